Background: an optimization exercise with open tools, aiming at small area. Do not read the settings as production practice. RTL that was checked went through simulation tests only; none was proved equivalent to the original. The runs stand in the order in which they began. Some may have run side by side, so a run need not build on the results above it, and the first need not be the original design. Some runs may be left out. An edit can pass the tests and still lose a function that they never use. No functional check of the RTL was part of runs 2, 8 and 10. Power figures rest on the tool's default switching activity, not on a simulated workload.

[design.v]
module pipe_reg_file #(
    parameter int unsigned DATA_W   = 32'd32,
    parameter int unsigned ADDR_W   = 32'd5,
    parameter int unsigned NUM_RD   = 32'd2,
    parameter int unsigned ZERO_REG = 32'd1
) (
    input  logic                       clock,
    input  logic                       reset,
    input  logic [NUM_RD*ADDR_W-1:0]   rd_addr,
    output logic [NUM_RD*DATA_W-1:0]   rd_data,
    output logic [NUM_RD-1:0]          rd_busy,
    input  logic                       wr_enable,
    input  logic [ADDR_W-1:0]          wr_addr,
    input  logic [DATA_W-1:0]          wr_data,
    input  logic                       issue_valid,
    input  logic [ADDR_W-1:0]          issue_addr,
    output logic [ADDR_W:0]            busy_count
);
    localparam int unsigned DEPTH     = 32'd1 << ADDR_W;
    localparam logic        ZERO_EN_C = (ZERO_REG != 32'd0);
    logic [DATA_W-1:0] regs_r [DEPTH];
    logic [DEPTH-1:0]  busy_r;
    logic [ADDR_W:0]   busy_count_r;
    logic              wr_ok_s;
    logic              iss_ok_s;
    logic [DEPTH-1:0]  wr_mask_s;
    logic [DEPTH-1:0]  iss_mask_s;
    logic [DEPTH-1:0]  busy_next_s;
    logic [NUM_RD*DATA_W-1:0] rd_data_s;
    logic [NUM_RD-1:0]        rd_busy_s;
    function automatic logic [ADDR_W:0] popcount_f(input logic [DEPTH-1:0] vec);
        logic [ADDR_W:0] cnt;
        cnt = '0;
        for (int i = 0; i < int'(DEPTH); i++) begin
            cnt = cnt + {{ADDR_W{1'b0}}, vec[i]};
        end
        popcount_f = cnt;
    endfunction
    always_comb begin
        wr_ok_s     = wr_enable   && !(ZERO_EN_C && (wr_addr    == {ADDR_W{1'b0}}));
        iss_ok_s    = issue_valid && !(ZERO_EN_C && (issue_addr == {ADDR_W{1'b0}}));
        wr_mask_s   = wr_ok_s  ? ({{(DEPTH-1){1'b0}}, 1'b1} << wr_addr)    : {DEPTH{1'b0}};
        iss_mask_s  = iss_ok_s ? ({{(DEPTH-1){1'b0}}, 1'b1} << issue_addr) : {DEPTH{1'b0}};
        busy_next_s = (busy_r & ~wr_mask_s) | iss_mask_s;
    end
    always_ff @(posedge clock) begin
        if (reset) begin
            for (int i = 0; i < int'(DEPTH); i++) begin
                regs_r[i] <= {DATA_W{1'b0}};
            end
        end else if (wr_ok_s) begin
            regs_r[wr_addr] <= wr_data;
        end
    end
    always_ff @(posedge clock) begin
        if (reset) begin
            busy_r       <= {DEPTH{1'b0}};
            busy_count_r <= {(ADDR_W+1){1'b0}};
        end else begin
            busy_r       <= busy_next_s;
            busy_count_r <= popcount_f(busy_next_s);
        end
    end
    always_comb begin
        rd_data_s = {(NUM_RD*DATA_W){1'b0}};
        rd_busy_s = {NUM_RD{1'b0}};
        for (int k = 0; k < int'(NUM_RD); k++) begin
            logic [ADDR_W-1:0] ra;
            logic              wr_hit;
            ra     = rd_addr[k*ADDR_W +: ADDR_W];
            wr_hit = wr_ok_s && (wr_addr == ra);
            if (ZERO_EN_C && (ra == {ADDR_W{1'b0}})) begin
                rd_data_s[k*DATA_W +: DATA_W] = {DATA_W{1'b0}};
                rd_busy_s[k]                  = 1'b0;
            end else begin
                rd_data_s[k*DATA_W +: DATA_W] = regs_r[ra];
                rd_busy_s[k]                  = busy_r[ra] | wr_hit;
            end
        end
    end
    assign rd_data    = rd_data_s;
    assign rd_busy    = rd_busy_s;
    assign busy_count = busy_count_r;
endmodule
[run.sh]
#!/bin/bash
# synth_recipe.tcl (not shown) runs the flow's synth.tcl, then flattens the netlist and writes it again
# the make line also repeats each setting of config.mk as NAME=value (left out here)
make -C /OpenROAD-flow-scripts/flow DESIGN_CONFIG=/design/flow/config.mk WORK_HOME=/design/flow/orfs CLKGATE_MAP_FILE= SYNTH_SCRIPT=/design/flow/synth_recipe.tcl finish
[config.mk]
export PLATFORM = sky130hd
export DESIGN_NAME = pipe_reg_file
export DESIGN_NICKNAME = pipe_reg_file
export VERILOG_FILES = /design/flow/design.v
export SDC_FILE = /design/flow/constraint.sdc
export NUM_CORES = 4
export LEC_CHECK = 0
export CAP_MARGIN = 20
export CORE_MARGIN = 2
export CORE_UTILIZATION = 40
export SLEW_MARGIN = 20
[constraint.sdc]
create_clock -name core_clock -period 8.0 [get_ports {clock}]
set_input_delay 1.6000 -clock core_clock [delete_from_list [all_inputs] [get_ports {clock}]]
set_output_delay 1.6000 -clock core_clock [all_outputs]
set_load 0.01 [all_outputs]
==> flow_metrics.tcl, run 1 <==
set metrics [dict create \
    status "no timing/DRC/antenna violations" \
    multi_input_area_um2 24060 \
    grt_antenna_before_repair 16 \
    clockPowerShare_pct 38.6 \
    crit_fanout 12 \
    grt_max_degree 80 \
    cap_violations 0 \
    setup-violations-final 0 \
    power.internal_mw 10.16 \
    synth_edf_count 1024 \
    grt_usage_pct 25.92 \
    chipHeight_um 382.2 \
    crit_top_cell "fa_1" \
    critical_path_class "in2reg" \
    final_common_cell "edfxtp_1" \
    max-vdd-ir-drop_mv 0.1906 \
    finalWorstSetupSlack_ps 977.9 \
    worst_pin_slew_ps 1129 \
    ys_seq_area_share_pct 55.08 \
    endpoint_kind "register" \
    grt_pass1_wl_um 265600 \
    dp.cells 5395 \
    place_congestion 0.8506 \
    synth.area.top_cells "edfxtp_1 54%, mux4_2 26%, and2_1 11%, clkbuf_1 1.7%, dfxtp_1 1.3%" \
    cts_tree "done" \
    slew_violations 0 \
    drc_errors 0 \
    grt_setup_unrepaired "false" \
    clock_latency_ps 720 \
    cp_slowest_stage_delay_ps 710 \
    hpwl_um 109800 \
    fp-row-count 138 \
    fin_util_pct 45.24 \
    wl_per_cell_um 33.62 \
    seqCellArea_um2 31510 \
    cp_cell_sequence "clkdlybuf4s50_1 > nor3b_1 > nand2_1 > a22o_1 > fa_1 > inv_1 > fa_1 > inv_1 > fa_1 > fa_1 > inv_1 > fa_1 > fa_1 > inv_1 > ha_1 > fa_1 > a21o_1 > a21oi_1 > xor2_1 > nor2_1" \
    syn_avg_cell_area_um2 15.88 \
    cts_resized 0 \
    hold_buffers 0 \
    synth_top_cell_area_share_pct 53.75 \
    cts.path.max_buffers 3 \
    final_hold_viol_count 0 \
    start_util_pct 40.36 \
    h-tree-depth 3 \
    io_pins 128 \
    grt.overflow.total 0 \
    vias 33730 \
    clock_skew_ps 6.352 \
    final_cells 5604 \
    synth-main-ff-cell "edfxtp_1" \
    vias_per_cell 6.019 \
    final_cell_mix "1,024 x edfxtp_1, 997 x and2_1, 652 x mux4_2, 118 x clkbuf_16, 112 x clkdlybuf4s50_1" \
    wirelength_um 188400 \
    io_buffers 127 \
    grt_pass1_vias 34360 \
    cp_slowest_cell "clkdlybuf4s50_1" \
    drtAntennaViolNets 0 \
    cp.required_ps 8590 \
    yosys.area.top_type "edfxtp_1" \
    drt_iter0_markers 4318 \
    synthToLayoutAreaGrowth_pct 12.11 \
    cp.arrival_ps 7610 \
    ys_ff_latch 1062 \
    min_period_ps 7022 \
    power_switching_mw 3.323 \
    drt_first_pass_iters 6 \
    post-cts-setup-buffer-count 0 \
    drive_above_1_share_pct 27.11 \
    finalCritPeriodShare_pct 87.78 \
    die_w_um 382.2 \
    fin_nets 3706 \
    yosysWarningCount 1 \
    cts_buffers 112 \
    crit_path_start_kind "input pin" \
    tns_ps 0 \
    seq_power_share_pct 48.6 \
    core_area_um2 141800 \
    finalPower_mw 13.49 \
    fmax_ghz 0.1424 \
    netlist_area_um2 57210 \
    combPwrFrac_pct 12.9 \
    switching_share_pct 24.64 \
    slew_headroom_pct 24.49 \
    dieArea_um2 146100 \
    dp_slack_ps 284.4 \
    cts_sinks 1062 \
    netlist_instances 3603 \
    path_clk_slew_ps 70 \
    p_leak_nw 21.69 \
    hp-class "reg2reg" \
    power.density_nw_per_um2 210.3 \
    cts_root_buffer "clkbuf_16" \
    synthArstFlopShare_pct 0 \
    nFillCells 12190 \
    ys_types 51 \
]
## synth_stat cells, types with 2 or more instances
library cell and number:
or2_2 7, nand3_1 7, nor4_1 4, a2bb2oi_1 2, o21ai_1 64, buf_2 51
nor2_1 60, nand2_1 108, or3_1 2, o211ai_1 2, nor2b_1 20, xnor2_1 6
a21oi_1 5, inv_1 87, edfxtp_1 1024, nor3b_1 7, dfxtp_1 38, and3b_1 4
buf_4 16, and2_1 997, buf_1 18, nor3_1 3, xor2_1 6, mux2_2 3
and3_1 5, clkbuf_1 261, a22oi_1 18, a21o_1 2, a31oi_1 3, nand2b_1 27
mux2i_1 8, a22o_1 12, fa_1 24, buf_6 27, nand3b_1 2, ha_1 7
mux4_2 652
## per-layer routing
metal  up-vias  GRT usage [%]  share of wire (%)
li1      13750              -                  -
met1     17960          34.07                 38
met2      1676          43.36                 50
met3       343          4.498                8.4
met4         4          9.274                3.5
met5         -              0              0.016
## flip-flops by register name (all words and copies together) (netlist names)
name	cells
regs_r	1024
busy_r	32
busy_count_r	6
## kinds of logic (layout without fill, tap and decap cells)
logic type               after synthesis  after routing  share of synthesized area [%]
AO/OA/AOI/OAI                        114            114                          1.223
XOR/XNOR                              12             12                         0.1837
adder cells (fa/ha/maj)               31             31                         0.9929
buffers and inverters                462            535                          3.602
flip-flops                          1062           1062                          55.08
multiplexers                         663            663                          25.87
other                                  1             39                       0.006555
AND/OR/NAND/NOR                     1258           1258                          13.05
## final timing paths
check	start	to	slack, ps	cells past startpoint
worst max-delay path	wr_addr[3]	busy_count_r[4]$_SDFF_PP0_	980	20
worst min-delay path	busy_r[7]$_SDFF_PP0_	busy_r[7]$_SDFF_PP0_	570	2
worst max register to register	busy_r[27]$_SDFF_PP0_	busy_count_r[4]$_SDFF_PP0_	2830	16
worst min register to register	busy_r[7]$_SDFF_PP0_	busy_r[7]$_SDFF_PP0_	570	2
## stage by stage
step / hold slack, ps / instance area, µm²
3_5_place_dp: 543.4 / 60570
5_1_grt: 592.4 / 64130
6_report: 566.8 / 64140
2_1_floorplan: 463.4 / 57330
4_1_cts: 554.1 / 64140
3_3_place_gp: 575.4 / 60570
## critical path, delay by kind of cell
kind | cells | cell delay [ps]
AO/OA/AOI/OAI | 3 | 600
XOR/XNOR | 1 | 160
adder cells (fa/ha/maj) | 8 | 3590
buffers and inverters | 5 | 930
AND/OR/NAND/NOR | 3 | 730
## power by group through the flow
stage	clock [mW]	combinational [mW]	sequential (mW)
final	5.20	1.74	6.55
after global routing	5.46	1.82	6.58
after CTS	5.27	1.75	6.55
after detailed placement	0	1.74	6.66
after global placement	0	1.74	6.64
after floorplan	0	1.09	6.61
## area by class of cell
type,instances,area share [%]
clock inverter,64,0.8447
sequential,1062,49.13
antenna,7,0.02731
inverter,89,0.5209
tap,1890,3.687
multi-input combinational,2110,37.51
clock buffer,138,4.721
timing repair buffer,244,3.562
==> run 2, diff against run 1 <==
==> design.v (replaced) <==
module pipe_reg_file #(
    parameter int unsigned DATA_W   = 32'd32,
    parameter int unsigned ADDR_W   = 32'd5,
    parameter int unsigned NUM_RD   = 32'd2,
    parameter int unsigned ZERO_REG = 32'd1
) (
    input  logic                       clock,
    input  logic                       reset,
    input  logic [NUM_RD*ADDR_W-1:0]   rd_addr,
    output logic [NUM_RD*DATA_W-1:0]   rd_data,
    output logic [NUM_RD-1:0]          rd_busy,
    input  logic                       wr_enable,
    input  logic [ADDR_W-1:0]          wr_addr,
    input  logic [DATA_W-1:0]          wr_data,
    input  logic                       issue_valid,
    input  logic [ADDR_W-1:0]          issue_addr,
    output logic [ADDR_W:0]            busy_count
);
    localparam int unsigned DEPTH = 32'd1 << ADDR_W;
    logic [DEPTH-1:1][DATA_W-1:0] regs_r;
    logic [DEPTH-1:1]  valid_r;
    logic [DEPTH-1:1]  busy_r;
    logic [ADDR_W:0]   busy_count_r;
    logic [DEPTH-1:1]  wr_dec_s;
    logic [DEPTH-1:1]  iss_dec_s;
    logic              wr_was_busy_s;
    logic              iss_was_busy_s;
    logic              cnt_inc_s;
    logic              cnt_dec_s;
    always_comb begin
        for (int i = 1; i < int'(DEPTH); i++) begin
            wr_dec_s[i]  = wr_enable   && (wr_addr    == ADDR_W'(i));
            iss_dec_s[i] = issue_valid && (issue_addr == ADDR_W'(i));
        end
    end
    always_ff @(posedge clock) begin
        for (int i = 1; i < int'(DEPTH); i++) begin
            if (wr_dec_s[i]) regs_r[i] <= wr_data;
        end
    end
    always_comb begin
        wr_was_busy_s  = |(busy_r & wr_dec_s);
        iss_was_busy_s = |(busy_r & iss_dec_s);
        cnt_inc_s      = (|iss_dec_s) && !iss_was_busy_s;
        cnt_dec_s      = wr_was_busy_s && !(|(wr_dec_s & iss_dec_s));
    end
    always_ff @(posedge clock) begin
        if (reset) begin
            valid_r      <= '0;
            busy_r       <= '0;
            busy_count_r <= '0;
        end else begin
            valid_r <= valid_r | wr_dec_s;
            busy_r  <= (busy_r & ~wr_dec_s) | iss_dec_s;
            if (cnt_inc_s && !cnt_dec_s)      busy_count_r <= busy_count_r + 1'b1;
            else if (cnt_dec_s && !cnt_inc_s) busy_count_r <= busy_count_r - 1'b1;
        end
    end
    logic [DEPTH-1:1] rd_sel_s [NUM_RD];
    logic [DEPTH-1:1] rd_bsel_s [NUM_RD];
    always_comb begin
        for (int k = 0; k < int'(NUM_RD); k++) begin
            for (int i = 1; i < int'(DEPTH); i++) begin
                rd_sel_s[k][i]  = (rd_addr[k*ADDR_W +: ADDR_W] == ADDR_W'(i)) && valid_r[i];
                rd_bsel_s[k][i] = (rd_addr[k*ADDR_W +: ADDR_W] == ADDR_W'(i)) && (busy_r[i] || wr_dec_s[i]);
            end
            rd_busy[k] = |rd_bsel_s[k];
        end
    end
    for (genvar k = 0; k < int'(NUM_RD); k++) begin : g_rd
        pipe_reg_file_rdmux #(.DATA_W(DATA_W), .N(DEPTH-1)) u_mux (
            .sel  (rd_sel_s[k]),
            .data (regs_r),
            .out  (rd_data[k*DATA_W +: DATA_W])
        );
    end
    assign busy_count = busy_count_r;
endmodule
module pipe_reg_file_rdmux #(
    parameter int unsigned DATA_W = 32'd32,
    parameter int unsigned N      = 32'd31
) (
    input  logic [N:1]        sel,
    input  logic [N:1][DATA_W-1:0] data,
    output logic [DATA_W-1:0] out
);
    always_comb begin
        out = '0;
        for (int i = 1; i <= int'(N); i++) begin
            out = out | (data[i] & {DATA_W{sel[i]}});
        end
    end
endmodule
--- a/config.mk
+++ b/config.mk
@@ -7,5 +7,8 @@
 export LEC_CHECK = 0
 export CAP_MARGIN = 20
 export CORE_MARGIN = 2
-export CORE_UTILIZATION = 40
+export CORE_UTILIZATION = 65
+export CTS_BUF_LIST = sky130_fd_sc_hd__clkbuf_4 sky130_fd_sc_hd__clkbuf_8
 export SLEW_MARGIN = 20
+export SYNTH_HIERARCHICAL = 1
+export SYNTH_MINIMUM_KEEP_SIZE = 0
==> run 2 against run 1 <==
Hold slack worse by 81 ps. Clock power down 12%. Clock skew up 2.8 ps. Non-clock buffer count up 18. Combinational power down 82%. Critical path type is now in2out. Largest cell class unchanged. Largest power group unchanged.
==> flow_metrics.tcl, run 2 <==
set metrics [dict create \
    path_clk_slew_ps 60 \
    io_buffers 127 \
    synth_edf_count 992 \
    slew_violations 0 \
    cts_buffers 165 \
    largest_register_ffs 992 \
    hpwl_um 100500 \
    ys_types 68 \
    cts_sinks 1060 \
    worst_hold_slack_ps 485.9 \
    grt.overflow.total 0 \
    synth.area.top_cells "edfxtp_1 66%, a22oi_1 13%, dfxtp_1 3.0%, a221oi_2 2.1%, nand4_1 1.9%" \
    grt_pass1_wl_um 244600 \
    finalCritPeriodShare_pct 92.21 \
    ys_ff_latch 1060 \
    max-vdd-ir-drop_mv 0.1747 \
    grt_usage_pct 48.67 \
    drt_first_pass_iters 9 \
    tns_ps 0 \
    fin_util_pct 74.82 \
    synthArstFlopShare_pct 0 \
    finalWorstSetupSlack_ps 623.4 \
    die_w_um 267.8 \
    wl_per_cell_um 40.07 \
    io_pins 128 \
    worst_pin_slew_ps 1413 \
    final_common_cell "edfxtp_1" \
    grt_setup_unrepaired "false" \
    cts_root_buffer "clkbuf_8" \
    slew_headroom_pct 5.807 \
    cts_resized 0 \
    min_period_ps 7377 \
    drt_iter0_markers 9006 \
    final_hold_viol_count 0 \
    clock_skew_ps 9.113 \
    ys_seq_area_share_pct 68.84 \
    setup-violations-final 0 \
    cts_tree "done" \
    hp-class "reg2reg" \
    dp_slack_ps 1022 \
    power.density_nw_per_um2 215.8 \
    netlist_instances 3132 \
    yosys.area.top_type "edfxtp_1" \
    synth_common_cells "992 x edfxtp_1, 796 x a22oi_1, 197 x clkbuf_1, 141 x nand3_1, 137 x nand4_1" \
    final_cell_mix "992 x edfxtp_1, 796 x a22oi_1, 170 x clkbuf_8, 141 x nand3_1, 137 x nand4_1" \
    synth_most_common_cell "edfxtp_1" \
    synth-main-ff-cell "edfxtp_1" \
    h-tree-depth 4 \
    fp-row-count 96 \
    clock_latency_ps 860 \
    chipHeight_um 267.8 \
    cp.required_ps 6400 \
    place_congestion 0.9536 \
    endpoint_kind "output port" \
    worstHoldStart "valid_r[26]$_SDFF_PP0_" \
    reg_top3 "regs_r x992, busy_r x31, valid_r x31" \
    drc_errors 0 \
    critical_path_class "in2out" \
    synthToLayoutAreaGrowth_pct 13.60 \
    top_register "regs_r" \
    fmax_ghz 0.1356 \
    vias_per_cell 8.352 \
    nFillCells 4165 \
    hold_buffers 0 \
    crit_fanout 20 \
    grt_pass1_vias 35410 \
    crit_start "rd_addr[9]" \
    cap_violations 0 \
    core_area_um2 68710 \
    status "no timing/DRC/antenna violations" \
    wirelength_um 176000 \
    r2r_start "busy_r[20]$_SDFF_PP0_" \
    cts.path.max_buffers 3 \
    drtAntennaViolNets 0 \
    cp.arrival_ps 5780 \
    vias 36680 \
    grt_max_degree 69 \
    p_leak_nw 16.66 \
    post-cts-setup-buffer-count 0 \
    crit_path_start_kind "input pin" \
    dieArea_um2 71740 \
    dp.cells 4085 \
    yosysWarningCount 12 \
    final_cells 4392 \
    fin_nets 3383 \
    drive_above_1_share_pct 16.40 \
    start_util_pct 65.86 \
    grt_antenna_before_repair 5 \
    syn_avg_cell_area_um2 14.45 \
    multi_input_area_um2 13190 \
    seqCellArea_um2 31150 \
    netlist_area_um2 45250 \
    synth_top_cell_area_share_pct 65.83 \
]
[run 2: cell types whose count changed after synthesis, sizes merged, moves of 69 or more]
cell	before	now
a222oi	0	69
nand4	1	137
a22oi	18	796
buf	112	43
nand3	7	141
and2	997	5
mux4	652	0
[run 2: final timing paths]
path                                   to  slack, ps  depth (start not counted)
min                valid_r[26]$_SDFF_PP0_        490                          2
max                           rd_data[63]        620                          8
max reg2reg  busy_count_r[5]$_SDFFE_PP0P_       4250                         13
min reg2reg        valid_r[26]$_SDFF_PP0_        490                          2
[run 2: area by class of cell]
type | instances | share of cell area (%)
antenna | 9 | 0.04381
clock buffer | 212 | 5.165
clock inverter | 86 | 1.266
inverter | 21 | 0.1533
multi-input combinational | 1811 | 25.65
sequential | 1060 | 60.60
tap | 931 | 2.266
timing repair buffer | 262 | 4.858
[run 2: through the flow]
| stage | instance area (µm²) | total power, mW |
|---|---|---|
| detailed placement | 48090 | 6.591 |
| CTS | 51390 | 11.07 |
| global route | 51390 | 11.34 |
| finish | 51400 | 11.09 |
| floorplan | 45250 | 6.398 |
| global placement | 48090 | 6.575 |
[run 2: cell families after synthesis]
kind of cell / Yosys count / synth area share [%]
AOI/OAI and AO/OA: 1148 / 20.12
xor gates and xnor gates: 7 / 0.1355
adders and majority gates: 6 / 0.1825
buffers and inverters: 261 / 2.513
DFF: 1060 / 68.84
muxes: 5 / 0.1134
and+or+nand+nor: 645 / 8.099
[run 2: critical path: stages]
cell and delay (ps):
clkdlybuf4s50_1 720, nor3b_1 940, and3_2 730, buf_4 500, a22oi_1 160, nand3_1 170
or4_1 330, clkdlybuf4s50_1 610
[run 2: power by group]
group | internal [mW] | total (mW) | switching, mW
clock network | 2.35 | 4.60 | 2.25
logic | 0.0843 | 0.309 | 0.225
registers | 6.14 | 6.18 | 0.0427
[run 2: routing by layer]
layer / part of all wire, % / GRT usage [%] / routed length, µm
met3: 19 / 20.84 / 32690
met2: 42 / 68.30 / 73700
met5: 0.12 / 1.284 / 217
met1: 31 / 61.13 / 55060
met4: 8.1 / 33.75 / 14320
==> run 3, diff against run 2 <==
==> design.v (replaced) <==
module pipe_reg_file #(
    parameter int unsigned DATA_W   = 32'd32,
    parameter int unsigned ADDR_W   = 32'd5,
    parameter int unsigned NUM_RD   = 32'd2,
    parameter int unsigned ZERO_REG = 32'd1
) (
    input  logic                       clock,
    input  logic                       reset,
    input  logic [NUM_RD*ADDR_W-1:0]   rd_addr,
    output logic [NUM_RD*DATA_W-1:0]   rd_data,
    output logic [NUM_RD-1:0]          rd_busy,
    input  logic                       wr_enable,
    input  logic [ADDR_W-1:0]          wr_addr,
    input  logic [DATA_W-1:0]          wr_data,
    input  logic                       issue_valid,
    input  logic [ADDR_W-1:0]          issue_addr,
    output logic [ADDR_W:0]            busy_count
);
    localparam int unsigned DEPTH = 32'd1 << ADDR_W;    
    localparam int unsigned NGRP  = (DEPTH - 1) / 3;    
    logic [DEPTH-1:1][DATA_W-1:0] regs_r;
    logic [DEPTH-1:1][DATA_W-1:0] regs_next_s;
    logic [DEPTH-1:1]  valid_r;
    logic [DEPTH-1:1]  busy_r;
    logic [ADDR_W:0]   busy_count_r;
    logic [DEPTH-1:1]  wr_dec_s;
    logic [DEPTH-1:1]  wr_dec_n_s;
    logic [DEPTH-1:1]  iss_dec_s;
    logic              wr_was_busy_s;
    logic              iss_was_busy_s;
    logic              cnt_inc_s;
    logic              cnt_dec_s;
    always_comb begin
        for (int i = 1; i < int'(DEPTH); i++) begin
            wr_dec_s[i]   = wr_enable   && (wr_addr    == ADDR_W'(i));
            wr_dec_n_s[i] = !wr_dec_s[i];
            iss_dec_s[i]  = issue_valid && (issue_addr == ADDR_W'(i));
        end
    end
    for (genvar i = 1; i < int'(DEPTH); i++) begin : g_reg
        for (genvar b = 0; b < int'(DATA_W); b++) begin : g_bit
            pipe_reg_file_ld u_ld (
                .ld  (wr_dec_s[i]),
                .ldn (wr_dec_n_s[i]),
                .d   (wr_data[b]),
                .q   (regs_r[i][b]),
                .y   (regs_next_s[i][b])
            );
        end
    end
    always_ff @(posedge clock) begin
        regs_r <= regs_next_s;
    end
    always_comb begin
        wr_was_busy_s  = |(busy_r & wr_dec_s);
        iss_was_busy_s = |(busy_r & iss_dec_s);
        cnt_inc_s      = (|iss_dec_s) && !iss_was_busy_s;
        cnt_dec_s      = wr_was_busy_s && !(|(wr_dec_s & iss_dec_s));
    end
    always_ff @(posedge clock) begin
        if (reset) begin
            valid_r      <= '0;
            busy_r       <= '0;
            busy_count_r <= '0;
        end else begin
            valid_r <= valid_r | wr_dec_s;
            busy_r  <= (busy_r & ~wr_dec_s) | iss_dec_s;
            if (cnt_inc_s && !cnt_dec_s)      busy_count_r <= busy_count_r + 1'b1;
            else if (cnt_dec_s && !cnt_inc_s) busy_count_r <= busy_count_r - 1'b1;
        end
    end
    for (genvar k = 0; k < int'(NUM_RD); k++) begin : g_rd
        logic [ADDR_W-1:0] ra;
        logic [DEPTH-1:1]  dec;      
        logic [DEPTH-1:1]  sel;      
        assign ra = rd_addr[k*ADDR_W +: ADDR_W];
        always_comb begin
            for (int i = 1; i < int'(DEPTH); i++) begin
                dec[i] = (ra == ADDR_W'(i));
                sel[i] = dec[i] && valid_r[i];
            end
            rd_busy[k] = |(dec & (busy_r | wr_dec_s));
        end
        for (genvar b = 0; b < int'(DATA_W); b++) begin : g_bit
            logic [NGRP:0] part_n;   
            for (genvar g = 0; g < int'(NGRP); g++) begin : g_grp
                pipe_reg_file_aoi222 u_aoi (
                    .a1 (sel[3*g+1]), .a2 (regs_r[3*g+1][b]),
                    .b1 (sel[3*g+2]), .b2 (regs_r[3*g+2][b]),
                    .c1 (sel[3*g+3]), .c2 (regs_r[3*g+3][b]),
                    .y  (part_n[g])
                );
            end
            pipe_reg_file_nand2 u_last (
                .a (sel[DEPTH-1]), .b (regs_r[DEPTH-1][b]), .y (part_n[NGRP])
            );
            pipe_reg_file_nand11 u_or (
                .a (part_n), .y (rd_data[k*DATA_W + b])
            );
        end
    end
    assign busy_count = busy_count_r;
endmodule
module pipe_reg_file_ld (
    input  logic ld,
    input  logic ldn,
    input  logic d,
    input  logic q,
    output logic y
);
    assign y = (ld & d) | (ldn & q);
endmodule
module pipe_reg_file_aoi222 (
    input  logic a1, a2, b1, b2, c1, c2,
    output logic y
);
    assign y = !((a1 & a2) | (b1 & b2) | (c1 & c2));
endmodule
module pipe_reg_file_nand2 (
    input  logic a, b,
    output logic y
);
    assign y = !(a & b);
endmodule
module pipe_reg_file_nand11 (
    input  logic [10:0] a,
    output logic        y
);
    assign y = !(&a);
endmodule
==> config.mk (replaced) <==
export PLATFORM = sky130hd
export DESIGN_NAME = pipe_reg_file
export DESIGN_NICKNAME = pipe_reg_file
export VERILOG_FILES = /design/flow/design.v
export SDC_FILE = /design/flow/constraint.sdc
export NUM_CORES = 4
export LEC_CHECK = 0
export CAP_MARGIN = 0
export CORE_MARGIN = 2
export CORE_UTILIZATION = 45
export CTS_BUF_LIST = sky130_fd_sc_hd__clkbuf_8
export CTS_CLUSTER_DIAMETER = 60
export CTS_CLUSTER_SIZE = 14
export SLEW_MARGIN = 0
export SYNTH_HIERARCHICAL = 1
export SYNTH_MINIMUM_KEEP_SIZE = 0
==> run 3 against run 2 <==
Synthesized cell count up 15%. Still clean on timing, DRC and antenna. Design area shrank 8.0%. Sequential share of layout area fell by 16 points. Via count is 14% higher. Total power grew 3.7%.
==> flow_metrics.tcl, run 3 <==
set metrics [dict create \
    wl_met3_um 28720 \
    crit_fanout 24 \
    largest_register_ffs 992 \
    top_register "regs_r" \
    final_common_cell "dfxtp_1" \
    hpwl_um 118200 \
    synth.area.top_cells "dfxtp_1 51%, a22o_1 21%, a222oi_1 16%, nand4_1 2.0%, and3_1 1.1%" \
    vias_per_cell 8.061 \
    crit_path_start_kind "input pin" \
    synthArstFlopShare_pct 0 \
    drt_first_pass_iters 11 \
    dp_slack_ps 1005 \
    dp.cells 5051 \
    die_w_um 307.2 \
    maxUsedRoutingLayer "met5" \
    drc_errors 0 \
    finalWorstSetupSlack_ps 733.8 \
    cts_tree "done" \
    grt_pass1_vias 39060 \
    grt_antenna_before_repair 10 \
    chipHeight_um 307.2 \
    wl_per_cell_um 39.22 \
    critical_path_class "in2out" \
    hold_buffers 0 \
    fin_nets 4023 \
    cp.required_ps 6400 \
    ys_types 65 \
    yosysWarningCount 7 \
    slew_headroom_pct 19.48 \
    cp_slowest_cell "nor2_1" \
    crit_top_cell "clkdlybuf4s50_1" \
    dieArea_um2 94370 \
    fp-row-count 111 \
    synth_edf_count 0 \
    critPathBufInv 4 \
    synth_common_cells "1,060 x dfxtp_1, 996 x a22o_1, 641 x a222oi_1, 133 x nand4_1, 118 x nor2_1" \
    cp_cell_sequence "clkdlybuf4s50_1 > inv_1 > nor2_1 > and3_2 > buf_4 > a222oi_1 > nand4_1 > or3_1 > clkdlybuf4s50_1" \
    ys_ff_latch 1060 \
    post-cts-setup-buffer-count 0 \
    h-tree-depth 3 \
    clock_latency_ps 780 \
    cts_buffers 94 \
    final_hold_viol_count 0 \
    wl_met2_um 81650 \
    grt_max_degree 69 \
    cpLargestDelayFamily "buffers and inverters" \
    cts_resized 0 \
    cts_root_buffer "clkbuf_8" \
    grt_setup_unrepaired "false" \
    min_period_ps 7266 \
    final_cell_mix "1,060 x dfxtp_1, 996 x a22o_1, 641 x a222oi_1, 187 x buf_4, 133 x nand4_1" \
    clock_skew_ps 34.08 \
    io_pins 128 \
    drtAntennaViolNets 0 \
    grt.overflow.total 0 \
    start_util_pct 45.27 \
    finalCritPeriodShare_pct 90.83 \
    cp_slowest_stage_delay_ps 710 \
    drive_above_1_share_pct 11.42 \
    wirelength_met1_um 77810 \
    drt_iter0_markers 9737 \
    path_clk_slew_ps 90 \
    vias 41890 \
    power.density_nw_per_um2 243.2 \
    p_leak_nw 19.23 \
    cp.arrival_ps 5670 \
    grt_usage_pct 41.30 \
    cts_sinks 1060 \
    syn_avg_cell_area_um2 11.53 \
    io_buffers 127 \
    max-vdd-ir-drop_mv 0.1484 \
    cts.path.max_buffers 3 \
    reg_top3 "regs_r x992, busy_r x31, valid_r x31" \
    yosys.area.top_type "dfxtp_1" \
    grt_pass1_wl_um 285000 \
    slew_violations 0 \
    endpoint_kind "output port" \
    worst_pin_slew_ps 1208 \
    synth_most_common_cell "dfxtp_1" \
    tns_ps 0 \
    wirelength_um 203800 \
    netlist_instances 3588 \
    setup-violations-final 0 \
    netlist_area_um2 41370 \
    synth_top_cell_area_share_pct 51.30 \
    ys_seq_area_share_pct 51.30 \
    place_congestion 1.003 \
    synthToLayoutAreaGrowth_pct 14.36 \
    cap_violations 0 \
    hp-class "reg2reg" \
    core_area_um2 91390 \
    final_cells 5196 \
    synth-main-ff-cell "dfxtp_1" \
    fmax_ghz 0.1376 \
    status "no timing/DRC/antenna violations" \
]
[run 3: changes by cell type in the layout (fill, tap and decap cells not counted), moves of 40 or more]
| cell | change |
|---|---|
| a222oi_1 | +572 |
| nand3_1 | -63 |
| a221oi_2 | -62 |
| clkbuf_8 | -66 |
| or4_1 | -64 |
| clkbuf_4 | -42 |
| a22o_1 | +926 |
| buf_4 | +71 |
| clkinv_1 | -40 |
| edfxtp_1 | -992 |
| dfxtp_1 | +992 |
| a22oi_1 | -744 |
| or3_1 | +65 |
[run 3: logic make-up (layout without fill, tap and decap cells)]
group                      Yosys count  in the layout  synth area share, %
DFF                               1060           1060                51.30
buffers and inverters               77            492               0.7501
xor gates and xnor gates             6              6               0.1271
muxes                                3              3              0.07562
adders and majority gates            6              6               0.1996
other                                0              7                    0
AOI/OAI and AO/OA                 1807           1807                39.43
and+or+nand+nor                    629            629                8.121
[run 3: per-layer routing]
layer  vias up  GRT usage (%)
li1      16980              -
met1     20420          55.02
met2      3758          57.64
met3       728          12.45
met4         2          26.97
met5         -         0.1034
[run 3: area by class of cell]
class                      instances  area (µm²)
tap                             1186        1484
multi-input combinational       2451       20010
inverter                          38       142.6
clock inverter                    34       311.5
timing repair buffer             316        2695
clock buffer                     104        1431
fill                            8208       44080
sequential                      1060       21220
antenna                            7       17.52
[run 3: through the flow]
stage,hold WS [ps],power (mW),util [%],area [µm²]
after floorplan,446.1,7.781,-,41370
after global placement,454.7,8.241,49.84,45550
after detailed placement,464.7,8.283,49.84,45550
after CTS,485.1,11.46,51.75,47290
after global routing,513.7,11.93,51.75,47300
final,489.7,11.51,51.77,47310
[run 3: Yosys stat by module, one instance, submodules excluded]
module                copies in the design  cells
pipe_reg_file_nand11                    64      4
pipe_reg_file                            1   1636
pipe_reg_file_ld                       992      1
pipe_reg_file_aoi222                   640      1
pipe_reg_file_nand2                     64      1
[run 3: worst register-to-register path: stages (launching register included)]
cell       delay (ps)
dfxtp_1           370
and3_1            160
a2111oi_0         760
nand4_1           320
nor4_1            520
or4_1             270
ha_1              210
inv_1             140
ha_1              290
a21o_1            170
a21o_1            200
a211o_1           290
o211ai_1          100
xnor2_1           140
nor2_1             50
[run 3: report_power, final]
part	internal, mW	leakage [nW]	switching, mW
Sequential	6.27	8.81	0.790
Clock	1.32	0.898	1.93
Combinational	0.723	9.53	0.466
Total	8.32	19.2	3.19
[run 3: final timing paths]
check | start | endpoint | slack [ps] | cells after the start
max | rd_addr[2] | rd_data[21] | 730 | 9
min | valid_r[14]$_SDFF_PP0_ | valid_r[14]$_SDFF_PP0_ | 490 | 2
max reg2reg | busy_r[7]$_SDFF_PP0_ | busy_count_r[5]$_SDFFE_PP0P_ | 3840 | 14
min reg2reg | valid_r[14]$_SDFF_PP0_ | valid_r[14]$_SDFF_PP0_ | 490 | 2
==> run 4, diff against run 3 <==
--- a/config.mk
+++ b/config.mk
@@ -8,9 +8,9 @@
 export CAP_MARGIN = 0
 export CORE_MARGIN = 2
 export CORE_UTILIZATION = 45
-export CTS_BUF_LIST = sky130_fd_sc_hd__clkbuf_8
-export CTS_CLUSTER_DIAMETER = 60
-export CTS_CLUSTER_SIZE = 14
+export CTS_BUF_LIST = sky130_fd_sc_hd__clkbuf_16
+export CTS_CLUSTER_DIAMETER = 80
+export CTS_CLUSTER_SIZE = 28
 export SLEW_MARGIN = 0
 export SYNTH_HIERARCHICAL = 1
 export SYNTH_MINIMUM_KEEP_SIZE = 0
==> run 4 against run 3 <==
Utilization down 0.075 points. Die area unchanged. Sequential share of layout area up 0.065 points. Non-clock buffer count unchanged. Clock skew down 9.4 ps. Maximum frequency up 0.95%. Combinational power about the same. Wire length down 0.50%. Critical path type unchanged. Largest power group unchanged. Highest routed layer unchanged.
==> flow_metrics.tcl, run 4 <==
set metrics [dict create \
    final_cell_mix "1,060 x dfxtp_1, 996 x a22o_1, 641 x a222oi_1, 187 x buf_4, 133 x nand4_1" \
    critical_path_class "in2out" \
    holdPathStages 2 \
    cp.required_ps 6400 \
    status "no timing/DRC/antenna violations" \
    cts.path.max_buffers 3 \
    grt_usage_pct 40.89 \
    fmax_ghz 0.1389 \
    power.density_nw_per_um2 243.5 \
    wirelength_um 202800 \
    endpoint_kind "output port" \
    core_area_um2 91390 \
    cp.depth 9 \
    crit_path_start_kind "input pin" \
    top_register "regs_r" \
    synth_comb_area_leader "compound AO/OA/AOI/OAI gates" \
    ys_seq_area_share_pct 51.30 \
    synthArstFlopShare_pct 0 \
    cp.arrival_ps 5600 \
    slew_violations 0 \
    synthMuxAreaShare_pct 0.07562 \
    cp_slowest_cell "and3_2" \
    chipHeight_um 307.2 \
    grt_pass1_wl_um 282600 \
    min_period_ps 7198 \
    fp-row-count 111 \
    fin_nets 3980 \
    wl_per_cell_um 39.47 \
    cp_cell_sequence "clkdlybuf4s50_1 > inv_1 > nor2_1 > and3_2 > buf_4 > a222oi_1 > nand3_1 > or3_1 > clkdlybuf4s50_1" \
    cp_slowest_stage_delay_ps 1110 \
    drt_first_pass_iters 14 \
    finalCritPeriodShare_pct 89.97 \
    cts_sinks 1060 \
    cpLargestDelayFamily "simple AND/OR/NAND/NOR gates" \
    hpwl_um 118200 \
    clock_skew_ps 24.68 \
    cap_violations 0 \
    synth_most_common_cell "dfxtp_1" \
    finalWorstSetupSlack_ps 802.2 \
    largest_register_ffs 992 \
    dp_slack_ps 1005 \
    post-cts-setup-buffer-count 0 \
    reg_top3 "regs_r x992, busy_r x31, valid_r x31" \
    finalPower_mw 11.50 \
    multi_input_area_um2 20010 \
    crit_fanout 23 \
    ys_types 65 \
    h-tree-depth 2 \
    cts_root_buffer "clkbuf_16" \
    netlist_area_um2 41370 \
    io_pins 128 \
    cts_tree "done" \
    grt_setup_unrepaired "false" \
    worst_hold_slack_ps 489.4 \
    synth-xor-area-share_pct 0.1270 \
    grt_pass1_vias 38680 \
    dieArea_um2 94370 \
    synth_edf_count 0 \
    worst_pin_slew_ps 1213 \
    synthToLayoutAreaGrowth_pct 14.20 \
    synth.area.top_cells "dfxtp_1 51%, a22o_1 21%, a222oi_1 16%, nand4_1 2.0%, and3_1 1.1%" \
    yosysWarningCount 7 \
    clock_latency_ps 690 \
    critPathBufInv 4 \
    drc_errors 0 \
    crit_top_cell "clkdlybuf4s50_1" \
    tns_ps 0 \
    nFillCells 8168 \
    seqCellArea_um2 21220 \
    drive_above_1_share_pct 10.21 \
    path_clk_slew_ps 80 \
    grt_antenna_before_repair 7 \
    slew_headroom_pct 19.16 \
    drt_iter0_markers 9998 \
    ys_ff_latch 1060 \
    start_util_pct 45.27 \
    max-vdd-ir-drop_mv 0.1596 \
    drtAntennaViolNets 0 \
    netlist_instances 3588 \
    reg2reg_depth 14 \
    setup-violations-final 0 \
    die_w_um 307.2 \
    final_common_cell "dfxtp_1" \
    final_hold_viol_count 0 \
    cts_resized 0 \
    syn_avg_cell_area_um2 11.53 \
    vias_per_cell 8.110 \
    hold_buffers 0 \
    hp-class "reg2reg" \
    place_congestion 1.003 \
    synth-main-ff-cell "dfxtp_1" \
    synth-simple-area-share_pct 8.121 \
    synth_compound_area_share_pct 39.43 \
    synthAdderAreaFrac_pct 0.1996 \
    vias 41670 \
    io_buffers 127 \
    cts_buffers 51 \
    p_leak_nw 19.14 \
    synth_common_cells "1,060 x dfxtp_1, 996 x a22o_1, 641 x a222oi_1, 133 x nand4_1, 118 x nor2_1" \
    yosys.area.top_type "dfxtp_1" \
    synth_top_cell_area_share_pct 51.30 \
    grt.overflow.total 0 \
    grt_max_degree 69 \
]
## run 4: worst reg2reg max path, delay by kind of cell (launching register included)
| family | cells | cell delay (ps) |
|---|---|---|
| DFF | 1 | 380 |
| and+or+nand+nor | 5 | 1350 |
| buffers and inverters | 1 | 140 |
| adders and majority gates | 2 | 500 |
| xor gates and xnor gates | 1 | 140 |
| AOI/OAI and AO/OA | 5 | 1560 |
## run 4: Yosys stat by module (local to each module, per instance)
module	cells	times used	flops+latches	area, µm²
pipe_reg_file_nand2	1	64	0	3.754
pipe_reg_file_aoi222	1	640	0	10.01
pipe_reg_file	1636	1	1060	24510
pipe_reg_file_nand11	4	64	0	23.77
pipe_reg_file_ld	1	992	0	8.758
## run 4: final cells by class
| cell class | instances | area share [%] |
|---|---|---|
| Antenna cell | 6 | 0.03178 |
| Clock buffer | 53 | 2.808 |
| Clock inverter | 28 | 0.7416 |
| Inverter | 38 | 0.3019 |
| Multi-Input combinational cell | 2451 | 42.35 |
| Sequential cell | 1060 | 44.92 |
| Tap cell | 1186 | 3.141 |
| Timing Repair Buffer | 316 | 5.705 |
## run 4: per-stage QoR
| stage | cells | utilization (%) | instance area (µm²) |
|---|---|---|---|
| final | 5138 | 51.69 | 47240 |
| after global routing | 5133 | 51.68 | 47230 |
| after CTS | 5132 | 51.68 | 47220 |
| after detailed placement | 5051 | 49.84 | 45550 |
| after global placement | 5051 | 49.84 | 45550 |
| after floorplan | 3588 | - | 41370 |
## run 4: per-layer routing
metal,up-vias,global-route usage [%],wire [µm]
li1,16890,-,-
met1,20380,54.48,77320
met2,3698,57.03,81180
met3,695,12.28,29060
met4,4,26.85,15200
met5,-,0,29
## run 4: path summary, 6_finish.rpt
kind | startpoint | endpoint | slack [ps]
min | valid_r[23]$_SDFF_PP0_ | valid_r[23]$_SDFF_PP0_ | 490
min reg2reg | valid_r[23]$_SDFF_PP0_ | valid_r[23]$_SDFF_PP0_ | 490
max | rd_addr[8] | rd_data[43] | 800
max reg2reg | busy_r[7]$_SDFF_PP0_ | busy_count_r[5]$_SDFFE_PP0P_ | 3820
## run 4: power breakdown
part           internal, mW  switching (mW)
logic                 0.723           0.465
registers              6.27           0.790
clock network          1.33            1.92
total                  8.32            3.18
## run 4: cell families after synthesis
logic type / count (synthesis)
simple gates: 629
xor+xnor: 6
buf+inv: 77
fa+ha+maj: 6
compound gates: 1807
mux: 3
flops: 1060
==> run 5, diff against run 4 <==
--- a/config.mk
+++ b/config.mk
@@ -11,6 +11,7 @@
 export CTS_BUF_LIST = sky130_fd_sc_hd__clkbuf_16
 export CTS_CLUSTER_DIAMETER = 80
 export CTS_CLUSTER_SIZE = 28
+export GPL_TIMING_DRIVEN = 0
 export SLEW_MARGIN = 0
 export SYNTH_HIERARCHICAL = 1
 export SYNTH_MINIMUM_KEEP_SIZE = 0
==> run 5 against run 4 <==
Now fails the layout checks on capacitance limit, slew limit, setup timing. Via count down 0.36%. Area after synthesis unchanged. Total power down 0.26%. Critical path depth unchanged. Design area up 1.7%. Non-clock buffer count down 52. Hold slack better by 3.7 ps. Combinational power about the same. Sequential share of layout area down 0.77 points. Clock power about the same. Final cell count down 0.97%. Register-to-register slack better by 150 ps. Critical endpoint is now rd_busy[1]. Largest power group unchanged.
==> flow_metrics.tcl, run 5 <==
set metrics [dict create \
    die_w_um 307.2 \
    finalCritPeriodShare_pct 101.3 \
    setup-violations-final 1 \
    synth_top_cell_area_share_pct 51.30 \
    wl_per_cell_um 39.98 \
    vias 41520 \
    final_common_cell "dfxtp_1" \
    tns_ps -106.5 \
    synth.area.top_cells "dfxtp_1 51%, a22o_1 21%, a222oi_1 16%, nand4_1 2.0%, and3_1 1.1%" \
    cp_cell_sequence "clkdlybuf4s50_1 > and4bb_2 > nand2_2 > inv_2 > o21ai_0 > nand3_1 > o311a_1 > or4b_1 > clkdlybuf4s50_1" \
    top_register "regs_r" \
    ys_seq_area_share_pct 51.30 \
    io_buffers 120 \
    cts.path.max_buffers 3 \
    cp.required_ps 6400 \
    path_clk_slew_ps 110 \
    largest_register_ffs 992 \
    place_congestion 1.007 \
    drt_iter0_markers 8883 \
    fmax_ghz 0.1234 \
    hpwl_um 124500 \
    endpoint_kind "output port" \
    clock_skew_ps 39.97 \
    max-vdd-ir-drop_mv 0.1667 \
    cts_tree "done" \
    clock_latency_ps 690 \
    netlist_area_um2 41370 \
    synth_edf_count 0 \
    wl_met3_um 29750 \
    ys_ff_latch 1060 \
    yosys.area.top_type "dfxtp_1" \
    violations "capacitance limit, slew limit, setup timing" \
    rrSetupSlack_ps 3970 \
    drtAntennaViolNets 0 \
    io_pins 128 \
    netlist_instances 3588 \
    synthToLayoutAreaGrowth_pct 16.19 \
    fin_util_pct 52.59 \
    final_cell_mix "1,060 x dfxtp_1, 996 x a22o_1, 641 x a222oi_1, 133 x nand4_1, 118 x nor2_1" \
    min_period_ps 8107 \
    drt_first_pass_iters 13 \
    power.density_nw_per_um2 238.7 \
    cap_violations 1 \
    status "failed layout checks" \
    hp-class "reg2reg" \
    nFillCells 8013 \
    p_leak_nw 19.22 \
    cts_root_buffer "clkbuf_16" \
    stdcell_area_um2 48060 \
    wl_met2_um 81230 \
    core_area_um2 91390 \
    dp.cells 4997 \
    maxUsedRoutingLayer "met5" \
    cts_sinks 1060 \
    cts_buffers 50 \
    hold_buffers 0 \
    cts_resized 0 \
    grt_max_degree 38 \
    fin_nets 3927 \
    syn_avg_cell_area_um2 11.53 \
    reg_top3 "regs_r x992, busy_r x31, valid_r x31" \
    crit_path_start_kind "input pin" \
    post_dp_cell_area_um2 46380 \
    wirelength_met1_um 75360 \
    cp_slowest_stage_delay_ps 940 \
    final_hold_viol_count 0 \
    drc_errors 0 \
    vias_per_cell 8.160 \
    critical_path_class "in2out" \
    synth-main-ff-cell "dfxtp_1" \
    synth_most_common_cell "dfxtp_1" \
    chipHeight_um 307.2 \
    cp_slowest_cell "nand2_2" \
    post-cts-setup-buffer-count 0 \
    cp.arrival_ps 6510 \
    dieArea_um2 94370 \
    grt_antenna_before_repair 13 \
    yosysWarningCount 7 \
    h-tree-depth 2 \
    grt.overflow.total 0 \
    synth_common_cells "1,060 x dfxtp_1, 996 x a22o_1, 641 x a222oi_1, 133 x nand4_1, 118 x nor2_1" \
    start_util_pct 45.27 \
    grt_pass1_vias 39490 \
    synthArstFlopShare_pct 0 \
    fp-row-count 111 \
    grt_usage_pct 41.02 \
    worst_pin_slew_ps 1536 \
    drive_above_1_share_pct 8.575 \
    crit_top_cell "clkdlybuf4s50_1" \
    slew_violations 9 \
    grt_pass1_wl_um 283700 \
    crit_fanout 36 \
    finalWorstSetupSlack_ps -106.5 \
    grt_setup_unrepaired "false" \
    slew_headroom_pct -2.603 \
    wirelength_um 203400 \
    ys_types 65 \
    final_cells 5088 \
]
-- run 5: cell count changes in the layout (fill, tap and decap cells not counted), sizes merged --
cell           before  now
clkinv             14   10
clkdlybuf4s50     123  110
buf               193  125
clkbuf             53   80
bufinv              2    4
inv                47   54
diode               6    7
clkinvlp            3    1
-- run 5: layout make-up --
| cell class | count | area [µm²] | area share [%] |
|---|---|---|---|
| sequential | 1060 | 21220 | 44.15 |
| multi-input combinational | 2451 | 19980 | 41.57 |
| timing repair buffer | 225 | 3408 | 7.091 |
| tap | 1186 | 1484 | 3.087 |
| clock buffer | 51 | 1276 | 2.655 |
| clock inverter | 31 | 367.9 | 0.7654 |
| buffer | 39 | 167.7 | 0.3488 |
| inverter | 38 | 142.6 | 0.2968 |
| antenna | 7 | 17.52 | 0.03645 |
-- run 5: path summary, 6_finish.rpt --
| kind | startpoint | to | cells after the start |
|---|---|---|---|
| worst max-delay path | wr_addr[1] | rd_busy[1] | 9 |
| worst min-delay path | valid_r[19]$_SDFF_PP0_ | valid_r[19]$_SDFF_PP0_ | 2 |
| worst max register to register | busy_r[26]$_SDFF_PP0_ | busy_count_r[5]$_SDFFE_PP0P_ | 15 |
| worst min register to register | valid_r[19]$_SDFF_PP0_ | valid_r[19]$_SDFF_PP0_ | 2 |
-- run 5: metrics by stage --
stage | worst slack, ps | hold WS [ps] | power [mW]
CTS | 191.1 | 493.0 | 11.42
global placement | -1561 | 454.9 | 8.180
floorplan | 2171 | 446.1 | 7.781
finish | -106.5 | 493.1 | 11.47
global route | 15.24 | 511.3 | 11.86
detailed placement | 213.8 | 468.2 | 8.252
-- run 5: kinds of logic after synthesis --
kind of cell             Yosys count  synth area share, %
AO/OA/AOI/OAI                   1807                39.43
flip-flops                      1060                51.30
XOR/XNOR                           6               0.1271
adder cells (fa/ha/maj)            6               0.1996
buffers and inverters             77               0.7501
AND/OR/NAND/NOR                  629                8.121
multiplexers                       3              0.07562
-- run 5: metal layers --
| metal | vias to the layer above | global-route usage (%) |
|---|---|---|
| li1 | 16820 | - |
| met1 | 20120 | 52.02 |
| met2 | 3719 | 57.84 |
| met3 | 860 | 13.83 |
| met4 | 8 | 29.88 |
| met5 | - | 0 |
-- run 5: worst max-delay path: cells and delay by family --
family                 cells  cell delay (ps)
AOI/OAI and AO/OA          2              730
and+or+nand+nor            4             2130
buffers and inverters      3             2000
-- run 5: where the power goes --
part           switching, mW  leakage (nW)  total (mW)  internal, mW
combinational          0.468          9.60        1.19         0.717
sequential             0.765          8.81        7.03          6.27
clock                   1.91         0.819        3.25          1.35
-- run 5: modules after synthesis, one instance, submodules excluded --
module	cells inside	flops+latches	area, µm²	times used
pipe_reg_file	1636	1060	24510	1
pipe_reg_file_nand11	4	0	23.77	64
pipe_reg_file_aoi222	1	0	10.01	640
pipe_reg_file_ld	1	0	8.758	992
pipe_reg_file_nand2	1	0	3.754	64
==> run 6, diff against run 5 <==
==> flow/run.sh (new file) <==
#!/bin/bash
set -e
export BUFFER_PORTS_ARGS="-buffer_cell sky130_fd_sc_hd__buf_1"
bash standard.sh > standard.log 2>&1
==> standard.sh (new file) <==
#!/bin/bash
# synth_recipe.tcl (not shown) runs the flow's synth.tcl, then flattens the netlist and writes it again
# the make line also repeats each setting of config.mk as NAME=value (left out here)
make -C /OpenROAD-flow-scripts/flow DESIGN_CONFIG=/design/flow/config.mk WORK_HOME=/design/flow/orfs CLKGATE_MAP_FILE= SYNTH_SCRIPT=/design/flow/synth_recipe.tcl "${@:-finish}"
--- a/config.mk
+++ b/config.mk
@@ -11,7 +11,6 @@
 export CTS_BUF_LIST = sky130_fd_sc_hd__clkbuf_16
 export CTS_CLUSTER_DIAMETER = 80
 export CTS_CLUSTER_SIZE = 28
-export GPL_TIMING_DRIVEN = 0
 export SLEW_MARGIN = 0
 export SYNTH_HIERARCHICAL = 1
 export SYNTH_MINIMUM_KEEP_SIZE = 0
removed: run.sh
==> run 6 against run 5 <==
The run now finishes clean. Sequential power about the same. Flip-flop and latch count unchanged. Clock-buffer cell count unchanged. First-iteration DRC count up 9.1%. Combinational power down 3%. Global-route usage down 1.1 points. Utilization down 2.6 points. Clock power down 3%. Wire length down 2.2%. Largest power group unchanged.
==> flow_metrics.tcl, run 6 <==
set metrics [dict create \
    io_pins 128 \
    final_hold_viol_count 0 \
    cts_root_buffer "clkbuf_16" \
    synth-main-ff-cell "dfxtp_1" \
    drive_above_1_share_pct 8.037 \
    cap_violations 0 \
    netlist_area_um2 41370 \
    cts_sinks 1060 \
    grt_max_degree 69 \
    combPwrFrac_pct 10.1 \
    clock_latency_ps 680 \
    cts_buffers 49 \
    hpwl_um 107400 \
    yosysWarningCount 7 \
    switching_share_pct 27.46 \
    fmax_ghz 0.1476 \
    power.internal_mw 8.236 \
    finalWorstSetupSlack_ps 1225 \
    p_leak_nw 18.33 \
    vias 41490 \
    slew_headroom_pct 9.521 \
    seqCellArea_um2 21220 \
    max-vdd-ir-drop_mv 0.2224 \
    fin_nets 3890 \
    drtAntennaViolNets 0 \
    endpoint_kind "output port" \
    grt_pass1_wl_um 278900 \
    nFillCells 8314 \
    finalCritPeriodShare_pct 84.69 \
    cp.required_ps 6400 \
    drt_first_pass_iters 11 \
    reg_top3 "regs_r x992, busy_r x31, valid_r x31" \
    start_util_pct 45.27 \
    worst_pin_slew_ps 1357 \
    core_area_um2 91390 \
    synth_common_cells "1,060 x dfxtp_1, 996 x a22o_1, 641 x a222oi_1, 133 x nand4_1, 118 x nor2_1" \
    fp-row-count 111 \
    largest_register_ffs 992 \
    wirelength_um 198900 \
    crit_start "rd_addr[7]" \
    io_buffers 127 \
    top_register "regs_r" \
    grt_setup_unrepaired "false" \
    chipHeight_um 307.2 \
    power_switching_mw 3.117 \
    worstHoldStart "valid_r[20]$_SDFF_PP0_" \
    dp_slack_ps 1479 \
    netlist_instances 3588 \
    hp-class "reg2reg" \
    min_period_ps 6775 \
    drc_errors 0 \
    synth_most_common_cell "dfxtp_1" \
    grt.overflow.total 0 \
    tns_ps 0 \
    die_w_um 307.2 \
    final_common_cell "dfxtp_1" \
    place_congestion 1.016 \
    drt_iter0_markers 9695 \
    synthToLayoutAreaGrowth_pct 10.40 \
    final_cell_mix "1,060 x dfxtp_1, 996 x a22o_1, 641 x a222oi_1, 133 x nand4_1, 123 x buf_1" \
    crit_fanout 32 \
    r2r_start "busy_r[26]$_SDFF_PP0_" \
    synth_top_cell_area_share_pct 51.30 \
    ys_types 65 \
    crit_path_start_kind "input pin" \
    slew_violations 0 \
    grt_pass1_vias 38730 \
    cts.path.max_buffers 3 \
    hold_buffers 0 \
    clockPowerShare_pct 27.8 \
    grt_usage_pct 39.96 \
    synth_edf_count 0 \
    dieArea_um2 94370 \
    h-tree-depth 2 \
    vias_per_cell 8.222 \
    wl_per_cell_um 39.42 \
    cp.arrival_ps 5170 \
    synth.area.top_cells "dfxtp_1 51%, a22o_1 21%, a222oi_1 16%, nand4_1 2.0%, and3_1 1.1%" \
    status "no timing/DRC/antenna violations" \
    grt_antenna_before_repair 8 \
    ys_ff_latch 1060 \
    ys_seq_area_share_pct 51.30 \
    critical_path_class "in2out" \
    path_clk_slew_ps 90 \
    cts_tree "done" \
    power.density_nw_per_um2 248.6 \
    seq_power_share_pct 62.1 \
    synthArstFlopShare_pct 0 \
    yosys.area.top_type "dfxtp_1" \
    multi_input_area_um2 20010 \
    post-cts-setup-buffer-count 0 \
    setup-violations-final 0 \
    syn_avg_cell_area_um2 11.53 \
    cts_resized 0 \
    clock_skew_ps 44.03 \
]
## run 6: changes by cell type in the layout (fill, tap and decap cells not counted), moves of 4 or more
cell and change:
buf_1 +123, buf_12 -84, buf_16 -20, buf_2 -18
buf_4 +98, clkbuf_1 -28, clkbuf_2 +4, clkdlybuf4s50_1 -110
diode_2 -4
## run 6: stage by stage
| stage | cells | util, % | hold WS (ps) | power [mW] | cell area [µm²] |
|---|---|---|---|---|---|
| after detailed placement | 4963 | 48.25 | 468.9 | 8.234 | 44090 |
| after CTS | 5043 | 49.96 | 490.4 | 11.28 | 45660 |
| final | 5046 | 49.97 | 488.8 | 11.35 | 45670 |
| after global placement | 4963 | 48.25 | 454.4 | 8.186 | 44090 |
| after floorplan | 3588 | - | 446.1 | 7.781 | 41370 |
| after global routing | 5043 | 49.96 | 512.2 | 11.74 | 45660 |
## run 6: metal layers
layer / share of wire (%) / GRT usage [%]
met3: 15 / 12.95
met1: 38 / 52.74
met4: 7.5 / 25.72
met5: 0.017 / 0
met2: 40 / 55.87
## run 6: final cells by class
type                       count  area share (%)
sequential                  1060           46.47
multi-input combinational   2451           43.81
tap                         1186           3.249
clock buffer                  51           2.795
timing repair buffer         228           2.715
clock inverter                29          0.6384
inverter                      38          0.3123
antenna                        3         0.01644
## run 6: power groups by stage
stage / clock network (mW) / registers (mW) / logic [mW]
6_report: 3.15 / 7.05 / 1.15
4_1_cts: 3.15 / 7.00 / 1.13
3_5_place_dp: 0 / 7.10 / 1.13
5_1_grt: 3.34 / 7.16 / 1.24
2_1_floorplan: 0 / 6.92 / 0.856
3_3_place_gp: 0 / 7.10 / 1.08
## run 6: per-module statistics from Yosys, one instance, submodules excluded
| module | copies in the design | flops+latches | cells |
|---|---|---|---|
| pipe_reg_file | 1 | 1060 | 1636 |
| pipe_reg_file_nand11 | 64 | 0 | 4 |
| pipe_reg_file_aoi222 | 640 | 0 | 1 |
| pipe_reg_file_ld | 992 | 0 | 1 |
| pipe_reg_file_nand2 | 64 | 0 | 1 |
## run 6: logic make-up after synthesis
family	count (synthesis)	synth area share, %
xor+xnor	6	0.1271
mux	3	0.07562
compound gates	1807	39.43
fa+ha+maj	6	0.1996
buf+inv	77	0.7501
flops	1060	51.30
simple gates	629	8.121
## run 6: final timing paths
check,slack (ps),cells past startpoint,endpoint
max,1230,7,rd_data[37]
min,490,2,valid_r[20]$_SDFF_PP0_
max reg2reg,4370,15,busy_count_r[5]$_SDFFE_PP0P_
min reg2reg,490,2,valid_r[20]$_SDFF_PP0_
## run 6: worst max-delay path, cell delays in order
cell      delay (ps)
buf_1            610
nor2_1           420
and3_2           700
a222oi_1         450
nand4_1          570
or3_1            620
buf_1            160
==> run 7, diff against run 6 <==
==> design.v (replaced) <==
module pipe_reg_file #(
    parameter int unsigned DATA_W   = 32'd32,
    parameter int unsigned ADDR_W   = 32'd5,
    parameter int unsigned NUM_RD   = 32'd2,
    parameter int unsigned ZERO_REG = 32'd1
) (
    input  logic                       clock,
    input  logic                       reset,
    input  logic [NUM_RD*ADDR_W-1:0]   rd_addr,
    output logic [NUM_RD*DATA_W-1:0]   rd_data,
    output logic [NUM_RD-1:0]          rd_busy,
    input  logic                       wr_enable,
    input  logic [ADDR_W-1:0]          wr_addr,
    input  logic [DATA_W-1:0]          wr_data,
    input  logic                       issue_valid,
    input  logic [ADDR_W-1:0]          issue_addr,
    output logic [ADDR_W:0]            busy_count
);
    localparam int unsigned DEPTH = 32'd1 << ADDR_W;    
    logic [DEPTH-1:1][DATA_W-1:0] regs_r;
    logic [DEPTH-1:1][DATA_W-1:0] regs_next_s;
    logic [DEPTH-1:1]  busy_r;
    logic [ADDR_W:0]   busy_count_r;
    logic              wr_ok_s;
    logic              iss_ok_s;
    logic [DEPTH-1:1]  wr_dec_s;
    logic [DEPTH-1:1]  iss_dec_s;
    logic [DEPTH-1:1]  ld_s;         
    logic [DEPTH-1:1]  ld_n_s;
    logic [DATA_W-1:0] ld_data_s;    
    logic              wr_was_busy_s;
    logic              iss_was_busy_s;
    logic              cnt_inc_s;
    logic              cnt_dec_s;
    always_comb begin
        wr_ok_s  = wr_enable   && (wr_addr    != '0);
        iss_ok_s = issue_valid && (issue_addr != '0);
        for (int i = 1; i < int'(DEPTH); i++) begin
            wr_dec_s[i]  = wr_enable   && (wr_addr    == ADDR_W'(i));
            iss_dec_s[i] = issue_valid && (issue_addr == ADDR_W'(i));
            ld_s[i]      = reset || wr_dec_s[i];
            ld_n_s[i]    = !ld_s[i];
        end
        ld_data_s = reset ? '0 : wr_data;
    end
    for (genvar i = 1; i < int'(DEPTH); i++) begin : g_reg
        for (genvar b = 0; b < int'(DATA_W); b++) begin : g_bit
            pipe_reg_file_ld u_ld (
                .ld  (ld_s[i]),
                .ldn (ld_n_s[i]),
                .d   (ld_data_s[b]),
                .q   (regs_r[i][b]),
                .y   (regs_next_s[i][b])
            );
        end
    end
    always_ff @(posedge clock) begin
        regs_r <= regs_next_s;
    end
    pipe_reg_file_sel1 u_wr_busy  (.sel(wr_dec_s),  .d(busy_r), .y(wr_was_busy_s));
    pipe_reg_file_sel1 u_iss_busy (.sel(iss_dec_s), .d(busy_r), .y(iss_was_busy_s));
    always_comb begin
        cnt_inc_s = iss_ok_s && !iss_was_busy_s;
        cnt_dec_s = wr_was_busy_s && !(iss_ok_s && (issue_addr == wr_addr));
    end
    always_ff @(posedge clock) begin
        if (reset) begin
            busy_r       <= '0;
            busy_count_r <= '0;
        end else begin
            busy_r  <= (busy_r & ~wr_dec_s) | iss_dec_s;
            if (cnt_inc_s && !cnt_dec_s)      busy_count_r <= busy_count_r + 1'b1;
            else if (cnt_dec_s && !cnt_inc_s) busy_count_r <= busy_count_r - 1'b1;
        end
    end
    for (genvar k = 0; k < int'(NUM_RD); k++) begin : g_rd
        logic [ADDR_W-1:0] ra;
        logic [DEPTH-1:1]  dec;      
        logic              busy_lk;
        assign ra = rd_addr[k*ADDR_W +: ADDR_W];
        always_comb begin
            for (int i = 1; i < int'(DEPTH); i++) begin
                dec[i] = (ra == ADDR_W'(i));
            end
        end
        pipe_reg_file_sel1 u_busy (.sel(dec), .d(busy_r), .y(busy_lk));
        assign rd_busy[k] = busy_lk || (wr_ok_s && (wr_addr == ra));
        for (genvar b = 0; b < int'(DATA_W); b++) begin : g_bit
            logic [DEPTH-1:1] col;
            for (genvar i = 1; i < int'(DEPTH); i++) begin : g_col
                assign col[i] = regs_r[i][b];
            end
            pipe_reg_file_sel1 u_sel (.sel(dec), .d(col), .y(rd_data[k*DATA_W + b]));
        end
    end
    assign busy_count = busy_count_r;
endmodule
module pipe_reg_file_ld (
    input  logic ld,
    input  logic ldn,
    input  logic d,
    input  logic q,
    output logic y
);
    assign y = (ld & d) | (ldn & q);
endmodule
module pipe_reg_file_sel1 (
    input  logic [31:1] sel,
    input  logic [31:1] d,
    output logic        y
);
    logic [10:0] part_n;
    for (genvar g = 0; g < 10; g++) begin : g_grp
        pipe_reg_file_aoi222 u_aoi (
            .a1 (sel[3*g+1]), .a2 (d[3*g+1]),
            .b1 (sel[3*g+2]), .b2 (d[3*g+2]),
            .c1 (sel[3*g+3]), .c2 (d[3*g+3]),
            .y  (part_n[g])
        );
    end
    pipe_reg_file_nand2  u_last (.a(sel[31]), .b(d[31]), .y(part_n[10]));
    pipe_reg_file_nand11 u_or   (.a(part_n), .y(y));
endmodule
module pipe_reg_file_aoi222 (
    input  logic a1, a2, b1, b2, c1, c2,
    output logic y
);
    assign y = !((a1 & a2) | (b1 & b2) | (c1 & c2));
endmodule
module pipe_reg_file_nand2 (
    input  logic a, b,
    output logic y
);
    assign y = !(a & b);
endmodule
module pipe_reg_file_nand11 (
    input  logic [10:0] a,
    output logic        y
);
    assign y = !(&a);
endmodule
==> run.sh (new file) <==
#!/bin/bash
# synth_recipe.tcl (not shown) runs the flow's synth.tcl, then flattens the netlist and writes it again
# the make line also repeats each setting of config.mk as NAME=value (left out here)
make -C /OpenROAD-flow-scripts/flow DESIGN_CONFIG=/design/flow/config.mk WORK_HOME=/design/flow/orfs CLKGATE_MAP_FILE= SYNTH_SCRIPT=/design/flow/synth_recipe.tcl finish
--- a/config.mk
+++ b/config.mk
@@ -8,9 +8,9 @@
 export CAP_MARGIN = 0
 export CORE_MARGIN = 2
 export CORE_UTILIZATION = 45
-export CTS_BUF_LIST = sky130_fd_sc_hd__clkbuf_16
-export CTS_CLUSTER_DIAMETER = 80
-export CTS_CLUSTER_SIZE = 28
+export CTS_BUF_LIST = sky130_fd_sc_hd__clkbuf_4
+export CTS_CLUSTER_DIAMETER = 40
+export CTS_CLUSTER_SIZE = 10
 export SLEW_MARGIN = 0
 export SYNTH_HIERARCHICAL = 1
 export SYNTH_MINIMUM_KEEP_SIZE = 0
removed: flow/run.sh
removed: standard.sh
==> run 7 against run 6 <==
Maximum frequency is 6.9% lower. Still clean. Flip-flop and latch count down 31. Critical endpoint is now rd_data[0]. Via count grew 3.0%.
==> flow_metrics.tcl, run 7 <==
set metrics [dict create \
    fmax_ghz 0.1374 \
    netlist_instances 3530 \
    setup.worst_path.end "rd_data[0]" \
    synth-main-ff-cell "dfxtp_1" \
    synthArstFlopShare_pct 0 \
    ys_ff_latch 1029 \
    reg2reg_depth 11 \
    fin_nets 3960 \
    min_period_ps 7278 \
    drt_first_pass_iters 13 \
    grt_pass1_vias 41370 \
    rrSetupSlack_ps 4470 \
    cp.required_ps 6400 \
    fp-row-count 110 \
    max-vdd-ir-drop_mv 0.1371 \
    cts_root_buffer "clkbuf_4" \
    wl_per_cell_um 39.31 \
    core_area_um2 89600 \
    synthToLayoutAreaGrowth_pct 15.82 \
    finalCritPeriodShare_pct 90.98 \
    synth_common_cells "1,029 x dfxtp_1, 992 x a22o_1, 680 x a222oi_1, 138 x nand4_1, 123 x nor2_1" \
    ys_seq_area_share_pct 50.88 \
    yosys.area.top_type "dfxtp_1" \
    multi_input_area_um2 20250 \
    worst_pin_slew_ps 1391 \
    start_util_pct 45.19 \
    crit_path_start_kind "input pin" \
    slew_violations 0 \
    seqCellArea_um2 20600 \
    reg_top3 "regs_r x992, busy_r x31, busy_count_r x6" \
    p_leak_nw 17.85 \
    netlist_area_um2 40490 \
    cts_sinks 1029 \
    setup-violations-final 0 \
    crit_fanout 17 \
    clock_skew_ps 62.91 \
    hp-class "reg2reg" \
    synth.area.top_cells "dfxtp_1 51%, a22o_1 21%, a222oi_1 17%, nand4_1 2.1%, nor2_1 1.1%" \
    syn_avg_cell_area_um2 11.47 \
    cts_buffers 147 \
    crit_start "rd_addr[0]" \
    largest_register_ffs 992 \
    path_clk_slew_ps 100 \
    grt_setup_unrepaired "false" \
    io_pins 128 \
    slew_headroom_pct 7.068 \
    grt_usage_pct 41.78 \
    h-tree-depth 4 \
    top_register "regs_r" \
    cts_tree "done" \
    vias_per_cell 8.261 \
    grt_pass1_wl_um 287100 \
    place_congestion 0.9669 \
    vias 42750 \
    cap_violations 0 \
    hpwl_um 114300 \
    io_buffers 127 \
    synth_edf_count 0 \
    drc_errors 0 \
    grt_max_degree 76 \
    final_common_cell "dfxtp_1" \
    drive_above_1_share_pct 12.93 \
    chipHeight_um 304.0 \
    critical_path_class "in2out" \
    power.density_nw_per_um2 234.2 \
    grt.overflow.total 0 \
    yosysWarningCount 7 \
    final_cell_mix "1,029 x dfxtp_1, 992 x a22o_1, 680 x a222oi_1, 176 x clkbuf_4, 138 x nand4_1" \
    tns_ps 0 \
    nFillCells 7847 \
    die_w_um 304.0 \
    status "no timing/DRC/antenna violations" \
    dieArea_um2 92390 \
    wirelength_um 203400 \
    synth_top_cell_area_share_pct 50.88 \
    worst_hold_slack_ps 503.0 \
    r2r_start "busy_r[18]$_SDFF_PP0_" \
    worstReg2RegEnd "busy_count_r[4]$_SDFFE_PP0P_" \
    clock_latency_ps 1080 \
    drtAntennaViolNets 0 \
    hold_buffers 0 \
    ys_types 46 \
    final_hold_viol_count 0 \
    post-cts-setup-buffer-count 0 \
    drt_iter0_markers 10680 \
    cts.path.max_buffers 3 \
    grt_antenna_before_repair 13 \
    cp.arrival_ps 5680 \
    cts_resized 0 \
    endpoint_kind "output port" \
    synth_most_common_cell "dfxtp_1" \
]
-- run 7: layout make-up --
cell class / count / area share (%)
clock buffers: 176 / 2.818
diodes: 8 / 0.04269
multi-input cells: 2422 / 43.17
inverters: 37 / 0.2962
repair buffers: 261 / 5.019
flip-flops and latches: 1029 / 43.93
well taps: 1176 / 3.138
clock inverters: 65 / 1.585
-- run 7: routing by layer --
metal	vias to the layer above	track usage, %	routed length [µm]
met4	10	30.65	17200
met2	4253	57.67	80680
met3	1026	16.60	33580
met1	20700	52.40	71750
met5	-	0	161
li1	16760	-	-
-- run 7: cell families after synthesis --
logic type      count (synthesis)  share of synthesized area (%)
flops                        1029                          50.88
buf+inv                        79                         0.8406
compound gates               1749                          39.35
mux                             1                        0.02472
xor+xnor                       18                         0.3894
simple gates                  648                          8.313
fa+ha+maj                       6                         0.2040
-- run 7: worst max-delay path: stages --
cell             delay [ps]
clkdlybuf4s50_1        1100
nand2_1                 440
nor3_2                  980
buf_4                   300
a222oi_1                100
nand4_1                 240
or3_1                   320
clkdlybuf4s50_1         590
-- run 7: stage by stage --
step / worst slack [ps] / power, mW / cells / instance area, µm² / utilization, %
global route: 575.2 / 11.27 / 5168 / 46880 / 52.32
floorplan: 1974 / 6.676 / 3530 / 40490 / -
finish: 722.0 / 10.98 / 5174 / 46890 / 52.34
detailed placement: 952.0 / 7.409 / 4925 / 44810 / 50.01
global placement: 1030 / 7.340 / 4925 / 44810 / 50.01
CTS: 969.4 / 10.89 / 5166 / 46870 / 52.32
-- run 7: worst min-delay path by stage --
| stage | startpoint | endpoint | cells past startpoint |
|---|---|---|---|
| 6_report | regs_r[204]$_DFF_P_ | regs_r[204]$_DFF_P_ | 1 |
| 5_1_grt | regs_r[260]$_DFF_P_ | regs_r[260]$_DFF_P_ | 1 |
| 4_1_cts | regs_r[196]$_DFF_P_ | regs_r[196]$_DFF_P_ | 1 |
| 3_5_place_dp | regs_r[405]$_DFF_P_ | regs_r[405]$_DFF_P_ | 1 |
| 3_3_place_gp | regs_r[297]$_DFF_P_ | regs_r[297]$_DFF_P_ | 1 |
| 2_1_floorplan | regs_r[0]$_DFF_P_ | regs_r[0]$_DFF_P_ | 1 |
-- run 7: per-module statistics from Yosys (local to each module, per instance), a selection --
module | times used | area, µm²
pipe_reg_file | 1 | 23120
pipe_reg_file_nand11 | 68 | 23.77
pipe_reg_file_aoi222 | 680 | 10.01
pipe_reg_file_ld | 992 | 8.758
pipe_reg_file_nand2 | 68 | 3.754
-- run 7: power breakdown --
group	internal [mW]	switching [mW]
combinational	0.570	0.918
sequential	5.55	0.354
clock	1.58	2.01
total	7.70	3.28
==> run 8, diff against run 7 <==
--- a/design.v
+++ b/design.v
@@ -23,25 +23,39 @@
     logic [ADDR_W:0]   busy_count_r;
     logic              wr_ok_s;
     logic              iss_ok_s;
-    logic [DEPTH-1:1]  wr_dec_s;
-    logic [DEPTH-1:1]  iss_dec_s;
+    logic              reset_n_s;
+    logic              iss_en_s;      
+    logic [3:0]        wlo_n_s, ilo_n_s;    
+    logic [7:0]        whi_n_s, ihi_n_s;    
+    logic [DEPTH-1:1]  iss_dec_s;    
     logic [DEPTH-1:1]  ld_s;         
     logic [DEPTH-1:1]  ld_n_s;
     logic [DATA_W-1:0] ld_data_s;    
+    logic [DEPTH-1:1]  busy_next_s;
     logic              wr_was_busy_s;
     logic              iss_was_busy_s;
     logic              cnt_inc_s;
     logic              cnt_dec_s;
     always_comb begin
-        wr_ok_s  = wr_enable   && (wr_addr    != '0);
-        iss_ok_s = issue_valid && (issue_addr != '0);
-        for (int i = 1; i < int'(DEPTH); i++) begin
-            wr_dec_s[i]  = wr_enable   && (wr_addr    == ADDR_W'(i));
-            iss_dec_s[i] = issue_valid && (issue_addr == ADDR_W'(i));
-            ld_s[i]      = reset || wr_dec_s[i];
-            ld_n_s[i]    = !ld_s[i];
+        wr_ok_s   = wr_enable   && (wr_addr    != '0);
+        iss_ok_s  = issue_valid && (issue_addr != '0);
+        reset_n_s = !reset;
+        iss_en_s  = issue_valid && !reset;
+        for (int j = 0; j < 4; j++) begin
+            wlo_n_s[j] = !(wr_addr[1:0]    == 2'(j));
+            ilo_n_s[j] = !(issue_addr[1:0] == 2'(j));
+        end
+        for (int h = 0; h < 8; h++) begin
+            whi_n_s[h] = !(wr_enable && (wr_addr[4:2]    == 3'(h)));
+            ihi_n_s[h] = !(iss_en_s  && (issue_addr[4:2] == 3'(h)));
         end
         ld_data_s = reset ? '0 : wr_data;
+    end
+    for (genvar i = 1; i < int'(DEPTH); i++) begin : g_dec
+        pipe_reg_file_o21ai u_ld  (.a1(wlo_n_s[i%4]), .a2(whi_n_s[i/4]), .b1(reset_n_s), .y(ld_s[i]));
+        pipe_reg_file_inv   u_ldn (.a(ld_s[i]), .y(ld_n_s[i]));
+        pipe_reg_file_nor2  u_iss (.a(ilo_n_s[i%4]), .b(ihi_n_s[i/4]), .y(iss_dec_s[i]));
+        pipe_reg_file_a21o  u_bsy (.a1(busy_r[i]), .a2(ld_n_s[i]), .b1(iss_dec_s[i]), .y(busy_next_s[i]));
     end
     for (genvar i = 1; i < int'(DEPTH); i++) begin : g_reg
         for (genvar b = 0; b < int'(DATA_W); b++) begin : g_bit
@@ -57,31 +71,31 @@
     always_ff @(posedge clock) begin
         regs_r <= regs_next_s;
     end
-    pipe_reg_file_sel1 u_wr_busy  (.sel(wr_dec_s),  .d(busy_r), .y(wr_was_busy_s));
+    pipe_reg_file_sel1 u_wr_busy  (.sel(ld_s),  .d(busy_r), .y(wr_was_busy_s));
     pipe_reg_file_sel1 u_iss_busy (.sel(iss_dec_s), .d(busy_r), .y(iss_was_busy_s));
     always_comb begin
         cnt_inc_s = iss_ok_s && !iss_was_busy_s;
         cnt_dec_s = wr_was_busy_s && !(iss_ok_s && (issue_addr == wr_addr));
     end
     always_ff @(posedge clock) begin
-        if (reset) begin
-            busy_r       <= '0;
-            busy_count_r <= '0;
-        end else begin
-            busy_r  <= (busy_r & ~wr_dec_s) | iss_dec_s;
-            if (cnt_inc_s && !cnt_dec_s)      busy_count_r <= busy_count_r + 1'b1;
-            else if (cnt_dec_s && !cnt_inc_s) busy_count_r <= busy_count_r - 1'b1;
-        end
+        busy_r <= busy_next_s;
+        if (reset)                        busy_count_r <= '0;
+        else if (cnt_inc_s && !cnt_dec_s) busy_count_r <= busy_count_r + 1'b1;
+        else if (cnt_dec_s && !cnt_inc_s) busy_count_r <= busy_count_r - 1'b1;
     end
     for (genvar k = 0; k < int'(NUM_RD); k++) begin : g_rd
         logic [ADDR_W-1:0] ra;
         logic [DEPTH-1:1]  dec;      
         logic              busy_lk;
         assign ra = rd_addr[k*ADDR_W +: ADDR_W];
+        logic [3:0]        lo_n;
+        logic [7:0]        hi_n;
         always_comb begin
-            for (int i = 1; i < int'(DEPTH); i++) begin
-                dec[i] = (ra == ADDR_W'(i));
-            end
+            for (int j = 0; j < 4; j++) lo_n[j] = !(ra[1:0] == 2'(j));
+            for (int h = 0; h < 8; h++) hi_n[h] = !(ra[4:2] == 3'(h));
+        end
+        for (genvar i = 1; i < int'(DEPTH); i++) begin : g_dec
+            pipe_reg_file_nor2 u_dec (.a(lo_n[i%4]), .b(hi_n[i/4]), .y(dec[i]));
         end
         pipe_reg_file_sel1 u_busy (.sel(dec), .d(busy_r), .y(busy_lk));
         assign rd_busy[k] = busy_lk || (wr_ok_s && (wr_addr == ra));
@@ -121,6 +135,30 @@
     pipe_reg_file_nand2  u_last (.a(sel[31]), .b(d[31]), .y(part_n[10]));
     pipe_reg_file_nand11 u_or   (.a(part_n), .y(y));
 endmodule
+module pipe_reg_file_o21ai (
+    input  logic a1, a2, b1,
+    output logic y
+);
+    assign y = !((a1 | a2) & b1);
+endmodule
+module pipe_reg_file_a21o (
+    input  logic a1, a2, b1,
+    output logic y
+);
+    assign y = (a1 & a2) | b1;
+endmodule
+module pipe_reg_file_nor2 (
+    input  logic a, b,
+    output logic y
+);
+    assign y = !(a | b);
+endmodule
+module pipe_reg_file_inv (
+    input  logic a,
+    output logic y
+);
+    assign y = !a;
+endmodule
 module pipe_reg_file_aoi222 (
     input  logic a1, a2, b1, b2, c1, c2,
     output logic y
==> flow/run.sh (new file) <==
#!/bin/bash
set -e
export BUFFER_PORTS_ARGS="-buffer_cell sky130_fd_sc_hd__buf_1"
bash standard.sh > standard.log 2>&1
==> standard.sh (new file) <==
#!/bin/bash
# synth_recipe.tcl (not shown) runs the flow's synth.tcl, then flattens the netlist and writes it again
# the make line also repeats each setting of config.mk as NAME=value (left out here)
make -C /OpenROAD-flow-scripts/flow DESIGN_CONFIG=/design/flow/config.mk WORK_HOME=/design/flow/orfs CLKGATE_MAP_FILE= SYNTH_SCRIPT=/design/flow/synth_recipe.tcl "${@:-finish}"
--- a/config.mk
+++ b/config.mk
@@ -8,9 +8,9 @@
 export CAP_MARGIN = 0
 export CORE_MARGIN = 2
 export CORE_UTILIZATION = 45
-export CTS_BUF_LIST = sky130_fd_sc_hd__clkbuf_4
-export CTS_CLUSTER_DIAMETER = 40
-export CTS_CLUSTER_SIZE = 10
+export CTS_BUF_LIST = sky130_fd_sc_hd__clkbuf_16
+export CTS_CLUSTER_DIAMETER = 80
+export CTS_CLUSTER_SIZE = 28
 export SLEW_MARGIN = 0
 export SYNTH_HIERARCHICAL = 1
 export SYNTH_MINIMUM_KEEP_SIZE = 0
removed: run.sh
==> run 8 against run 7 <==
Utilization down 0.57 points. Combinational power about the same. Total power down 3.0%. Area after synthesis down 1.3%. Sequential power about the same. Critical path depth unchanged. Critical endpoint is now rd_data[16]. Largest cell class unchanged.
==> flow_metrics.tcl, run 8 <==
set metrics [dict create \
    io_pins 128 \
    multi_input_area_um2 20040 \
    yosysWarningCount 7 \
    wirelength_um 198000 \
    final_hold_viol_count 0 \
    fmax_ghz 0.1549 \
    vias 40890 \
    h-tree-depth 2 \
    drt_first_pass_iters 14 \
    cts_tree "done" \
    critical_path_class "in2out" \
    combPwrFrac_pct 13.7 \
    cp.required_ps 6400 \
    reg_top3 "regs_r x992, busy_r x31, busy_count_r x6" \
    drc_errors 0 \
    crit_fanout 26 \
    cp.arrival_ps 4860 \
    grt_max_degree 41 \
    largest_register_ffs 992 \
    min_period_ps 6457 \
    drt_iter0_markers 10080 \
    ys_types 42 \
    post_dp_cell_area_um2 43950 \
    clockPowerShare_pct 30.7 \
    netlist_area_um2 39980 \
    worst_hold_slack_ps 501.4 \
    netlist_instances 3404 \
    synth.area.top_cells "dfxtp_1 52%, a22o_1 22%, a222oi_1 17%, nand4_1 2.1%, or3_1 1.1%" \
    endpoint_kind "output port" \
    grt_usage_pct 41.36 \
    hp-class "reg2reg" \
    dp_slack_ps 1739 \
    dp.cells 4834 \
    reg2reg_depth 11 \
    crit_start "rd_addr[0]" \
    chipHeight_um 302.1 \
    finalCritPeriodShare_pct 80.71 \
    cap_violations 0 \
    worst_pin_slew_ps 1397 \
    synth_common_cells "1,029 x dfxtp_1, 992 x a22o_1, 680 x a222oi_1, 137 x nand4_1, 108 x nor2_1" \
    max-vdd-ir-drop_mv 0.1957 \
    finalPower_mw 10.65 \
    clock_latency_ps 680 \
    post-cts-setup-buffer-count 0 \
    grt_pass1_vias 39400 \
    start_util_pct 45.31 \
    tns_ps 0 \
    setup.worst_path.end "rd_data[16]" \
    worstReg2RegEnd "busy_count_r[5]$_SDFFE_PP0P_" \
    crit_path_start_kind "input pin" \
    yosys.area.top_type "dfxtp_1" \
    die_w_um 302.1 \
    drive_above_1_share_pct 10.02 \
    vias_per_cell 8.306 \
    fp-row-count 109 \
    slew_headroom_pct 6.660 \
    ys_seq_area_share_pct 51.53 \
    setup-violations-final 0 \
    syn_avg_cell_area_um2 11.74 \
    grt_setup_unrepaired "false" \
    status "no timing/DRC/antenna violations" \
    power.internal_mw 7.472 \
    finalWorstSetupSlack_ps 1543 \
    p_leak_nw 17.31 \
    final_cells 4923 \
    synth_edf_count 0 \
    synth_top_cell_area_share_pct 51.53 \
    rrSetupSlack_ps 4620 \
    grt.overflow.total 0 \
    hpwl_um 117600 \
    nFillCells 7697 \
    grt_antenna_before_repair 9 \
    top_register "regs_r" \
    r2r_start "busy_r[13]$_DFF_P_" \
    synthToLayoutAreaGrowth_pct 14.26 \
    cts.path.max_buffers 3 \
    place_congestion 0.9556 \
    clock_skew_ps 27.38 \
    io_buffers 127 \
    cts_root_buffer "clkbuf_16" \
    cts_buffers 50 \
    core_area_um2 88240 \
    fin_util_pct 51.77 \
    drtAntennaViolNets 0 \
    ys_ff_latch 1029 \
    switching_share_pct 29.86 \
    power.density_nw_per_um2 233.2 \
    stdcell_area_um2 45680 \
    grt_pass1_wl_um 278300 \
    path_clk_slew_ps 80 \
    hold_buffers 0 \
    power_switching_mw 3.181 \
    synth_most_common_cell "dfxtp_1" \
    seqCellArea_um2 20600 \
    synth-main-ff-cell "dfxtp_1" \
    wl_per_cell_um 40.22 \
    slew_violations 0 \
    dieArea_um2 91240 \
    fin_nets 3783 \
    cts_resized 0 \
    synthArstFlopShare_pct 0 \
    cts_sinks 1029 \
    final_common_cell "dfxtp_1" \
    seq_power_share_pct 55.6 \
    final_cell_mix "1,029 x dfxtp_1, 992 x a22o_1, 680 x a222oi_1, 148 x buf_4, 137 x nand4_1" \
]
## run 8: changes by cell type after synthesis, moves of 3 or more
| cell | previous run | this run |
|---|---|---|
| or3_1 | 73 | 70 |
| nand3_1 | 75 | 79 |
| or3b_2 | 0 | 4 |
| or2_2 | 31 | 3 |
| nand2b_1 | 13 | 7 |
| a21o_1 | 1 | 31 |
| a21oi_1 | 34 | 4 |
| nor3_1 | 26 | 4 |
| o21ai_0 | 33 | 0 |
| clkbuf_1 | 27 | 3 |
| nor2_1 | 123 | 108 |
| o21ai_1 | 0 | 31 |
| nand2_1 | 114 | 85 |
## run 8: modules after synthesis, one instance, submodules excluded, excerpt
| module | cell area (µm²) | copies in the design | cells inside | flip-flops and latches |
|---|---|---|---|---|
| pipe_reg_file_inv | 3.754 | 31 | 1 | 0 |
| pipe_reg_file_o21ai | 5.005 | 31 | 1 | 0 |
| pipe_reg_file_nand2 | 3.754 | 68 | 1 | 0 |
| pipe_reg_file_ld | 8.758 | 992 | 1 | 0 |
| pipe_reg_file | 21760 | 1 | 1206 | 1029 |
| pipe_reg_file_aoi222 | 10.01 | 680 | 1 | 0 |
| pipe_reg_file_a21o | 7.507 | 31 | 1 | 0 |
| pipe_reg_file_nor2 | 3.754 | 93 | 1 | 0 |
| pipe_reg_file_nand11 | 23.77 | 68 | 4 | 0 |
## run 8: cell families after synthesis
kind of cell / share of synthesized area, %
AO/OA/AOI/OAI: 40.11
adder cells (fa/ha/maj): 0.2066
XOR/XNOR: 0.3943
buffers and inverters: 0.5508
flip-flops: 51.53
AND/OR/NAND/NOR: 7.217
## run 8: worst min path at each step
stage                              from             endpoint  slack, ps  cells after the start
floorplan             regs_r[0]$_DFF_P_    regs_r[0]$_DFF_P_        460                      1
global placement    regs_r[100]$_DFF_P_  regs_r[100]$_DFF_P_        470                      1
detailed placement  regs_r[813]$_DFF_P_  regs_r[813]$_DFF_P_        480                      1
CTS                 regs_r[963]$_DFF_P_  regs_r[963]$_DFF_P_        500                      1
global route        regs_r[441]$_DFF_P_  regs_r[441]$_DFF_P_        520                      1
finish              regs_r[963]$_DFF_P_  regs_r[963]$_DFF_P_        500                      1
## run 8: cell type report
class                   instances  area share (%)
clock inverters                32          0.8683
repair buffers                281           3.742
clock buffers                  53           2.903
multi-input cells            2323           43.88
well taps                    1165           3.191
flip-flops and latches       1029           45.10
diodes                          4         0.02191
inverters                      36          0.2958
## run 8: power groups by stage
stage	clock [mW]	combinational [mW]	sequential, mW
final	3.27	1.46	5.92
after global routing	3.45	1.49	5.96
after CTS	3.28	1.40	5.90
after detailed placement	0	1.40	6.01
after global placement	0	1.36	5.98
after floorplan	0	0.805	5.92
## run 8: worst max-delay path, stage by stage
cell	delay (ps)
buf_1	200
nand2b_1	760
nor2_4	200
buf_4	360
a222oi_1	350
nand4_1	600
or3_1	610
buf_1	160
## run 8: metal layers
| metal | up-vias | share of wire (%) | GRT usage [%] | wire (µm) |
|---|---|---|---|---|
| met5 | - | 0.022 | 0 | 43 |
| met4 | 6 | 8.2 | 28.50 | 16210 |
| met3 | 799 | 15 | 12.89 | 30130 |
| met2 | 3883 | 40 | 58.53 | 79930 |
| met1 | 20030 | 36 | 53.67 | 71680 |
| li1 | 16180 | - | - | - |
==> run 9, diff against run 8 <==
==> design.v: back to that of run 7 <==
==> run 9 against run 8 <==
Combinational power shrank 5%. Global-route usage shrank 1.4 points. Worst setup slack lost 320 ps. Maximum frequency shrank 4.7%. Still clean on timing, DRC and antenna. Largest power group unchanged. Register-to-register slack is essentially flat. Utilization shrank 0.92 points. Sequential power is essentially flat. Final cell count grew 1.8%.
==> flow_metrics.tcl, run 9 <==
set metrics [dict create \
    tns_ps 0 \
    p_leak_nw 17.14 \
    seqCellArea_um2 20600 \
    nFillCells 8092 \
    grt_usage_pct 39.98 \
    io_buffers 127 \
    ys_types 46 \
    ys_ff_latch 1029 \
    hp-class "reg2reg" \
    drt_iter0_markers 9449 \
    grt_pass1_vias 38190 \
    slew_headroom_pct 6.373 \
    syn_avg_cell_area_um2 11.47 \
    clock_latency_ps 670 \
    grt.overflow.total 0 \
    dieArea_um2 92390 \
    path_clk_slew_ps 100 \
    drtAntennaViolNets 0 \
    fin_nets 3861 \
    dp.cells 4924 \
    finalCritPeriodShare_pct 84.71 \
    cts_sinks 1029 \
    synthArstFlopShare_pct 0 \
    cts_resized 0 \
    max-vdd-ir-drop_mv 0.1784 \
    final_cell_mix "1,029 x dfxtp_1, 992 x a22o_1, 680 x a222oi_1, 138 x nand4_1, 133 x buf_4" \
    vias_per_cell 8.121 \
    cts_tree "done" \
    crit_path_start_kind "input pin" \
    cp.arrival_ps 5180 \
    wirelength_um 195300 \
    synth-main-ff-cell "dfxtp_1" \
    synth_top_cell_area_share_pct 50.88 \
    chipHeight_um 304.0 \
    endpoint_kind "output port" \
    hpwl_um 110300 \
    synth-simple-area-share_pct 8.313 \
    top_register "regs_r" \
    dp_slack_ps 1534 \
    reg_top3 "regs_r x992, busy_r x31, busy_count_r x6" \
    synthToLayoutAreaGrowth_pct 12.52 \
    fmax_ghz 0.1476 \
    min_period_ps 6777 \
    vias 40690 \
    drc_errors 0 \
    synth-xor-area-share_pct 0.3894 \
    synthAdderAreaFrac_pct 0.2040 \
    crit_fanout 19 \
    power.density_nw_per_um2 229.2 \
    synth_common_cells "1,029 x dfxtp_1, 992 x a22o_1, 680 x a222oi_1, 138 x nand4_1, 123 x nor2_1" \
    grt_pass1_wl_um 274600 \
    worst_hold_slack_ps 505.6 \
    power_switching_mw 3.125 \
    drive_above_1_share_pct 9.663 \
    ys_seq_area_share_pct 50.88 \
    synthMuxAreaShare_pct 0.02472 \
    post_dp_cell_area_um2 43940 \
    hold_buffers 0 \
    fin_util_pct 50.84 \
    netlist_area_um2 40490 \
    setup-violations-final 0 \
    synth_most_common_cell "dfxtp_1" \
    cts.path.max_buffers 3 \
    switching_share_pct 29.93 \
    seq_power_share_pct 56.6 \
    cp.required_ps 6400 \
    final_hold_viol_count 0 \
    final_common_cell "dfxtp_1" \
    critical_path_class "in2out" \
    synth_compound_area_share_pct 39.35 \
    power.internal_mw 7.318 \
    io_pins 128 \
    grt_antenna_before_repair 7 \
    multi_input_area_um2 20250 \
    yosys.area.top_type "dfxtp_1" \
    final_cells 5011 \
    start_util_pct 45.19 \
    core_area_um2 89600 \
    clockPowerShare_pct 30.2 \
    fp-row-count 110 \
    combPwrFrac_pct 13.2 \
    cts_buffers 49 \
    slew_violations 0 \
    synth_comb_area_leader "compound AO/OA/AOI/OAI gates" \
    grt_max_degree 53 \
    stdcell_area_um2 45560 \
    drt_first_pass_iters 17 \
    largest_register_ffs 992 \
    worst_pin_slew_ps 1401 \
    netlist_instances 3530 \
    grt_setup_unrepaired "false" \
    finalWorstSetupSlack_ps 1223 \
    post-cts-setup-buffer-count 0 \
    synth_edf_count 0 \
    die_w_um 304.0 \
    synth.area.top_cells "dfxtp_1 51%, a22o_1 21%, a222oi_1 17%, nand4_1 2.1%, nor2_1 1.1%" \
    cts_root_buffer "clkbuf_16" \
    clock_skew_ps 29.80 \
    h-tree-depth 2 \
    yosysWarningCount 7 \
    finalPower_mw 10.44 \
    wl_per_cell_um 38.98 \
    place_congestion 0.9261 \
    cap_violations 0 \
    status "no timing/DRC/antenna violations" \
]
run 9: modules after synthesis, one instance, submodules excluded, excerpt:
module,area (µm²),copies in the design
pipe_reg_file_nand11,23.77,68
pipe_reg_file_nand2,3.754,68
pipe_reg_file_aoi222,10.01,680
pipe_reg_file_ld,8.758,992
pipe_reg_file,23120,1
run 9: worst max-delay path, cell delays in order:
cell	delay [ps]
buf_1	780
nand2_1	500
nor2_4	900
buf_4	430
a222oi_1	160
nand4_1	410
or3_1	210
buf_1	160
run 9: worst paths after layout:
| kind | from | endpoint | slack, ps | depth (start not counted) |
|---|---|---|---|---|
| worst max-delay path | rd_addr[0] | rd_data[7] | 1220 | 8 |
| worst min-delay path | regs_r[48]$_DFF_P_ | regs_r[48]$_DFF_P_ | 510 | 1 |
| worst max register to register | busy_r[22]$_SDFF_PP0_ | busy_count_r[4]$_SDFFE_PP0P_ | 4630 | 11 |
| worst min register to register | regs_r[48]$_DFF_P_ | regs_r[48]$_DFF_P_ | 510 | 1 |
run 9: layer usage:
metal / GRT usage [%] / wire [µm] / up-vias
met5: 0.9302 / 167 / -
met2: 56.92 / 79120 / 3689
met4: 25.11 / 14750 / 8
met1: 52.70 / 72390 / 19720
met3: 11.99 / 28920 / 818
li1: - / - / 16460
run 9: logic make-up after synthesis:
| logic type | Yosys count |
|---|---|
| compound gates | 1749 |
| flops | 1029 |
| simple gates | 648 |
| buf+inv | 79 |
| xor+xnor | 18 |
| fa+ha+maj | 6 |
| mux | 1 |
run 9: power by group through the flow:
stage | Combinational (mW) | Sequential, mW | Clock (mW)
after floorplan | 0.772 | 5.90 | 0
after global placement | 1.30 | 6.00 | 0
after global routing | 1.41 | 5.95 | 3.33
final | 1.38 | 5.91 | 3.15
after detailed placement | 1.32 | 5.99 | 0
after CTS | 1.32 | 5.88 | 3.15
run 9: final cells by class:
class                   count  area share (%)
multi-input cells        2422           44.45
flip-flops and latches   1029           45.22
inverters                  37          0.3049
diodes                      6         0.03296
well taps                1176           3.230
clock buffers              49           2.692
clock inverters            32          0.8239
repair buffers            260           3.246
==> run 10, diff against run 9 <==
==> design.v: back to that of run 8 <==
==> flow/run.sh (replaced) <==
#!/bin/bash
set -e
export BUFFER_PORTS_ARGS="-buffer_cell sky130_fd_sc_hd__buf_1"
export CTS_ARGS="-sink_clustering_enable -repair_clock_nets -sink_clustering_size 28 -sink_clustering_max_diameter 80 -buf_list sky130_fd_sc_hd__clkbuf_16 -dont_use_dummy_load"
bash standard.sh > standard.log 2>&1
==> run 10 against run 9 <==
Wire length rose by 1.1%. Clock power fell by 11%. Clock skew rose by 11 ps. Critical path type unchanged. Critical endpoint is now rd_data[16]. Largest cell class unchanged. Largest power group unchanged. Highest routed layer unchanged.
==> flow_metrics.tcl, run 10 <==
set metrics [dict create \
    cts_buffers 50 \
    netlist_area_um2 39980 \
    synth-main-ff-cell "dfxtp_1" \
    power.internal_mw 7.194 \
    grt_antenna_before_repair 10 \
    cts.path.max_buffers 3 \
    dieArea_um2 91240 \
    finalWorstSetupSlack_ps 1502 \
    final_hold_viol_count 0 \
    r2r_start "busy_r[13]$_DFF_P_" \
    status "no timing/DRC/antenna violations" \
    final_cell_mix "1,029 x dfxtp_1, 992 x a22o_1, 680 x a222oi_1, 148 x buf_4, 137 x nand4_1" \
    synth-simple-area-share_pct 7.217 \
    drc_errors 0 \
    cap_violations 0 \
    seq_power_share_pct 58.2 \
    cp.required_ps 6400 \
    crit_path_start_kind "input pin" \
    synthAdderAreaFrac_pct 0.2066 \
    min_period_ps 6498 \
    wl_per_cell_um 40.39 \
    crit_fanout 26 \
    worstReg2RegEnd "busy_count_r[5]$_SDFFE_PP0P_" \
    dp_slack_ps 1739 \
    synth_compound_area_share_pct 40.11 \
    cp.arrival_ps 4900 \
    fmax_ghz 0.1539 \
    synthToLayoutAreaGrowth_pct 13.08 \
    power.density_nw_per_um2 225.2 \
    combPwrFrac_pct 14.3 \
    post-cts-setup-buffer-count 0 \
    synth.area.top_cells "dfxtp_1 52%, a22o_1 22%, a222oi_1 17%, nand4_1 2.1%, or3_1 1.1%" \
    clockPowerShare_pct 27.5 \
    drtAntennaViolNets 0 \
    clock_latency_ps 660 \
    cts_root_buffer "clkbuf_16" \
    critical_path_class "in2out" \
    nFillCells 7731 \
    grt_usage_pct 41.34 \
    chipHeight_um 302.1 \
    slew_violations 0 \
    synthArstFlopShare_pct 0 \
    power_switching_mw 2.987 \
    fin_nets 3783 \
    holdPathStages 1 \
    finalCritPeriodShare_pct 81.22 \
    fin_util_pct 51.24 \
    path_clk_slew_ps 80 \
    reg2reg_depth 11 \
    start_util_pct 45.31 \
    tns_ps 0 \
    ys_seq_area_share_pct 51.53 \
    grt_pass1_wl_um 277900 \
    synth_most_common_cell "dfxtp_1" \
    synth_top_cell_area_share_pct 51.53 \
    min_to "regs_r[821]$_DFF_P_" \
    synth_common_cells "1,029 x dfxtp_1, 992 x a22o_1, 680 x a222oi_1, 137 x nand4_1, 108 x nor2_1" \
    endpoint_kind "output port" \
    core_area_um2 88240 \
    reg_top3 "regs_r x992, busy_r x31, busy_count_r x6" \
    drt_first_pass_iters 14 \
    multi_input_area_um2 20040 \
    yosys.area.top_type "dfxtp_1" \
    synthMuxAreaShare_pct 0 \
    cts_resized 0 \
    grt_max_degree 41 \
    io_pins 128 \
    wirelength_um 197500 \
    dp.cells 4834 \
    place_congestion 0.9556 \
    hp-class "reg2reg" \
    grt.overflow.total 0 \
    finalPower_mw 10.18 \
    die_w_um 302.1 \
    syn_avg_cell_area_um2 11.74 \
    rrSetupSlack_ps 4710 \
    h-tree-depth 2 \
    io_buffers 127 \
    netlist_instances 3404 \
    vias 40760 \
    worst_pin_slew_ps 1422 \
    hpwl_um 117600 \
    synth-xor-area-share_pct 0.3943 \
    fp-row-count 109 \
    worstHoldStart "regs_r[821]$_DFF_P_" \
    grt_pass1_vias 39480 \
    cts_tree "done" \
    largest_register_ffs 992 \
    ys_ff_latch 1029 \
    cts_sinks 1029 \
    slew_headroom_pct 4.993 \
    switching_share_pct 29.34 \
    vias_per_cell 8.337 \
    setup-violations-final 0 \
    final_cells 4889 \
    seqCellArea_um2 20600 \
    top_register "regs_r" \
    yosysWarningCount 7 \
    final_common_cell "dfxtp_1" \
    grt_setup_unrepaired "false" \
    synth_edf_count 0 \
    hold_buffers 0 \
    max-vdd-ir-drop_mv 0.1717 \
    drt_iter0_markers 9764 \
    p_leak_nw 17.08 \
    drive_above_1_share_pct 9.304 \
    clock_skew_ps 40.67 \
    synth_comb_area_leader "compound AO/OA/AOI/OAI gates" \
    ys_types 42 \
]
## run 10: cell count changes after synthesis, moves of 15 or more
cell | before | now
a21o_1 | 1 | 31
a21oi_1 | 34 | 4
clkbuf_1 | 27 | 3
nand2_1 | 114 | 85
nor2_1 | 123 | 108
nor3_1 | 26 | 4
o21ai_0 | 33 | 0
o21ai_1 | 0 | 31
or2_2 | 31 | 3
## run 10: how the worst max path moves through the flow
| stage | cells past startpoint | from | slack [ps] | endpoint |
|---|---|---|---|---|
| 2_1_floorplan | 7 | rd_addr[9] | 2460 | rd_busy[1] |
| 3_3_place_gp | 8 | rd_addr[5] | 1780 | rd_data[32] |
| 3_5_place_dp | 8 | rd_addr[5] | 1740 | rd_data[32] |
| 4_1_cts | 8 | rd_addr[5] | 1740 | rd_data[32] |
| 5_1_grt | 8 | rd_addr[0] | 1540 | rd_data[16] |
| 6_report | 8 | rd_addr[0] | 1500 | rd_data[16] |
## run 10: cell type report
class / instances / share of cell area, %
Clock buffer: 50 / 2.768
Sequential cell: 1029 / 45.57
Tap cell: 1165 / 3.224
Inverter: 36 / 0.2989
Multi-Input combinational cell: 2323 / 44.34
Timing Repair Buffer: 281 / 3.780
Antenna cell: 5 / 0.02768
## run 10: per-stage QoR
stage	instance area (µm²)	hold WS (ps)
6_report	45210	499.0
5_1_grt	45200	514.8
4_1_cts	45200	497.3
3_5_place_dp	43950	477.3
3_3_place_gp	43950	472.0
2_1_floorplan	39980	459.9
## run 10: routing by layer
metal  vias to the layer above  global-route usage (%)  share of wire, %
li1                      16150                       -                 -
met1                     19990                   53.42                36
met2                      3840                   57.72                40
met3                       776                   13.29                15
met4                         6                   30.07               8.1
met5                         -                       0             0.018
## run 10: kinds of logic after synthesis
kind of cell    Yosys count
xor+xnor                 18
compound gates         1749
fa+ha+maj                 6
simple gates            550
flops                  1029
buf+inv                  52
## run 10: critical path: stages
cell and delay (ps):
buf_1 200, nand2b_1 770, nor2_4 200, buf_4 340
a222oi_1 360, nand4_1 630, or3_1 610, buf_1 160
## run 10: power by group through the flow
stage               clock [mW]  combinational (mW)  sequential [mW]
floorplan                    0               0.805             5.92
global placement             0                1.36             5.98
detailed placement           0                1.40             6.01
CTS                       2.81                1.40             5.90
global route              2.98                1.50             5.96
finish                    2.80                1.46             5.92
## run 10: modules after synthesis (local to each module, per instance), a selection
module                times used  area (µm²)  cells
pipe_reg_file_aoi222         680       10.01      1
pipe_reg_file                  1       21760   1206
pipe_reg_file_nand2           68       3.754      1
pipe_reg_file_inv             31       3.754      1
pipe_reg_file_o21ai           31       5.005      1
pipe_reg_file_nand11          68       23.77      4
pipe_reg_file_a21o            31       7.507      1
pipe_reg_file_ld             992       8.758      1
pipe_reg_file_nor2            93       3.754      1
==> run 11, diff against run 10 <==
==> design.v: back to that of run 7 <==
==> flow/run.sh (replaced) <==
#!/bin/bash
set -e
export BUFFER_PORTS_ARGS="-buffer_cell sky130_fd_sc_hd__buf_1"
export CTS_ARGS="-sink_clustering_enable -repair_clock_nets -sink_clustering_size 40 -sink_clustering_max_diameter 60 -buf_list sky130_fd_sc_hd__clkbuf_16 -dont_use_dummy_load"
bash standard.sh > standard.log 2>&1
==> run 11 against run 10 <==
Clock power is 26% higher. Sequential power is essentially flat. Still clean on timing, DRC and antenna. Synthesized cell count up 3.7%. Largest power group unchanged. Highest routed layer unchanged. Wire length decreased by 0.69%. Flip-flop and latch count stayed put. Die area is 1.3% higher. Non-clock buffer count fell by 21. Utilization about the same. Final cell count is 2.4% higher. Global-route usage shrank 1.1 points. Register-to-register slack worse by 20 ps. Sequential share of layout area fell by 0.67 points.
==> flow_metrics.tcl, run 11 <==
set metrics [dict create \
    status "no timing/DRC/antenna violations" \
    power.internal_mw 7.738 \
    crit_path_start_kind "input pin" \
    synth_most_common_cell "dfxtp_1" \
    clockPowerShare_pct 32.6 \
    top_register "regs_r" \
    worst_pin_slew_ps 1435 \
    cts_root_buffer "clkbuf_16" \
    synthMuxAreaShare_pct 0.02472 \
    yosysWarningCount 7 \
    chipHeight_um 304.0 \
    die_w_um 304.0 \
    crit_fanout 19 \
    netlist_area_um2 40490 \
    place_congestion 0.9261 \
    synth_top_cell_area_share_pct 50.88 \
    start_util_pct 45.19 \
    dieArea_um2 92390 \
    critical_path_class "in2out" \
    grt_usage_pct 40.21 \
    synthAdderAreaFrac_pct 0.2040 \
    synth_edf_count 0 \
    fin_nets 3889 \
    drt_first_pass_iters 15 \
    ys_seq_area_share_pct 50.88 \
    synth-main-ff-cell "dfxtp_1" \
    largest_register_ffs 992 \
    final_cell_mix "1,029 x dfxtp_1, 992 x a22o_1, 680 x a222oi_1, 138 x nand4_1, 133 x buf_4" \
    p_leak_nw 17.31 \
    slew_headroom_pct 4.134 \
    core_area_um2 89600 \
    io_pins 128 \
    cts_resized 0 \
    power_switching_mw 3.083 \
    netlist_instances 3530 \
    endpoint_kind "output port" \
    drtAntennaViolNets 0 \
    cap_violations 0 \
    path_clk_slew_ps 50 \
    clock_latency_ps 620 \
    clock_skew_ps 23.99 \
    final_hold_viol_count 0 \
    synth.area.top_cells "dfxtp_1 51%, a22o_1 21%, a222oi_1 17%, nand4_1 2.1%, nor2_1 1.1%" \
    io_buffers 127 \
    reg_top3 "regs_r x992, busy_r x31, busy_count_r x6" \
    syn_avg_cell_area_um2 11.47 \
    dp_slack_ps 1534 \
    nFillCells 8058 \
    combPwrFrac_pct 12.8 \
    vias_per_cell 8.152 \
    drc_errors 0 \
    grt_pass1_vias 38440 \
    tns_ps 0 \
    cts_buffers 77 \
    hp-class "reg2reg" \
    synth_common_cells "1,029 x dfxtp_1, 992 x a22o_1, 680 x a222oi_1, 138 x nand4_1, 123 x nor2_1" \
    ys_types 46 \
    rrSetupSlack_ps 4690 \
    cts_tree "done" \
    h-tree-depth 3 \
    worst_hold_slack_ps 496.9 \
    yosys.area.top_type "dfxtp_1" \
    grt.overflow.total 0 \
    synth-simple-area-share_pct 8.313 \
    wl_per_cell_um 39.17 \
    finalCritPeriodShare_pct 84.19 \
    hold_buffers 0 \
    cts_sinks 1029 \
    final_common_cell "dfxtp_1" \
    fp-row-count 110 \
    cts.path.max_buffers 3 \
    grt_setup_unrepaired "false" \
    vias 40820 \
    finalWorstSetupSlack_ps 1265 \
    wirelength_um 196100 \
    grt_pass1_wl_um 275600 \
    min_period_ps 6735 \
    synth-xor-area-share_pct 0.3894 \
    drive_above_1_share_pct 9.699 \
    synth_compound_area_share_pct 39.35 \
    synthArstFlopShare_pct 0 \
    slew_violations 0 \
    synthToLayoutAreaGrowth_pct 13.32 \
    grt_antenna_before_repair 6 \
    seq_power_share_pct 54.6 \
    power.density_nw_per_um2 235.8 \
    post-cts-setup-buffer-count 0 \
    worstHoldStart "regs_r[716]$_DFF_P_" \
    r2r_start "busy_r[22]$_SDFF_PP0_" \
    switching_share_pct 28.49 \
    synth_comb_area_leader "compound AO/OA/AOI/OAI gates" \
    setup-violations-final 0 \
    max-vdd-ir-drop_mv 0.1545 \
    grt_max_degree 53 \
    hpwl_um 110300 \
    cp.arrival_ps 5140 \
    ys_ff_latch 1029 \
    fmax_ghz 0.1485 \
    cp.required_ps 6400 \
    crit_start "rd_addr[0]" \
    drt_iter0_markers 9428 \
]
-- run 11: path summary, 6_finish.rpt --
kind,to,cells after the start
worst max-delay path,rd_data[7],8
worst min-delay path,regs_r[716]$_DFF_P_,1
worst max register to register,busy_count_r[4]$_SDFFE_PP0P_,11
worst min register to register,regs_r[716]$_DFF_P_,1
-- run 11: power by group through the flow --
stage / Clock, mW / Sequential (mW) / Combinational, mW
2_1_floorplan: 0 / 5.90 / 0.772
6_report: 3.53 / 5.91 / 1.38
3_5_place_dp: 0 / 5.99 / 1.32
4_1_cts: 3.52 / 5.89 / 1.32
3_3_place_gp: 0 / 6.00 / 1.30
5_1_grt: 3.70 / 5.95 / 1.41
-- run 11: kinds of logic after synthesis --
family / count (synthesis)
compound gates: 1749
xor+xnor: 18
fa+ha+maj: 6
simple gates: 648
mux: 1
buf+inv: 79
flops: 1029
-- run 11: modules after synthesis (local to each module, per instance), a selection --
module | cell area, µm² | times used | cells inside | flops+latches
pipe_reg_file | 23120 | 1 | 1518 | 1029
pipe_reg_file_aoi222 | 10.01 | 680 | 1 | 0
pipe_reg_file_ld | 8.758 | 992 | 1 | 0
pipe_reg_file_nand11 | 23.77 | 68 | 4 | 0
pipe_reg_file_nand2 | 3.754 | 68 | 1 | 0
-- run 11: layout make-up --
type	instances	area [µm²]	share of cell area, %
Antenna cell	6	15.01	0.03272
Clock buffer	77	1927	4.200
Inverter	37	138.9	0.3027
Sequential cell	1029	20600	44.90
Tap cell	1176	1471	3.207
Timing Repair Buffer	260	1479	3.223
Multi-Input combinational cell	2422	20250	44.14
-- run 11: metal layers --
layer  GRT usage (%)  vias to the layer above  part of all wire (%)
met5          0.9302                        -                 0.087
met4           25.71                        8                   7.4
met3           12.21                      791                    15
met2           57.16                     3766                    41
met1           52.83                    19770                    37
li1                -                    16480                     -
-- run 11: stage by stage --
stage | std cells | cell area [µm²] | power (mW) | utilization [%]
5_1_grt | 5002 | 45870 | 11.06 | 51.19
6_report | 5007 | 45880 | 10.82 | 51.21
3_5_place_dp | 4924 | 43940 | 7.311 | 49.04
3_3_place_gp | 4924 | 43940 | 7.297 | 49.04
2_1_floorplan | 3530 | 40490 | 6.676 | -
4_1_cts | 5001 | 45870 | 10.73 | 51.19
-- run 11: critical path: stages --
cell      delay [ps]
buf_1            760
nand2_1          490
nor2_4           910
buf_4            410
a222oi_1         160
nand4_1          410
or3_1            210
buf_1            160
==> run 12, diff against run 11 <==
==> flow/run.sh (replaced) <==
#!/bin/bash
set -e
export BUFFER_PORTS_ARGS="-buffer_cell sky130_fd_sc_hd__buf_1"
export CTS_ARGS="-sink_clustering_enable -repair_clock_nets -sink_clustering_size 28 -sink_clustering_max_diameter 80 -buf_list sky130_fd_sc_hd__clkbuf_16 -dont_use_dummy_load"
bash standard.sh > standard.log 2>&1
==> run 12 against run 11 <==
Critical endpoint unchanged. Critical path type unchanged. Largest cell class unchanged. Maximum frequency barely moved. Clock power fell by 21%. Design area fell by 1.5%. Register-to-register slack got worse by 40 ps. Still clean on timing, DRC and antenna. Hold slack improved by 7.0 ps. Sequential share of layout area rose by 0.69 points. Wire length fell by 0.44%.
==> flow_metrics.tcl, run 12 <==
set metrics [dict create \
    drt_iter0_markers 9706 \
    clockPowerShare_pct 27.6 \
    final_common_cell "dfxtp_1" \
    start_util_pct 45.19 \
    die_w_um 304.0 \
    critical_path_class "in2out" \
    grt_pass1_vias 38140 \
    grt_pass1_wl_um 274300 \
    h-tree-depth 2 \
    finalWorstSetupSlack_ps 1258 \
    synthArstFlopShare_pct 0 \
    grt_max_degree 53 \
    status "no timing/DRC/antenna violations" \
    io_pins 128 \
    grt_antenna_before_repair 8 \
    nFillCells 8112 \
    hpwl_um 110300 \
    ys_types 46 \
    endpoint_kind "output port" \
    path_clk_slew_ps 110 \
    rrSetupSlack_ps 4650 \
    slew_violations 0 \
    chipHeight_um 304.0 \
    seq_power_share_pct 58.7 \
    cts_buffers 49 \
    worst_pin_slew_ps 1384 \
    core_area_um2 89600 \
    crit_path_start_kind "input pin" \
    multi_input_area_um2 20250 \
    final_cell_mix "1,029 x dfxtp_1, 992 x a22o_1, 680 x a222oi_1, 138 x nand4_1, 133 x buf_4" \
    wl_per_cell_um 39.18 \
    netlist_instances 3530 \
    setup-violations-final 0 \
    stdcell_area_um2 45190 \
    switching_share_pct 29.16 \
    clock_latency_ps 640 \
    yosys.area.top_type "dfxtp_1" \
    reg2reg_depth 11 \
    place_congestion 0.9261 \
    worstReg2RegEnd "busy_count_r[4]$_SDFFE_PP0P_" \
    p_leak_nw 16.96 \
    slew_headroom_pct 7.719 \
    post-cts-setup-buffer-count 0 \
    clock_skew_ps 66.16 \
    power.density_nw_per_um2 222.8 \
    synthToLayoutAreaGrowth_pct 11.62 \
    tns_ps 0 \
    setup.worst_path.end "rd_data[7]" \
    reg_top3 "regs_r x992, busy_r x31, busy_count_r x6" \
    cp.required_ps 6400 \
    dp_slack_ps 1534 \
    crit_start "rd_addr[0]" \
    r2r_start "busy_r[4]$_SDFF_PP0_" \
    power_switching_mw 2.936 \
    fp-row-count 110 \
    cap_violations 0 \
    drtAntennaViolNets 0 \
    cts_tree "done" \
    combPwrFrac_pct 13.7 \
    io_buffers 127 \
    vias_per_cell 8.179 \
    crit_fanout 19 \
    min_period_ps 6742 \
    syn_avg_cell_area_um2 11.47 \
    cp.arrival_ps 5140 \
    grt.overflow.total 0 \
    synth-main-ff-cell "dfxtp_1" \
    grt_usage_pct 39.96 \
    seqCellArea_um2 20600 \
    yosysWarningCount 7 \
    final_hold_viol_count 0 \
    wirelength_um 195200 \
    finalCritPeriodShare_pct 84.27 \
    drt_first_pass_iters 15 \
    synth_most_common_cell "dfxtp_1" \
    dieArea_um2 92390 \
    synth_common_cells "1,029 x dfxtp_1, 992 x a22o_1, 680 x a222oi_1, 138 x nand4_1, 123 x nor2_1" \
    synth.area.top_cells "dfxtp_1 51%, a22o_1 21%, a222oi_1 17%, nand4_1 2.1%, nor2_1 1.1%" \
    max-vdd-ir-drop_mv 0.1392 \
    drive_above_1_share_pct 9.033 \
    largest_register_ffs 992 \
    post_dp_cell_area_um2 43940 \
    power.internal_mw 7.132 \
    top_register "regs_r" \
    netlist_area_um2 40490 \
    fin_nets 3861 \
    cts_sinks 1029 \
    ys_seq_area_share_pct 50.88 \
    hp-class "reg2reg" \
    vias 40760 \
    grt_setup_unrepaired "false" \
    hold_buffers 0 \
    synth_edf_count 0 \
    fmax_ghz 0.1483 \
    ys_ff_latch 1029 \
    fin_util_pct 50.44 \
    finalPower_mw 10.07 \
    cts_root_buffer "clkbuf_16" \
    cts.path.max_buffers 3 \
    synth_top_cell_area_share_pct 50.88 \
    cts_resized 0 \
    drc_errors 0 \
]
[run 12: cell counts after synthesis]
Identical to the previous run, type by type.
[run 12: modules after synthesis (local to each module, per instance), excerpt]
module	area, µm²	flip-flops and latches	cells	copies in the design
pipe_reg_file_nand2	3.754	0	1	68
pipe_reg_file_ld	8.758	0	1	992
pipe_reg_file	23120	1029	1518	1
pipe_reg_file_aoi222	10.01	0	1	680
pipe_reg_file_nand11	23.77	0	4	68
[run 12: kinds of logic after synthesis]
group | Yosys count | synth area share, %
multiplexers | 1 | 0.02472
buffers and inverters | 79 | 0.8406
AO/OA/AOI/OAI | 1749 | 39.35
AND/OR/NAND/NOR | 648 | 8.313
XOR/XNOR | 18 | 0.3894
flip-flops | 1029 | 50.88
adder cells (fa/ha/maj) | 6 | 0.2040
[run 12: how the worst min path moves through the flow]
| stage | startpoint | to | depth (start not counted) |
|---|---|---|---|
| after floorplan | regs_r[0]$_DFF_P_ | regs_r[0]$_DFF_P_ | 1 |
| after global placement | regs_r[70]$_DFF_P_ | regs_r[70]$_DFF_P_ | 1 |
| after detailed placement | regs_r[34]$_DFF_P_ | regs_r[34]$_DFF_P_ | 1 |
| after CTS | regs_r[387]$_DFF_P_ | regs_r[387]$_DFF_P_ | 1 |
| after global routing | regs_r[755]$_DFF_P_ | regs_r[755]$_DFF_P_ | 1 |
| final | regs_r[722]$_DFF_P_ | regs_r[722]$_DFF_P_ | 1 |
[run 12: layout make-up]
cell class	count	share of cell area (%)
antenna	10	0.05537
multi-input combinational	2422	44.81
tap	1176	3.256
clock buffer	49	2.713
inverter	37	0.3073
sequential	1029	45.58
timing repair buffer	260	3.273
[run 12: power by group through the flow]
stage                     registers [mW]  clock network [mW]  logic (mW)
after floorplan                     5.90                   0       0.772
after global placement              6.00                   0        1.30
after global routing                5.95                2.96        1.41
final                               5.91                2.78        1.38
after CTS                           5.89                2.78        1.32
after detailed placement            5.99                   0        1.32
[run 12: metrics by stage]
| stage | hold slack, ps | cells |
|---|---|---|
| 3_5_place_dp | 476.5 | 4924 |
| 3_3_place_gp | 473.9 | 4924 |
| 4_1_cts | 502.7 | 4973 |
| 6_report | 503.9 | 4983 |
| 5_1_grt | 516.0 | 4974 |
| 2_1_floorplan | 459.9 | 3530 |
[run 12: per-layer routing]
layer / share of wire, % / up-vias / GRT usage, % / wire length, µm
met3: 14 / 769 / 11.91 / 28300
li1: - / 16430 / - / -
met1: 37 / 19870 / 52.53 / 72720
met2: 41 / 3684 / 56.97 / 79550
met4: 7.4 / 8 / 25.42 / 14450
met5: 0.11 / - / 0.9302 / 215
[run 12: worst max-delay path, stage by stage]
cell      delay (ps)
buf_1            770
nand2_1          500
nor2_4           890
buf_4            410
a222oi_1         160
nand4_1          410
or3_1            210
buf_1            160
==> run 13, diff against run 12 <==
--- a/config.mk
+++ b/config.mk
@@ -5,12 +5,13 @@
 export SDC_FILE = /design/flow/constraint.sdc
 export NUM_CORES = 4
 export LEC_CHECK = 0
-export CAP_MARGIN = 0
+export CAP_MARGIN = 10
 export CORE_MARGIN = 2
 export CORE_UTILIZATION = 45
 export CTS_BUF_LIST = sky130_fd_sc_hd__clkbuf_16
 export CTS_CLUSTER_DIAMETER = 80
 export CTS_CLUSTER_SIZE = 28
-export SLEW_MARGIN = 0
+export PLACE_DENSITY = 0.8
+export SLEW_MARGIN = 10
 export SYNTH_HIERARCHICAL = 1
 export SYNTH_MINIMUM_KEEP_SIZE = 0
==> run 13 against run 12 <==
Still clean. Utilization fell by 0.47 points. Register-to-register slack hardly changed. Flip-flop and latch count unchanged. Critical path type unchanged. Highest routed layer unchanged.
==> flow_metrics.tcl, run 13 <==
set metrics [dict create \
    status "no timing/DRC/antenna violations" \
    fin_util_pct 49.96 \
    multi_input_area_um2 20250 \
    grt_pass1_wl_um 257700 \
    place_congestion 0.9574 \
    dieArea_um2 92390 \
    chipHeight_um 304.0 \
    grt_setup_unrepaired "false" \
    grt_max_degree 61 \
    min_to "regs_r[802]$_DFF_P_" \
    max-vdd-ir-drop_mv 0.1486 \
    finalPower_mw 9.874 \
    hpwl_um 103600 \
    fp-row-count 110 \
    hp-class "reg2reg" \
    hold_buffers 0 \
    ys_seq_area_share_pct 50.88 \
    crit_fanout 33 \
    drive_above_1_share_pct 7.989 \
    final_hold_viol_count 0 \
    clock_skew_ps 17.11 \
    cts_resized 0 \
    worst_hold_slack_ps 504.6 \
    switching_share_pct 28.89 \
    synth.area.top_cells "dfxtp_1 51%, a22o_1 21%, a222oi_1 17%, nand4_1 2.1%, nor2_1 1.1%" \
    crit_path_start_kind "input pin" \
    finalWorstSetupSlack_ps 1428 \
    cp_cell_sequence "buf_1 > nand2_1 > nor2_4 > a222oi_1 > nand4_1 > or3_1 > buf_1" \
    cts_root_buffer "clkbuf_16" \
    synth_top_cell_area_share_pct 50.88 \
    worstReg2RegEnd "busy_count_r[4]$_SDFFE_PP0P_" \
    grt_pass1_vias 39490 \
    power.internal_mw 7.022 \
    fmax_ghz 0.1522 \
    wl_per_cell_um 36.34 \
    slew_violations 0 \
    worst_pin_slew_ps 1401 \
    dp.cells 4887 \
    cts_sinks 1029 \
    p_leak_nw 16.71 \
    stdcell_area_um2 44770 \
    reg2reg_depth 11 \
    path_clk_slew_ps 110 \
    ys_ff_latch 1029 \
    cts_tree "done" \
    grt.overflow.total 0 \
    drtAntennaViolNets 0 \
    core_area_um2 89600 \
    vias 41540 \
    clockPowerShare_pct 26.7 \
    slew_headroom_pct 6.411 \
    post_dp_cell_area_um2 43660 \
    synthArstFlopShare_pct 0 \
    tns_ps 0 \
    combPwrFrac_pct 13.5 \
    syn_avg_cell_area_um2 11.47 \
    post-cts-setup-buffer-count 0 \
    io_pins 128 \
    rrSetupSlack_ps 4660 \
    nFillCells 7912 \
    cp_slowest_stage_delay_ps 1150 \
    reg_top3 "regs_r x992, busy_r x31, busy_count_r x6" \
    h-tree-depth 2 \
    yosysWarningCount 7 \
    setup-violations-final 0 \
    power.density_nw_per_um2 220.6 \
    synthToLayoutAreaGrowth_pct 10.57 \
    power_switching_mw 2.852 \
    netlist_area_um2 40490 \
    drt_first_pass_iters 15 \
    critical_path_class "in2out" \
    cts_buffers 44 \
    r2r_start "busy_r[28]$_SDFF_PP0_" \
    dp_slack_ps 1761 \
    drc_errors 0 \
    top_register "regs_r" \
    worstHoldStart "regs_r[802]$_DFF_P_" \
    drt_iter0_markers 11310 \
    seq_power_share_pct 59.8 \
    fin_nets 3819 \
    start_util_pct 45.19 \
    synth_most_common_cell "dfxtp_1" \
    wirelength_um 179300 \
    final_cells 4934 \
    largest_register_ffs 992 \
    vias_per_cell 8.419 \
    final_common_cell "dfxtp_1" \
    endpoint_kind "output port" \
    synth_edf_count 0 \
    yosys.area.top_type "dfxtp_1" \
    final_cell_mix "1,029 x dfxtp_1, 992 x a22o_1, 680 x a222oi_1, 138 x nand4_1, 126 x buf_1" \
    cp_slowest_cell "nor2_4" \
    cp.arrival_ps 4970 \
    io_buffers 127 \
    grt_usage_pct 36.35 \
    synth-main-ff-cell "dfxtp_1" \
    netlist_instances 3530 \
    holdPathStages 1 \
    grt_antenna_before_repair 14 \
    cts.path.max_buffers 3 \
    clock_latency_ps 620 \
    ys_types 46 \
    cp.required_ps 6400 \
    synth_common_cells "1,029 x dfxtp_1, 992 x a22o_1, 680 x a222oi_1, 138 x nand4_1, 123 x nor2_1" \
    seqCellArea_um2 20600 \
    finalCritPeriodShare_pct 82.15 \
    min_period_ps 6572 \
    die_w_um 304.0 \
    cap_violations 0 \
    crit_top_cell "buf_1" \
]
## run 13: cell count changes in the layout (fill, tap and decap cells not counted)
cell	delta
buf_4	-37
diode_2	-7
clkbuf_16	-5
nor2_2	+1
nor2_4	-1
or2_1	+1
or2_2	-1
## run 13: metal layers
| metal | share of wire (%) | wire length (µm) | vias up | GRT usage, % |
|---|---|---|---|---|
| li1 | - | - | 16340 | - |
| met1 | 34 | 60910 | 19720 | 44.73 |
| met2 | 39 | 70180 | 4369 | 50.20 |
| met3 | 19 | 33440 | 1092 | 16.77 |
| met4 | 8.1 | 14530 | 17 | 24.63 |
| met5 | 0.14 | 253 | - | 1.499 |
## run 13: cells by family (layout without fill, tap and decap cells)
family	count (synthesis)	count (layout)	share of synthesized area [%]
AO/OA/AOI/OAI	1749	1749	39.35
XOR/XNOR	18	18	0.3894
adder cells (fa/ha/maj)	6	6	0.2040
buffers and inverters	79	304	0.8406
flip-flops	1029	1029	50.88
multiplexers	1	1	0.02472
other	0	3	0
AND/OR/NAND/NOR	648	648	8.313
## run 13: cell type report
class,instances,share of cell area [%]
Multi-Input combinational cell,2422,45.23
Clock buffer,44,2.460
Tap cell,1176,3.287
Antenna cell,3,0.01677
Timing Repair Buffer,223,2.683
Sequential cell,1029,46.02
Inverter,37,0.3102
## run 13: power groups by stage
| stage | clock network, mW | logic [mW] | registers, mW |
|---|---|---|---|
| floorplan | 0 | 0.772 | 5.90 |
| global placement | 0 | 1.22 | 5.97 |
| detailed placement | 0 | 1.25 | 5.99 |
| CTS | 2.59 | 1.25 | 5.88 |
| global route | 2.77 | 1.36 | 5.95 |
| finish | 2.63 | 1.33 | 5.91 |
## run 13: worst max-delay path, delay by kind of cell
kind	cells	cell delay [ps]
and+or+nand+nor	4	2240
buffers and inverters	2	880
AOI/OAI and AO/OA	1	260
## run 13: worst max path at each step
stage                       end  slack [ps]  cells past startpoint        from
finish              rd_data[47]        1430                      7  rd_addr[5]
global route        rd_data[47]        1450                      7  rd_addr[5]
CTS                 rd_data[16]        1750                      8  rd_addr[0]
detailed placement  rd_data[16]        1760                      7  rd_addr[0]
global placement    rd_data[16]        1770                      7  rd_addr[0]
floorplan            rd_busy[0]        1970                      7  rd_addr[1]
## run 13: per-module statistics from Yosys (local to each module, per instance), excerpt
| module | cells | flops+latches | area [µm²] | copies in the design |
|---|---|---|---|---|
| pipe_reg_file | 1518 | 1029 | 23120 | 1 |
| pipe_reg_file_nand11 | 4 | 0 | 23.77 | 68 |
| pipe_reg_file_aoi222 | 1 | 0 | 10.01 | 680 |
| pipe_reg_file_nand2 | 1 | 0 | 3.754 | 68 |
| pipe_reg_file_ld | 1 | 0 | 8.758 | 992 |

-- port drivers added, routing unchanged --
Ports are ideal in the flow. The routed layouts listed here were re-timed in OpenROAD. Step 1 (the two cells are an assumption about what drives the block):
set clk [get_ports {clock}]
set_driving_cell -lib_cell sky130_fd_sc_hd__clkbuf_16 $clk
set_driving_cell -lib_cell sky130_fd_sc_hd__buf_2 [delete_from_list [all_inputs] $clk]
Step 2 adds t to the input delays and takes it off the output delays; t is the mean of the earliest and latest rising clock arrival at the registers after step 1. Input paths then give back, and output paths get back, about the clock's delay inside the block. Three values: no drivers, after step 1, after step 2; two values: the first two.
run | t, ns | slack for setup (ns) | worst setup path after step 2 | worst register clock-pin slew, ns | cell pins on the clock port's net
run 1 | 0.799 | 0.978 / 1.028 / 0.228 | input to register | 0.07 / 0.07 | 1
run 2 | 0.922 | 0.623 / 0.589 / 0.589 | input to output | 0.07 / 0.07 | 1
run 3 | 0.841 | 0.734 / 0.706 / 0.706 | input to output | 0.10 / 0.10 | 1
run 4 | 0.750 | 0.802 / 0.771 / 0.771 | input to output | 0.11 / 0.11 | 1
run 5 | 0.740 | -0.107 / -0.130 / -0.130 | input to output | 0.11 / 0.11 | 1
run 6 | 0.736 | 1.225 / 1.199 / 1.199 | input to output | 0.11 / 0.11 | 1
run 7 | 1.127 | 0.722 / 0.701 / 0.701 | input to output | 0.12 / 0.12 | 1
run 8 | 0.740 | 1.543 / 1.520 / 1.520 | input to output | 0.12 / 0.12 | 1
run 9 | 0.733 | 1.223 / 1.195 / 1.195 | input to output | 0.12 / 0.12 | 1
run 10 | 0.729 | 1.502 / 1.479 / 1.479 | input to output | 0.12 / 0.12 | 1
run 11 | 0.719 | 1.265 / 1.237 / 1.237 | input to output | 0.11 / 0.11 | 1
run 12 | 0.700 | 1.258 / 1.230 / 1.230 | input to output | 0.12 / 0.12 | 1
run 13 | 0.699 | 1.428 / 1.312 / 1.312 | input to output | 0.12 / 0.12 | 1
The setup slack of run 1, which loses most, moves by +0.050 ns with the drivers and by -0.750 ns with both steps.
